From an optimization exercise on the open Yosys and OpenROAD flow, aimed at small area, a short achievable clock period and few clock cycles per item; shortcuts taken in it are not production practice. In this exercise RTL edits were held to simulation tests only and were not proved equivalent to the original. Runs are listed by start time; runs that overlapped did not see each other's results, and the first one shown may already differ from the original design. The series may have gaps, and a smaller design here may also do less where the tests do not look. No activity file was given, so power comes from the tool's default toggle rates.

==> design.v <==
module constrained_multi_queue_dispatcher_top (
   input  logic        clock,
   input  logic        reset,
   input  logic        req_tvalid,
   output logic        req_tready,
   input  logic [23:0] req_tdata,   
   input  logic [2:0]  req_tuser,   
   output logic        rsp_tvalid,
   input  logic        rsp_tready,
   output logic [23:0] rsp_tdata,   
   output logic [2:0]  rsp_tuser,   
   input  logic        csr_valid,
   output logic        csr_ready,
   input  logic [2:0]  csr_index,
   input  logic [19:0] csr_data
);
   localparam logic [2:0] ST_ADDED      = 3'd0;
   localparam logic [2:0] ST_DROPPED    = 3'd1;
   localparam logic [2:0] ST_DISPATCHED = 3'd2;
   localparam logic [2:0] ST_NOTHING    = 3'd3;
   localparam logic [2:0] ST_COMPLETED  = 3'd4;
   localparam logic [2:0] ST_CERROR     = 3'd5;
   logic [2:0]  qiu_ff;
   logic [19:0] set_ff [4];
   logic [5:0]  tp_ff  [4];      
   logic [7:0]  act_ff [4];
   logic [15:0] wb_tag_ff;       
   logic [1:0]  wb_q_ff;
   logic [4:0]  wb_idx_ff;
   logic [3:0]  wb_top_ff;       
   logic        out_v_ff, skid_v_ff;
   logic [20:0] out_ff, skid_ff;  
   logic [1:0]  mode;
   logic        dirty;
   logic [15:0] rtag;
   logic [4:0]  zoom;
   logic [1:0]  qidx;
   assign rtag  = req_tdata[15:0];
   assign zoom  = req_tdata[20:16];
   assign qidx  = req_tdata[22:21];
   assign mode  = req_tuser[1:0];
   assign dirty = req_tuser[2];
   logic accept, out_free;
   assign req_tready = !skid_v_ff;
   assign accept     = req_tvalid && !skid_v_ff;
   assign out_free   = !out_v_ff || rsp_tready;
   assign csr_ready  = 1'b1;
   assign rsp_tvalid = out_v_ff;
   assign rsp_tuser  = out_ff[20:18];
   assign rsp_tdata  = {6'd0, out_ff[15:0], out_ff[17:16]};
   logic [15:0] top_tag [4];
   genvar gq;
   generate
      for (gq = 0; gq < 4; gq++) begin : g_stk
         logic [15:0] stk [32];
         always_ff @(posedge clock) begin
            if (wb_q_ff == 2'(gq)) begin
               stk[wb_idx_ff] <= wb_tag_ff;
            end
         end
         assign top_tag[gq] = wb_top_ff[gq] ? wb_tag_ff : stk[tp_ff[gq][4:0]];
      end
   endgenerate
   logic [3:0] en, full, empty, take, serve, sub_sel, fet_sel;
   logic       sub_hit, fet_hit, cpl_ok;
   logic [1:0] sub_q, fet_q;
   always_comb begin
      for (int q = 0; q < 4; q++) begin
         logic [4:0] minz, maxz;
         logic [1:0] dm;
         logic       zok, dok;
         minz = set_ff[q][4:0];
         maxz = set_ff[q][9:5];
         dm   = set_ff[q][11:10];
         en[q]    = (qiu_ff > 3'(q));
         full[q]  = (tp_ff[q] == 6'h1f);
         empty[q] = tp_ff[q][5];
         zok = (zoom >= minz) && (zoom <= maxz);
         case (dm)
            2'd0:    dok = !dirty;
            2'd1:    dok = dirty;
            default: dok = 1'b1;
         endcase
         take[q]  = en[q] && !full[q] && ((dm == 2'd3) || (zok && dok));
         serve[q] = en[q] && !empty[q] && (act_ff[q] < set_ff[q][19:12]);
      end
      sub_sel[0] = take[0];
      sub_sel[1] = take[1] && !take[0];
      sub_sel[2] = take[2] && !take[1] && !take[0];
      sub_sel[3] = take[3] && !take[2] && !take[1] && !take[0];
      fet_sel[0] = serve[0];
      fet_sel[1] = serve[1] && !serve[0];
      fet_sel[2] = serve[2] && !serve[1] && !serve[0];
      fet_sel[3] = serve[3] && !serve[2] && !serve[1] && !serve[0];
      sub_hit = |take;
      fet_hit = |serve;
      sub_q   = {sub_sel[3] | sub_sel[2], sub_sel[3] | sub_sel[1]};
      fet_q   = {fet_sel[3] | fet_sel[2], fet_sel[3] | fet_sel[1]};
      cpl_ok  = (act_ff[qidx] != 8'd0);
   end
   logic [15:0] fet_tag;
   assign fet_tag = top_tag[fet_q];
   logic        do_sub, do_fet, do_cpl;
   logic [20:0] res;
   always_comb begin
      do_sub = 1'b0;
      do_fet = 1'b0;
      do_cpl = 1'b0;
      res    = {ST_NOTHING, 2'd0, 16'd0};
      case (mode)
         2'd0: begin
            do_sub = sub_hit;
            res    = sub_hit ? {ST_ADDED, sub_q, 16'd0} : {ST_DROPPED, 2'd0, 16'd0};
         end
         2'd1: begin
            do_fet = fet_hit;
            res    = fet_hit ? {ST_DISPATCHED, fet_q, fet_tag} : {ST_NOTHING, 2'd0, 16'd0};
         end
         2'd2: begin
            do_cpl = cpl_ok;
            res    = {cpl_ok ? ST_COMPLETED : ST_CERROR, qidx, 16'd0};
         end
         default: res = {ST_NOTHING, 2'd0, 16'd0};
      endcase
   end
   always_ff @(posedge clock) begin
      if (reset) begin
         qiu_ff <= 3'd1;
         for (int q = 0; q < 4; q++) begin
            set_ff[q] <= 20'd19424;
            tp_ff[q]  <= 6'h3f;
            act_ff[q] <= 8'd0;
         end
         wb_top_ff <= 4'd0;
         out_v_ff  <= 1'b0;
         skid_v_ff <= 1'b0;
      end else begin
         if (csr_valid && csr_index == 3'd0) qiu_ff <= csr_data[2:0];
         for (int q = 0; q < 4; q++) begin
            if (csr_valid && csr_index == 3'(q + 1)) set_ff[q] <= csr_data;
         end
         if (accept) begin
            for (int q = 0; q < 4; q++) begin
               if (do_sub && sub_sel[q]) tp_ff[q] <= tp_ff[q] + 6'd1;
               if (do_fet && fet_sel[q]) tp_ff[q] <= tp_ff[q] - 6'd1;
               if (do_fet && fet_sel[q]) act_ff[q] <= act_ff[q] + 8'd1;
               if (do_cpl && qidx == 2'(q)) act_ff[q] <= act_ff[q] - 8'd1;
            end
            if (do_sub) wb_top_ff <= sub_sel;
            else if (do_fet) wb_top_ff <= wb_top_ff & ~fet_sel;
         end
         if (out_free) begin
            out_v_ff  <= skid_v_ff || accept;
            skid_v_ff <= 1'b0;
         end else if (accept) begin
            skid_v_ff <= 1'b1;
         end
      end
   end
   logic [4:0] sub_idx;
   always_comb begin
      sub_idx = 5'd0;
      for (int q = 0; q < 4; q++) begin
         if (sub_sel[q]) sub_idx = 5'(tp_ff[q] + 6'd1);
      end
   end
   always_ff @(posedge clock) begin
      if (accept && do_sub) begin
         wb_tag_ff <= rtag;
         wb_q_ff   <= sub_q;
         wb_idx_ff <= sub_idx;
      end
      if (out_free) begin
         out_ff <= skid_v_ff ? skid_ff : res;
      end
      if (!skid_v_ff) begin
         skid_ff <= res;
      end
   end
endmodule
==> run.sh <==
#!/bin/bash
# synth_recipe.tcl (not shown) runs the flow's synth.tcl, then flattens the netlist and writes it again
# the make line also repeats each setting of config.mk as NAME=value (left out here)
make -C /OpenROAD-flow-scripts/flow DESIGN_CONFIG=/design/flow/config.mk WORK_HOME=/design/flow/orfs CLKGATE_MAP_FILE= SYNTH_SCRIPT=/design/flow/synth_recipe.tcl finish
==> config.mk <==
export PLATFORM = sky130hd
export DESIGN_NAME = constrained_multi_queue_dispatcher_top
export DESIGN_NICKNAME = constrained_multi_queue_dispatcher_top
export VERILOG_FILES = /design/flow/design.v
export SDC_FILE = /design/flow/constraint.sdc
export NUM_CORES = 4
export LEC_CHECK = 0
export CAP_MARGIN = 20
export CORE_MARGIN = 2
export CORE_UTILIZATION = 40
export SLEW_MARGIN = 20
==> constraint.sdc <==
create_clock -name core_clock -period 6.0 [get_ports {clock}]
set_input_delay 1.2000 -clock core_clock [delete_from_list [all_inputs] [get_ports {clock}]]
set_output_delay 1.2000 -clock core_clock [all_outputs]
set_load 0.01 [all_outputs]
==> impl_metrics.py, run 1 <==
metrics = {
    "floorplanning": {
        "die_w_um": 480,
        "fp.dieArea_um2": 230000,
        "die_h_um": 480,
        "pin_count": 85,
        "core_region_area_um2": 225000,
        "rows": 174,
        "initial_utilization_pct": 40.2,
    },
    "critical_path": {
        "r2r_start": "act_ff[2][5]$_SDFFE_PP0P_",
        "crit_required_ps": 6690,
        "crit_fanout": 16,
        "cp-start-kind": "flop",
        "r2r_end": "out_ff[7]$_DFFE_PP_",
        "reg2reg_depth": 10,
        "reg2reg_slack_ps": 1800,
        "worst_ep_arrival_time_ps": 4880,
        "endpoint_kind": "flop",
        "path_class": "reg2reg",
    },
    "min_path": {
        "hold_depth": 2,
        "hold_end": "set_ff[2][3]$_SDFFE_PP0P_",
        "hold_class": "reg2reg",
        "min_from": "set_ff[2][3]$_SDFFE_PP0P_",
    },
    "synth": {
        "synth_edf_count": 2092,
        "yosysUniqueCellTypes": 72,
        "syn_inst": 4601,
        "ys_async_sr_fraction_pct": 0,
        "syn_avg_cell_area_um2": 19.7,
        "synth_warnings": 5,
        "ys_seq_area_share_pct": 73.6,
        "ys.flop_type": "edfxtp_1",
        "syn_area_um2": 90500,
        "ys_ff_latch": 2278,
    },
    "route": {
        "ant_nets": 0,
        "drt-vias-per-instance": 5.67,
        "drc": 0,
        "drtIter0Drc": 4982,
        "drt-pass1-iter-count": 6,
        "num_vias": 45691,
        "wire_per_inst_um": 28.3,
        "routed_wl_um": 228000,
    },
    "place": {
        "dp_slack_ps": 990,
        "post-dp-hpwl_um": 133000,
        "placed_cells": 7630,
        "gp_congestion": 0.835,
        "portBuffers": 76,
    },
    "outcome": {
        "status": "complete, no violations",
    },
    "timing": {
        "slew_headroom_pct": 22.6,
        "fin_crit_ps": 4200,
        "max_clock_freq_ghz": 0.238,
        "slew_viol_final": 0,
        "worstMarginPinSlew_ps": 1160,
        "hold_viol": 0,
        "setup_slack_ps": 1800,
        "setup_viol": 0,
        "period_share_pct": 69.9,
        "skew_ps": 36.7,
        "fin_hold_ws_ps": 455,
        "rsz0062_at_grt": "false",
        "setup_tns_ps": 0,
    },
    "global_route": {
        "grt_pass1_vias": 45530,
        "grt_pass1_wl_um": 326000,
        "overflow": 0,
        "antenna_found_initial": 3,
        "grt_max_degree": 133,
        "grt_usage_pct": 19.6,
    },
    "power_and_ir_drop": {
        "p_leak_uw": 0.0341,
        "p_per_area_nw_per_um2": 311,
        "peakVddDrop_mv": 0.258,
    },
    "finish": {
        "layout-drive-gt1-share_pct": 24.3,
        "fin_nets": 5025,
        "seqCellArea_um2": 66600,
        "fill_cells": 18748,
        "area_growth_pct": 14.2,
        "final_cells": 8052,
        "multi_input_area_um2": 22800,
    },
    "cts": {
        "clkSinkCount": 2278,
        "cts_setup_buffers": 0,
        "cts_tree": "done",
        "clk_latency_ps": 880,
        "clk_pin_slew_ps": 60,
        "cts_hold_buf": 0,
        "cts_resized": 0,
        "cts_buffers": 223,
        "cts-htree-levels": 4,
        "cts_root_buf": "clkbuf_16",
        "clockBufferDepth": 3,
    },
    "flow_run": {
        "cap_violations": 0,
    },
}
## critical path, cell delays in order, from the launching register on
cell	delay, ps
dfxtp_1	410
ha_1	290
a2111oi_0	420
o21ai_0	210
a21oi_1	670
nor2_1	170
a21oi_2	680
buf_4	410
a221o_1	210
o21ai_0	230
a2bb2oi_1	280
## state kept, by name, summed over array words and instances (netlist names), 4 cells and up, named ones only
signal     flops
act_ff        32
g_stk.stk   2048
out_ff        21
set_ff        80
skid_ff       21
tp_ff         24
wb_idx_ff      5
wb_tag_ff     16
wb_top_ff      4
## cell usage after synthesis, drive strengths merged (18+ instances only)
cell type  count  area [µm²]
mux4         633       14300
nor3          27         135
nand2        240         901
nor2b         32         200
inv           93         349
dfxtp        186        3720
mux2i         76         761
clkbuf       145         544
buf           99         444
edfxtp      2092       62800
o211ai        40         300
nand3         44         220
ha           100        1250
xnor2         40         350
a21oi        166         846
o21ai         54         274
nand2b        18         113
nor2         277        1040
o22ai         24         150
## report_power, final
| group | internal (µW) | total [µW] | switching [µW] |
|---|---|---|---|
| clock | 7980 | 14000 | 6040 |
| combinational | 318 | 825 | 507 |
| sequential | 17300 | 17300 | 74.4 |
## metal layers
metal  vias up  routed length (µm)  part of all wire (%)  global-route usage (%)
met3       340               16400                   7.2                    3.53
met2      1742              111000                    49                    32.1
met1     24317               93700                    41                    26.9
met4         2                6640                   2.9                    6.07
met5         -                  13                0.0057                       0
li1      19290                   -                     -                       -
## stage by stage
step	power, µW	area, µm²	utilization (%)
global route	33100	103000	46.0
finish	32200	103000	46.0
detailed placement	18500	96000	42.7
floorplan	18100	90500	-
CTS	32400	103000	45.9
global placement	18500	95900	42.6
## worst max path at each step
stage                              startpoint                         to  slack [ps]  depth (start not counted)
CTS                 act_ff[2][5]$_SDFFE_PP0P_        out_ff[7]$_DFFE_PP_        1910                         10
finish              act_ff[2][5]$_SDFFE_PP0P_        out_ff[7]$_DFFE_PP_        1800                         10
global route                    req_tdata[22]  act_ff[3][7]$_SDFFE_PP0P_        1680                         16
floorplan                       req_tdata[16]  wb_top_ff[0]$_SDFFE_PP0P_        1650                         10
global placement                req_tdata[22]  act_ff[3][7]$_SDFFE_PP0P_        1030                         16
detailed placement              req_tdata[22]  act_ff[3][7]$_SDFFE_PP0P_         990                         16
## cell usage in the layout, fill, tap and decap left out, types with 21 or more instances in the layout
cell type / instances
buf_4: 176
clkinv_2: 34
o211ai_1: 40
a21oi_1: 163
mux4_2: 633
clkbuf_16: 224
clkdlybuf4s50_1: 75
xnor2_1: 40
nor2b_1: 32
nand2_1: 239
mux2i_1: 76
dfxtp_1: 173
buf_12: 21
nor2_2: 24
clkbuf_1: 48
nor3_1: 27
inv_1: 92
edfxtp_1: 2092
nor2_1: 244
clkinv_1: 55
o22ai_1: 24
o21ai_0: 53
bufinv_16: 25
ha_1: 100
nand3_1: 44
## area by class of cell
class / count / share of cell area (%)
tap: 2992 / 3.62
clock buffer: 275 / 5.63
sequential: 2278 / 64.4
inverter: 94 / 0.341
multi-input combinational: 1990 / 22.0
antenna: 3 / 0.00726
timing repair buffer: 279 / 2.51
clock inverter: 141 / 1.44
## cells by family (layout without fill, tap and decap cells)
kind of cell    count (synthesis)  in the layout  share of synthesized area, %
flops                        2278           2278                          73.6
mux                           726            726                          16.8
simple gates                  703            703                          3.38
compound gates                402            402                          2.83
buf+inv                       338            789                          1.48
fa+ha+maj                     104            104                          1.47
xor+xnor                       48             48                         0.465
other cells                     2             10                       0.00830
Testbench counts, summed over its fixed seeds: cycles 12,008, items 12,000.
==> run 2: changes to the inputs <==
--- a/design.v
+++ b/design.v
@@ -20,14 +20,21 @@
    localparam logic [2:0] ST_NOTHING    = 3'd3;
    localparam logic [2:0] ST_COMPLETED  = 3'd4;
    localparam logic [2:0] ST_CERROR     = 3'd5;
-   logic [2:0]  qiu_ff;
+   localparam logic [5:0] RP_EMPTY = 6'h3e;   
+   localparam logic [5:0] RP_FULL  = 6'h1e;   
+   logic [3:0]  en_ff;           
    logic [19:0] set_ff [4];
-   logic [5:0]  tp_ff  [4];      
+   logic [5:0]  rp_ff  [4];      
+   logic [3:0]  empty_ff;        
+   logic [3:0]  full_ff;         
+   logic [15:0] top_ff [4];      
    logic [7:0]  act_ff [4];
-   logic [15:0] wb_tag_ff;       
+   logic [3:0]  lt_ff;           
+   logic [3:0]  nz_ff;           
+   logic        wb_we_ff;        
+   logic [15:0] wb_tag_ff;
    logic [1:0]  wb_q_ff;
    logic [4:0]  wb_idx_ff;
-   logic [3:0]  wb_top_ff;       
    logic        out_v_ff, skid_v_ff;
    logic [20:0] out_ff, skid_ff;  
    logic [1:0]  mode;
@@ -48,20 +55,36 @@
    assign rsp_tvalid = out_v_ff;
    assign rsp_tuser  = out_ff[20:18];
    assign rsp_tdata  = {6'd0, out_ff[15:0], out_ff[17:16]};
-   logic [15:0] top_tag [4];
+   logic [15:0] refill [4];      
    genvar gq;
    generate
       for (gq = 0; gq < 4; gq++) begin : g_stk
-         logic [15:0] stk [32];
+         logic [15:0] stk [31];
          always_ff @(posedge clock) begin
-            if (wb_q_ff == 2'(gq)) begin
+            if (wb_we_ff && wb_q_ff == 2'(gq)) begin
                stk[wb_idx_ff] <= wb_tag_ff;
             end
          end
-         assign top_tag[gq] = wb_top_ff[gq] ? wb_tag_ff : stk[tp_ff[gq][4:0]];
+         logic [3:0]  lo;
+         logic [7:0]  hi;
+         logic [30:0] rsel;
+         logic [15:0] rd;
+         always_comb begin
+            for (int i = 0; i < 4; i++) lo[i] = (rp_ff[gq][1:0] == 2'(i));
+            for (int i = 0; i < 8; i++) hi[i] = (rp_ff[gq][4:2] == 3'(i));
+            for (int i = 0; i < 31; i++) rsel[i] = lo[i % 4] && hi[i / 4];
+            rd = 16'd0;
+            for (int i = 0; i < 31; i++) begin
+               rd = rd | (stk[i] & {16{rsel[i]}});
+            end
+         end
+         assign refill[gq] = (wb_we_ff && wb_q_ff == 2'(gq)) ? wb_tag_ff : rd;
       end
    endgenerate
-   logic [3:0] en, full, empty, take, serve, sub_sel, fet_sel;
+   logic [3:0] take, serve, sub_sel, fet_sel;
+   logic [3:0] lt_inc, lt_dec, is1;
+   logic [7:0] act_p1 [4];
+   logic [5:0] rp_p1  [4];
    logic       sub_hit, fet_hit, cpl_ok;
    logic [1:0] sub_q, fet_q;
    always_comb begin
@@ -72,17 +95,19 @@
          minz = set_ff[q][4:0];
          maxz = set_ff[q][9:5];
          dm   = set_ff[q][11:10];
-         en[q]    = (qiu_ff > 3'(q));
-         full[q]  = (tp_ff[q] == 6'h1f);
-         empty[q] = tp_ff[q][5];
          zok = (zoom >= minz) && (zoom <= maxz);
          case (dm)
             2'd0:    dok = !dirty;
             2'd1:    dok = dirty;
             default: dok = 1'b1;
          endcase
-         take[q]  = en[q] && !full[q] && ((dm == 2'd3) || (zok && dok));
-         serve[q] = en[q] && !empty[q] && (act_ff[q] < set_ff[q][19:12]);
+         take[q]  = en_ff[q] && !full_ff[q] && ((dm == 2'd3) || (zok && dok));
+         serve[q] = en_ff[q] && !empty_ff[q] && lt_ff[q];
+         act_p1[q] = act_ff[q] + 8'd1;
+         rp_p1[q]  = rp_ff[q] + 6'd1;
+         lt_inc[q] = (act_p1[q] != set_ff[q][19:12]);
+         lt_dec[q] = lt_ff[q] || (act_ff[q] == set_ff[q][19:12]);
+         is1[q]    = (act_ff[q] == 8'd1);
       end
       sub_sel[0] = take[0];
       sub_sel[1] = take[1] && !take[0];
@@ -96,10 +121,10 @@
       fet_hit = |serve;
       sub_q   = {sub_sel[3] | sub_sel[2], sub_sel[3] | sub_sel[1]};
       fet_q   = {fet_sel[3] | fet_sel[2], fet_sel[3] | fet_sel[1]};
-      cpl_ok  = (act_ff[qidx] != 8'd0);
+      cpl_ok  = nz_ff[qidx];
    end
    logic [15:0] fet_tag;
-   assign fet_tag = top_tag[fet_q];
+   assign fet_tag = top_ff[fet_q];
    logic        do_sub, do_fet, do_cpl;
    logic [20:0] res;
    always_comb begin
@@ -125,30 +150,52 @@
    end
    always_ff @(posedge clock) begin
       if (reset) begin
-         qiu_ff <= 3'd1;
+         en_ff <= 4'b0001;
          for (int q = 0; q < 4; q++) begin
             set_ff[q] <= 20'd19424;
-            tp_ff[q]  <= 6'h3f;
+            rp_ff[q]  <= RP_EMPTY;
+            empty_ff[q] <= 1'b1;
+            full_ff[q]  <= 1'b0;
             act_ff[q] <= 8'd0;
          end
-         wb_top_ff <= 4'd0;
+         lt_ff     <= 4'b1111;
+         nz_ff     <= 4'b0000;
+         wb_we_ff  <= 1'b0;
          out_v_ff  <= 1'b0;
          skid_v_ff <= 1'b0;
       end else begin
-         if (csr_valid && csr_index == 3'd0) qiu_ff <= csr_data[2:0];
+         if (csr_valid && csr_index == 3'd0) begin
+            for (int q = 0; q < 4; q++) en_ff[q] <= (csr_data[2:0] > 3'(q));
+         end
          for (int q = 0; q < 4; q++) begin
-            if (csr_valid && csr_index == 3'(q + 1)) set_ff[q] <= csr_data;
+            if (csr_valid && csr_index == 3'(q + 1)) begin
+               set_ff[q] <= csr_data;
+               lt_ff[q]  <= (act_ff[q] < csr_data[19:12]);
+            end
          end
          if (accept) begin
             for (int q = 0; q < 4; q++) begin
-               if (do_sub && sub_sel[q]) tp_ff[q] <= tp_ff[q] + 6'd1;
-               if (do_fet && fet_sel[q]) tp_ff[q] <= tp_ff[q] - 6'd1;
-               if (do_fet && fet_sel[q]) act_ff[q] <= act_ff[q] + 8'd1;
-               if (do_cpl && qidx == 2'(q)) act_ff[q] <= act_ff[q] - 8'd1;
-            end
-            if (do_sub) wb_top_ff <= sub_sel;
-            else if (do_fet) wb_top_ff <= wb_top_ff & ~fet_sel;
-         end
+               if (do_sub && sub_sel[q]) begin
+                  rp_ff[q]    <= rp_p1[q];
+                  empty_ff[q] <= 1'b0;
+                  full_ff[q]  <= (rp_p1[q] == RP_FULL);
+               end
+               if (do_fet && fet_sel[q]) begin
+                  rp_ff[q]    <= rp_ff[q] - 6'd1;
+                  empty_ff[q] <= (rp_ff[q] == 6'h3f);
+                  full_ff[q]  <= 1'b0;
+                  act_ff[q] <= act_p1[q];
+                  lt_ff[q]  <= lt_inc[q];
+                  nz_ff[q]  <= 1'b1;
+               end
+               if (do_cpl && qidx == 2'(q)) begin
+                  act_ff[q] <= act_ff[q] - 8'd1;
+                  lt_ff[q]  <= lt_dec[q];
+                  nz_ff[q]  <= !is1[q];
+               end
+            end
+         end
+         wb_we_ff <= accept && do_sub && !empty_ff[sub_q];
          if (out_free) begin
             out_v_ff  <= skid_v_ff || accept;
             skid_v_ff <= 1'b0;
@@ -157,19 +204,16 @@
          end
       end
    end
-   logic [4:0] sub_idx;
-   always_comb begin
-      sub_idx = 5'd0;
+   always_ff @(posedge clock) begin
       for (int q = 0; q < 4; q++) begin
-         if (sub_sel[q]) sub_idx = 5'(tp_ff[q] + 6'd1);
+         if (accept && do_sub && sub_sel[q]) top_ff[q] <= rtag;
+         else if (accept && do_fet && fet_sel[q]) top_ff[q] <= refill[q];
       end
    end
    always_ff @(posedge clock) begin
-      if (accept && do_sub) begin
-         wb_tag_ff <= rtag;
-         wb_q_ff   <= sub_q;
-         wb_idx_ff <= sub_idx;
-      end
+      wb_tag_ff <= top_ff[sub_q];
+      wb_q_ff   <= sub_q;
+      wb_idx_ff <= rp_p1[sub_q][4:0];
       if (out_free) begin
          out_ff <= skid_v_ff ? skid_ff : res;
       end
--- a/config.mk
+++ b/config.mk
@@ -8,4 +8,5 @@
 export CAP_MARGIN = 20
 export CORE_MARGIN = 2
 export CORE_UTILIZATION = 40
+export SETUP_SLACK_MARGIN = 3.0
 export SLEW_MARGIN = 20
==> run 2 against run 1 <==
Effect of this change:
- still clean
- design area about the same
- register-to-register slack improved by 1200 ps
- synthesized area shrank 3.3%
- maximum frequency up 39%
- via count grew 26%
- sequential power about the same
- total power up 0.20%
- critical endpoint is now rp_ff[2][1]$_SDFFE_PP1P_
==> impl_metrics.py, run 2 <==
metrics = {
    "floorplanning": {
        "initial_utilization_pct": 40.3,
        "pin_count": 85,
        "fp.dieArea_um2": 223000,
        "die_h_um": 472,
        "rows": 171,
        "core_region_area_um2": 217000,
        "die_w_um": 472,
    },
    "critical_path": {
        "endpoint_kind": "flop",
        "crit_required_ps": 6770,
        "cp-start-kind": "input port",
        "worst_ep_arrival_time_ps": 3790,
        "crit_fanout": 6,
        "path_class": "in2reg",
    },
    "synth": {
        "ys.flop_type": "edfxtp_1",
        "yosysUniqueCellTypes": 83,
        "post-synth-top-count-cell": "edfxtp_1",
        "synth_top_area_share_pct": 71.0,
        "syn_area_um2": 87500,
        "syn_avg_cell_area_um2": 15.6,
        "syn_inst": 5612,
        "ys_ff_latch": 2272,
        "ys_async_sr_fraction_pct": 0,
        "synth_warnings": 8,
        "ys_seq_area_share_pct": 75.6,
        "synth_edf_count": 2069,
        "synth_area_leaders": "edfxtp_1 (71%), dfxtp_1 (4.6%), a22o_1 (3.4%)",
        "synth_top_area_cell": "edfxtp_1",
        "synth_common_cells": "edfxtp_1 (2069), nand2_1 (376), nor2_1 (362)",
    },
    "timing": {
        "setup_viol": 0,
        "setup_tns_ps": 0,
        "period_share_pct": 50.2,
        "worstMarginPinSlew_ps": 1230,
        "slew_viol_final": 0,
        "fin_hold_ws_ps": 452,
        "skew_ps": 42.0,
        "fin_crit_ps": 3010,
        "slew_headroom_pct": 18.3,
        "hold_viol": 0,
        "max_clock_freq_ghz": 0.332,
        "rsz0062_at_grt": "true",
    },
    "finish": {
        "layout-drive-gt1-share_pct": 17.3,
        "multi_input_area_um2": 22100,
        "final_cell_mix": "edfxtp_1 (2069), nand2_1 (361), a22o_1 (336), a22oi_1 (321), buf_4 (283)",
        "final_common_cell": "edfxtp_1",
        "largest_reg_flops": 1984,
        "area_growth_pct": 18.1,
        "largest_register": "g_stk.stk",
        "fill_cells": 18313,
        "final_util_pct": 47.6,
        "final_cells": 9035,
        "largestRegisters": "g_stk.stk (1984), set_ff (80), top_ff (64)",
        "fin_nets": 6141,
        "seqCellArea_um2": 66300,
    },
    "global_route": {
        "antenna_found_initial": 21,
        "grt_pass1_vias": 53789,
        "grt_pass1_wl_um": 424000,
        "grt_usage_pct": 26.9,
        "overflow": 0,
        "grt_max_degree": 97,
    },
    "cts": {
        "clkSinkCount": 2272,
        "cts_buffers": 221,
        "clk_pin_slew_ps": 60,
        "cts_root_buf": "clkbuf_16",
        "clk_latency_ps": 890,
        "cts-htree-levels": 4,
        "clockBufferDepth": 3,
        "cts_tree": "done",
    },
    "route": {
        "drt-pass1-iter-count": 10,
        "routed_wl_um": 307000,
        "drtIter0Drc": 9315,
        "ant_nets": 0,
        "num_vias": 57782,
        "drc": 0,
        "wire_per_inst_um": 34.0,
        "drt-vias-per-instance": 6.40,
    },
    "power_and_ir_drop": {
        "p_per_area_nw_per_um2": 312,
        "peakVddDrop_mv": 0.338,
        "p_leak_uw": 0.0329,
        "p_total_uw": 32300,
    },
    "flow_run": {
        "cap_violations": 0,
    },
    "place": {
        "portBuffers": 76,
        "gp_congestion": 0.909,
        "placed_cells": 8524,
        "post-dp-hpwl_um": 176000,
    },
    "outcome": {
        "status": "complete, no violations",
    },
    "min_path": {
        "hold_class": "reg2reg",
    },
}
-- run 2: cell count changes in the layout (fill, tap and decap cells not counted), sizes merged, moves of 35 or more --
cell    previous run  this run
mux4             633         1
a22o               0       336
a221oi             2       321
a22oi              4       321
buf              204       358
nand2            240       378
nand4              9       140
nand3             44       146
nor2             277       366
o21ai             54       133
o32ai              1        65
mux2i             76        13
xor2               8        47
inv              103        68
-- run 2: area by class of cell --
| class | instances | area share (%) |
|---|---|---|
| diodes | 4 | 0.00968 |
| clock buffers | 281 | 5.64 |
| clock inverters | 133 | 1.33 |
| inverters | 65 | 0.250 |
| multi-input cells | 2993 | 21.4 |
| flip-flops and latches | 2272 | 64.1 |
| well taps | 2854 | 3.45 |
| repair buffers | 433 | 3.81 |
-- run 2: timing repair --
action,CTS,global route
setup buffers,49,35
gates resized for setup,257,155
hold buffers,0,0
setup endpoints to repair,214,162
pin swaps,50,66
gates cloned,8,1
-- run 2: report_power, final --
group | switching, µW | internal (µW) | leakage, µW
logic | 564 | 221 | 0.00915
clock network | 6100 | 7800 | 0.00349
registers | 196 | 17400 | 0.0203
total | 6860 | 25400 | 0.0329
-- run 2: cell families (layout without fill, tap and decap cells) --
kind of cell	Yosys count	count (layout)	share of synthesized area, %
AOI/OAI and AO/OA	1534	1535	13.4
xor gates and xnor gates	102	102	1.02
adders and majority gates	100	100	1.43
buffers and inverters	355	912	1.66
DFF	2272	2272	75.6
muxes	16	16	0.200
other	2	11	0.00858
and+or+nand+nor	1231	1233	6.62
-- run 2: routing by layer --
metal  wire length [µm]  vias to the layer above  GRT usage [%]
met1             115000                    29495           36.4
met5                 97                        -              0
met3              37800                      696           6.08
met4              14600                       12           10.9
li1                   -                    23536              -
met2             140000                     4043           42.0
-- run 2: worst paths after layout --
| check | from | endpoint | slack [ps] | cells past startpoint |
|---|---|---|---|---|
| min | skid_ff[16]$_DFF_P_ | skid_ff[16]$_DFF_P_ | 450 | 2 |
| max | req_tvalid | rp_ff[2][1]$_SDFFE_PP1P_ | 2990 | 9 |
| max reg2reg | rp_ff[2][0]$_SDFFE_PP0P_ | top_ff[2][15]$_DFFE_PP_ | 3010 | 10 |
| min reg2reg | skid_ff[16]$_DFF_P_ | skid_ff[16]$_DFF_P_ | 450 | 2 |
-- run 2: per-stage QoR --
step	worst slack, ps	cell area (µm²)
finish	2990	103000
global route	2940	103000
CTS	2970	102000
detailed placement	665	93400
global placement	682	93400
floorplan	2550	87700
-- run 2: critical path, cell delays in order --
cell and delay [ps]:
clkdlybuf4s50_1 630, nand2_1 170, nor3_4 340, nand2_2 270, nor2_4 300, buf_4 180, nand3_4 100, or3_1 380
a31o_2 210
Testbench counts for the RTL of run 2, summed over its fixed seeds: cycles 12,008, items 12,000.
==> run 3: changes to the inputs <==
--- a/design.v
+++ b/design.v
@@ -35,8 +35,8 @@
    logic [15:0] wb_tag_ff;
    logic [1:0]  wb_q_ff;
    logic [4:0]  wb_idx_ff;
-   logic        out_v_ff, skid_v_ff;
-   logic [20:0] out_ff, skid_ff;  
+   logic        out_v_ff;
+   logic [20:0] out_ff;           
    logic [1:0]  mode;
    logic        dirty;
    logic [15:0] rtag;
@@ -48,9 +48,9 @@
    assign mode  = req_tuser[1:0];
    assign dirty = req_tuser[2];
    logic accept, out_free;
-   assign req_tready = !skid_v_ff;
-   assign accept     = req_tvalid && !skid_v_ff;
    assign out_free   = !out_v_ff || rsp_tready;
+   assign req_tready = out_free;
+   assign accept     = req_tvalid && out_free;
    assign csr_ready  = 1'b1;
    assign rsp_tvalid = out_v_ff;
    assign rsp_tuser  = out_ff[20:18];
@@ -162,7 +162,6 @@
          nz_ff     <= 4'b0000;
          wb_we_ff  <= 1'b0;
          out_v_ff  <= 1'b0;
-         skid_v_ff <= 1'b0;
       end else begin
          if (csr_valid && csr_index == 3'd0) begin
             for (int q = 0; q < 4; q++) en_ff[q] <= (csr_data[2:0] > 3'(q));
@@ -196,12 +195,7 @@
             end
          end
          wb_we_ff <= accept && do_sub && !empty_ff[sub_q];
-         if (out_free) begin
-            out_v_ff  <= skid_v_ff || accept;
-            skid_v_ff <= 1'b0;
-         end else if (accept) begin
-            skid_v_ff <= 1'b1;
-         end
+         if (out_free) out_v_ff <= accept;
       end
    end
    always_ff @(posedge clock) begin
@@ -215,10 +209,7 @@
       wb_q_ff   <= sub_q;
       wb_idx_ff <= rp_p1[sub_q][4:0];
       if (out_free) begin
-         out_ff <= skid_v_ff ? skid_ff : res;
-      end
-      if (!skid_v_ff) begin
-         skid_ff <= res;
+         out_ff <= res;
       end
    end
 endmodule
--- a/config.mk
+++ b/config.mk
@@ -8,5 +8,7 @@
 export CAP_MARGIN = 20
 export CORE_MARGIN = 2
 export CORE_UTILIZATION = 40
+export CTS_CLUSTER_DIAMETER = 100
+export CTS_CLUSTER_SIZE = 30
 export SETUP_SLACK_MARGIN = 3.0
 export SLEW_MARGIN = 20
==> run 3 against run 2 <==
Effect of this change:
- via count down 1.2%
- maximum frequency fell by 3.3%
- non-clock buffer count up 48
- core utilization down 1.6 points
- first-iteration DRC count up 5.4%
- critical endpoint is now top_ff[2][12]$_DFFE_PP_
- worst hold slack improved by 11 ps
- clock-buffer cell count is 169 lower
- still clean
- routed wire length rose by 0.30%
- sequential power barely moved
==> impl_metrics.py, run 3 <==
metrics = {
    "critical_path": {
        "worstSetupStartpoint": "rp_ff[2][1]$_SDFFE_PP1P_",
        "cp_slowest_cell": "o32ai_1",
        "endpoint_kind": "flop",
        "worst-path-buf-inv": 2,
        "path_cells": "clkinvlp_4, ha_4, nand2_2, nor2_1, buf_6, a22o_1, a221oi_1, nand4_1, o32ai_1, o21ai_1",
        "r2r_start": "rp_ff[2][1]$_SDFFE_PP1P_",
        "worst_path_largest_cell_delay_ps": 770,
        "crit_fanout": 16,
        "worst_ep_arrival_time_ps": 3620,
        "cp-start-kind": "flop",
        "critical-path-top-delay-family": "compound AO/OA/AOI/OAI gates",
        "crit_required_ps": 6510,
        "path_class": "reg2reg",
    },
    "route": {
        "wire_per_inst_um": 35.2,
        "drt-pass1-iter-count": 6,
        "num_vias": 57081,
        "routed_wl_um": 308000,
        "ant_nets": 0,
        "drc": 0,
        "drt-vias-per-instance": 6.51,
        "drtIter0Drc": 9820,
    },
    "finish": {
        "fin_nets": 6017,
        "final_util_pct": 46.0,
        "largest_register": "g_stk.stk",
        "final_cell_mix": "edfxtp_1 (2069), a22oi_1 (346), nand2_1 (326), a22o_1 (315), buf_4 (294)",
        "fill_cells": 18536,
        "area_growth_pct": 14.6,
        "largest_reg_flops": 1984,
        "largestRegisters": "g_stk.stk (1984), set_ff (80), top_ff (64)",
        "final_area_um2": 99600,
        "layout-drive-gt1-share_pct": 16.4,
        "final_common_cell": "edfxtp_1",
        "final_cells": 8763,
    },
    "min_path": {
        "min_from": "set_ff[3][4]$_SDFFE_PP0P_",
        "hold_class": "reg2reg",
    },
    "global_route": {
        "grt_usage_pct": 26.7,
        "grt_max_degree": 91,
        "grt_pass1_wl_um": 419000,
        "use_met1_pct": 36.6,
        "overflow": 0,
        "grt_pass1_vias": 52394,
        "use_met2_pct": 41.4,
        "antenna_found_initial": 13,
        "met3_usage_pct": 5.45,
        "grt_busiest_layer": "met2",
    },
    "timing": {
        "fin_crit_ps": 3120,
        "max_clock_freq_ghz": 0.321,
        "slew_viol_final": 0,
        "slew_headroom_pct": 18.5,
        "hold_viol": 0,
        "period_share_pct": 51.9,
        "skew_ps": 62.6,
        "worstMarginPinSlew_ps": 1220,
        "rsz0062_at_grt": "true",
        "setup_viol": 0,
        "setup_slack_ps": 2880,
        "setup_tns_ps": 0,
    },
    "floorplanning": {
        "core_region_area_um2": 217000,
        "rows": 171,
        "die_w_um": 470,
        "pin_count": 85,
        "die_h_um": 470,
        "initial_utilization_pct": 40.1,
        "fp.dieArea_um2": 221000,
    },
    "synth": {
        "ys_seq_area_share_pct": 75.7,
        "syn_inst": 5569,
        "synth_top_area_share_pct": 71.5,
        "synth_area_leaders": "edfxtp_1 (71%), dfxtp_1 (4.2%), a221oi_1 (3.2%)",
        "ys_ff_latch": 2250,
        "yosysUniqueCellTypes": 82,
        "synth_common_cells": "edfxtp_1 (2069), nor2_1 (367), a22oi_1 (346)",
        "syn_avg_cell_area_um2": 15.6,
        "syn_area_um2": 86900,
        "synth_top_area_cell": "edfxtp_1",
        "ys_async_sr_fraction_pct": 0,
        "synth_warnings": 8,
        "ys.flop_type": "edfxtp_1",
        "synth_edf_count": 2069,
        "post-synth-top-count-cell": "edfxtp_1",
    },
    "cts": {
        "clk_latency_ps": 810,
        "clkSinkCount": 2250,
        "clockBufferDepth": 3,
        "cts_buffers": 91,
        "cts-htree-levels": 3,
        "cts_tree": "done",
        "cts_root_buf": "clkbuf_16",
        "cts_hold_buf": 0,
        "clk_pin_slew_ps": 110,
    },
    "place": {
        "post-dp-hpwl_um": 174000,
        "dp_slack_ps": 886,
        "portBuffers": 76,
        "placed_cells": 8460,
        "gp_congestion": 0.916,
        "place_area_um2": 92700,
    },
    "power_and_ir_drop": {
        "p_leak_uw": 0.0309,
        "p_per_area_nw_per_um2": 266,
        "peakVddDrop_mv": 0.237,
    },
    "flow_run": {
        "cap_violations": 0,
    },
    "outcome": {
        "status": "complete, no violations",
    },
}
-- run 3: timing repair --
action,CTS,global route
hold endpoints to repair,0,0
pin swaps,57,102
resized for setup,296,220
setup buffers,62,85
setup endpoints to repair,466,306
gates cloned,10,6
-- run 3: worst register-to-register path, delay by kind of cell, from the launching register on --
family                     cells  cell delay, ps
buffers and inverters          2             410
AOI/OAI and AO/OA              4            1410
and+or+nand+nor                3             360
DFF                            1             420
adders and majority gates      1             260
-- run 3: report_power, final --
group | internal [µW] | leakage, µW | total (µW) | switching (µW)
logic | 338 | 0.00946 | 1060 | 720
registers | 17200 | 0.0201 | 17400 | 230
clock network | 3140 | 0.00137 | 8070 | 4930
total | 20600 | 0.0309 | 26500 | 5880
-- run 3: through the flow --
| stage | hold slack, ps | total power [µW] |
|---|---|---|
| after floorplan | 436 | 18100 |
| after detailed placement | 449 | 18600 |
| after global routing | 491 | 27100 |
| after CTS | 465 | 26400 |
| final | 463 | 26500 |
| after global placement | 443 | 18600 |
-- run 3: area by class of cell --
class                           count  area [µm²]  area share (%)
Timing Repair Buffer              481        4590            4.61
Multi-Input combinational cell   2965       22400            22.5
Clock buffer                      112        2440            2.45
Inverter                           72         309           0.310
Tap cell                         2854        3570            3.58
Sequential cell                  2250       65900            66.1
Antenna cell                        3        7.51         0.00754
Timing Repair inverter              1        6.26         0.00628
Clock inverter                     25         388           0.389
-- run 3: path summary, 6_finish.rpt --
path | to | slack [ps] | depth (start not counted)
setup / recovery | top_ff[2][12]$_DFFE_PP_ | 2880 | 10
hold / removal | set_ff[3][4]$_SDFFE_PP0P_ | 460 | 2
setup reg to reg | top_ff[2][12]$_DFFE_PP_ | 2880 | 10
hold reg to reg | set_ff[3][4]$_SDFFE_PP0P_ | 460 | 2
-- run 3: per-layer routing --
layer | up-vias | share of wire [%]
met5 | - | 0.021
met4 | 10 | 5.1
met3 | 665 | 12
met2 | 4048 | 45
met1 | 29293 | 38
li1 | 23065 | -
-- run 3: cells by family after synthesis --
| logic type | synth area share (%) |
|---|---|
| AOI/OAI and AO/OA | 13.6 |
| xor gates and xnor gates | 1.03 |
| adders and majority gates | 1.44 |
| buffers and inverters | 1.69 |
| DFF | 75.7 |
| muxes | 0.180 |
| other | 0.00864 |
| and+or+nand+nor | 6.37 |
Testbench counts for the RTL of run 3, summed over its fixed seeds: cycles 12,008, items 12,000.
==> run 4: changes to the inputs <==
--- a/design.v
+++ b/design.v
@@ -31,12 +31,12 @@
    logic [7:0]  act_ff [4];
    logic [3:0]  lt_ff;           
    logic [3:0]  nz_ff;           
-   logic        wb_we_ff;        
-   logic [15:0] wb_tag_ff;
-   logic [1:0]  wb_q_ff;
-   logic [4:0]  wb_idx_ff;
-   logic        out_v_ff;
+   logic [3:0]  wb_we_ff;        
+   logic [15:0] wb_tag_ff [4];   
+   logic        out_v_ff;         
+   logic        busy_ff;          
    logic [20:0] out_ff;           
+   logic [20:0] hold_ff;          
    logic [1:0]  mode;
    logic        dirty;
    logic [15:0] rtag;
@@ -48,7 +48,7 @@
    assign mode  = req_tuser[1:0];
    assign dirty = req_tuser[2];
    logic accept, out_free;
-   assign out_free   = !out_v_ff || rsp_tready;
+   assign out_free   = !busy_ff || rsp_tready;
    assign req_tready = out_free;
    assign accept     = req_tvalid && out_free;
    assign csr_ready  = 1'b1;
@@ -60,11 +60,6 @@
    generate
       for (gq = 0; gq < 4; gq++) begin : g_stk
          logic [15:0] stk [31];
-         always_ff @(posedge clock) begin
-            if (wb_we_ff && wb_q_ff == 2'(gq)) begin
-               stk[wb_idx_ff] <= wb_tag_ff;
-            end
-         end
          logic [3:0]  lo;
          logic [7:0]  hi;
          logic [30:0] rsel;
@@ -78,7 +73,12 @@
                rd = rd | (stk[i] & {16{rsel[i]}});
             end
          end
-         assign refill[gq] = (wb_we_ff && wb_q_ff == 2'(gq)) ? wb_tag_ff : rd;
+         always_ff @(posedge clock) begin
+            for (int i = 0; i < 31; i++) begin
+               if (wb_we_ff[gq] && rsel[i]) stk[i] <= wb_tag_ff[gq];
+            end
+         end
+         assign refill[gq] = wb_we_ff[gq] ? wb_tag_ff[gq] : rd;
       end
    endgenerate
    logic [3:0] take, serve, sub_sel, fet_sel;
@@ -160,8 +160,9 @@
          end
          lt_ff     <= 4'b1111;
          nz_ff     <= 4'b0000;
-         wb_we_ff  <= 1'b0;
+         wb_we_ff  <= 4'd0;
          out_v_ff  <= 1'b0;
+         busy_ff   <= 1'b0;
       end else begin
          if (csr_valid && csr_index == 3'd0) begin
             for (int q = 0; q < 4; q++) en_ff[q] <= (csr_data[2:0] > 3'(q));
@@ -194,8 +195,11 @@
                end
             end
          end
-         wb_we_ff <= accept && do_sub && !empty_ff[sub_q];
+         for (int q = 0; q < 4; q++) begin
+            wb_we_ff[q] <= accept && do_sub && sub_sel[q] && !empty_ff[q];
+         end
          if (out_free) out_v_ff <= accept;
+         busy_ff <= accept || (busy_ff && !rsp_tready);
       end
    end
    always_ff @(posedge clock) begin
@@ -205,11 +209,8 @@
       end
    end
    always_ff @(posedge clock) begin
-      wb_tag_ff <= top_ff[sub_q];
-      wb_q_ff   <= sub_q;
-      wb_idx_ff <= rp_p1[sub_q][4:0];
-      if (out_free) begin
-         out_ff <= res;
-      end
+      for (int q = 0; q < 4; q++) wb_tag_ff[q] <= top_ff[q];
+      out_ff  <= out_free ? res : hold_ff;
+      hold_ff <= out_free ? res : out_ff;
    end
 endmodule
--- a/config.mk
+++ b/config.mk
@@ -8,7 +8,7 @@
 export CAP_MARGIN = 20
 export CORE_MARGIN = 2
 export CORE_UTILIZATION = 40
-export CTS_CLUSTER_DIAMETER = 100
-export CTS_CLUSTER_SIZE = 30
-export SETUP_SLACK_MARGIN = 3.0
+export CTS_CLUSTER_DIAMETER = 90
+export CTS_CLUSTER_SIZE = 25
+export SETUP_SLACK_MARGIN = 3.1
 export SLEW_MARGIN = 20
==> run 4 against run 3 <==
Effect of this change:
- still clean on timing, DRC and antenna
- routed wire length down 4.4%
- design area up 2.2%
- critical path depth up 7
- combinational power down 56%
- clock-buffer cell count up 51
- sequential power about the same
- worst hold slack worse by 84 ps
- maximum frequency up 2.4%
- global-route usage down 1.2 points
- synthesized cell count up 0.48%
- via count down 1.7%
- critical path type is now in2reg
==> impl_metrics.py, run 4 <==
metrics = {
    "cts": {
        "cts-htree-levels": 3,
        "cts_buffers": 107,
        "clockBufferDepth": 3,
        "cts_hold_buf": 0,
        "cts_tree": "done",
        "cts_root_buf": "clkbuf_16",
        "clkSinkCount": 2316,
        "clk_pin_slew_ps": 100,
        "clk_latency_ps": 840,
    },
    "timing": {
        "worstMarginPinSlew_ps": 1240,
        "slew_headroom_pct": 17.3,
        "setup_tns_ps": 0,
        "fin_crit_ps": 3040,
        "rsz0062_at_grt": "true",
        "skew_ps": 67.4,
        "slew_viol_final": 0,
        "period_share_pct": 50.7,
        "hold_viol": 0,
        "max_clock_freq_ghz": 0.329,
        "setup_viol": 0,
    },
    "synth": {
        "ys.flop_type": "edfxtp_1",
        "syn_inst": 5596,
        "post-synth-top-count-cell": "edfxtp_1",
        "ys_seq_area_share_pct": 76.0,
        "syn_avg_cell_area_um2": 15.7,
        "synth_edf_count": 2048,
        "syn_area_um2": 88000,
        "synth_top_area_cell": "edfxtp_1",
        "synth_area_leaders": "edfxtp_1 (70%), dfxtp_1 (6.1%), a22oi_1 (3.0%)",
        "ys_async_sr_fraction_pct": 0,
        "synth_warnings": 13,
        "synth_common_cells": "edfxtp_1 (2048), a22oi_1 (357), nand2_1 (318)",
        "yosysUniqueCellTypes": 82,
        "synth_top_area_share_pct": 69.9,
        "ys_ff_latch": 2316,
    },
    "global_route": {
        "grt_pass1_wl_um": 408000,
        "antenna_found_initial": 4,
        "use_met2_pct": 39.9,
        "use_met1_pct": 35.8,
        "grt_busiest_layer": "met2",
        "grt_pass1_vias": 52538,
        "overflow": 0,
        "grt_usage_pct": 25.5,
        "grt_max_degree": 64,
        "met3_usage_pct": 4.63,
    },
    "critical_path": {
        "critical-path-top-delay-family": "buffers and inverters",
        "worst_path_largest_cell_delay_ps": 280,
        "endpoint_kind": "flop",
        "crit_fanout": 6,
        "cp-start-kind": "input port",
        "cp_slowest_cell": "a221o_1",
        "reg2reg_depth": 7,
        "cpMostUsedCell": "buf_6",
        "worst_ep_arrival_time_ps": 3780,
        "crit_required_ps": 6740,
        "path_cells": "buf_6, clkinvlp_4, buf_6, buf_6, ha_4, inv_1, o32ai_2, buf_4, nand4_1, buf_4, buf_6, a311oi_4, buf_6, a31oi_4, buf_6, a21o_1, a221o_1",
        "worst-path-buf-inv": 10,
        "path_class": "in2reg",
        "crit_cells": 17,
    },
    "finish": {
        "fin_nets": 6127,
        "largest_reg_flops": 1984,
        "layout-drive-gt1-share_pct": 19.5,
        "final_common_cell": "edfxtp_1",
        "final_util_pct": 46.5,
        "final_cell_mix": "edfxtp_1 (2048), buf_4 (378), a22oi_1 (357), nand2_1 (292), a22o_1 (287)",
        "largestRegisters": "g_stk.stk (1984), set_ff (80)",
        "largest_register": "g_stk.stk",
        "area_growth_pct": 15.7,
        "final_area_um2": 102000,
    },
    "route": {
        "drtIter0Drc": 8337,
        "ant_nets": 0,
        "routed_wl_um": 295000,
        "wire_per_inst_um": 33.0,
        "drt-pass1-iter-count": 7,
        "num_vias": 56097,
        "drc": 0,
        "drt-vias-per-instance": 6.29,
    },
    "floorplanning": {
        "die_w_um": 473,
        "initial_utilization_pct": 40.2,
        "rows": 172,
        "fp.dieArea_um2": 224000,
        "die_h_um": 473,
        "pin_count": 85,
        "core_region_area_um2": 219000,
    },
    "power_and_ir_drop": {
        "p_per_area_nw_per_um2": 259,
        "p_leak_uw": 0.0331,
        "peakVddDrop_mv": 0.252,
    },
    "min_path": {
        "hold_class": "reg2reg",
        "hold_depth": 0,
    },
    "outcome": {
        "status": "complete, no violations",
    },
    "place": {
        "place_area_um2": 94200,
        "portBuffers": 76,
        "gp_congestion": 0.876,
        "post-dp-hpwl_um": 178000,
    },
    "flow_run": {
        "cap_violations": 0,
    },
}
-- run 4: changes by cell type after synthesis, moves of 42 or more --
cell,change
nand3_1,-42
nor2_1,-128
and2_1,+69
nor3_1,+89
dfxtp_1,+87
o32ai_1,-47
-- run 4: cells by family (layout without fill, tap and decap cells) --
group                    after synthesis  count (layout)  share of synthesized area, %
AO/OA/AOI/OAI                       1471            1471                          12.7
XOR/XNOR                              92              92                         0.916
adder cells (fa/ha/maj)              100             100                          1.42
buffers and inverters                410             855                          1.86
flip-flops                          2316            2316                          76.0
multiplexers                          52              52                         0.664
other                                  2              11                       0.00854
AND/OR/NAND/NOR                     1153            1156                          6.42
-- run 4: path summary, 6_finish.rpt --
kind | slack, ps | from | to
setup / recovery | 2960 | req_tdata[16] | rp_ff[2][5]$_SDFFE_PP1P_
hold / removal | 380 | top_ff[3][15]$_DFFE_PP_ | wb_tag_ff[3][15]$_DFF_P_
setup reg to reg | 2990 | rp_ff[2][1]$_SDFFE_PP1P_ | g_stk[2].stk[29][9]$_DFFE_PP_
hold reg to reg | 380 | top_ff[3][15]$_DFFE_PP_ | wb_tag_ff[3][15]$_DFF_P_
-- run 4: worst reg2reg max path: cells and delay by family (launching register included) --
kind	cells	cell delay [ps]
and+or+nand+nor	3	1120
buffers and inverters	3	820
DFF	1	400
adders and majority gates	1	340
-- run 4: through the flow --
stage	hold WS (ps)	setup slack, ps	cells	power [µW]
after floorplan	347	2560	5601	17900
after global placement	351	688	8548	18100
after detailed placement	354	679	8549	18100
after CTS	373	2930	8837	26400
after global routing	388	2870	8922	27000
final	379	2960	8924	26400
-- run 4: final cells by class --
cell class	instances	area (µm²)
multi-input cells	2878	22400
clock buffers	163	2920
clock inverters	23	269
flip-flops and latches	2316	67000
fillers	18703	117000
diodes	4	10.0
well taps	2871	3590
inverters	108	425
repair buffers	561	5210
-- run 4: metal layers --
metal  wire length (µm)  part of all wire (%)
met3              32900                    11
met5                 13                0.0044
met2             135000                    46
met1             115000                    39
met4              11300                   3.8
-- run 4: timing repair --
action | in CTS | in global routing
gates cloned | 10 | 8
gates resized for setup | 446 | 178
pin swaps | 79 | 81
setup buffers | 92 | 75
setup endpoints to repair | 632 | 367
-- run 4: where the power goes --
group / internal, µW / switching [µW]
logic: 175 / 296
clock network: 3460 / 5110
registers: 17300 / 42.8
total: 20900 / 5450
Testbench counts for the RTL of run 4, summed over its fixed seeds: cycles 12,008, items 12,000.
==> run 5: changes to the inputs <==
--- a/design.v
+++ b/design.v
@@ -31,8 +31,10 @@
    logic [7:0]  act_ff [4];
    logic [3:0]  lt_ff;           
    logic [3:0]  nz_ff;           
-   logic [3:0]  wb_we_ff;        
-   logic [15:0] wb_tag_ff [4];   
+   logic        wb_we_ff;        
+   logic [15:0] wb_tag_ff;
+   logic [1:0]  wb_q_ff;
+   logic [4:0]  wb_idx_ff;
    logic        out_v_ff;         
    logic        busy_ff;          
    logic [20:0] out_ff;           
@@ -60,6 +62,11 @@
    generate
       for (gq = 0; gq < 4; gq++) begin : g_stk
          logic [15:0] stk [31];
+         always_ff @(posedge clock) begin
+            if (wb_we_ff && wb_q_ff == 2'(gq)) begin
+               stk[wb_idx_ff] <= wb_tag_ff;
+            end
+         end
          logic [3:0]  lo;
          logic [7:0]  hi;
          logic [30:0] rsel;
@@ -73,12 +80,7 @@
                rd = rd | (stk[i] & {16{rsel[i]}});
             end
          end
-         always_ff @(posedge clock) begin
-            for (int i = 0; i < 31; i++) begin
-               if (wb_we_ff[gq] && rsel[i]) stk[i] <= wb_tag_ff[gq];
-            end
-         end
-         assign refill[gq] = wb_we_ff[gq] ? wb_tag_ff[gq] : rd;
+         assign refill[gq] = (wb_we_ff && wb_q_ff == 2'(gq)) ? wb_tag_ff : rd;
       end
    endgenerate
    logic [3:0] take, serve, sub_sel, fet_sel;
@@ -160,7 +162,7 @@
          end
          lt_ff     <= 4'b1111;
          nz_ff     <= 4'b0000;
-         wb_we_ff  <= 4'd0;
+         wb_we_ff  <= 1'b0;
          out_v_ff  <= 1'b0;
          busy_ff   <= 1'b0;
       end else begin
@@ -195,9 +197,7 @@
                end
             end
          end
-         for (int q = 0; q < 4; q++) begin
-            wb_we_ff[q] <= accept && do_sub && sub_sel[q] && !empty_ff[q];
-         end
+         wb_we_ff <= accept && do_sub && !empty_ff[sub_q];
          if (out_free) out_v_ff <= accept;
          busy_ff <= accept || (busy_ff && !rsp_tready);
       end
@@ -209,7 +209,9 @@
       end
    end
    always_ff @(posedge clock) begin
-      for (int q = 0; q < 4; q++) wb_tag_ff[q] <= top_ff[q];
+      wb_tag_ff <= top_ff[sub_q];
+      wb_q_ff   <= sub_q;
+      wb_idx_ff <= rp_p1[sub_q][4:0];
       out_ff  <= out_free ? res : hold_ff;
       hold_ff <= out_free ? res : out_ff;
    end
==> run 5 against run 4 <==
Effect of this change:
- still clean
- routed wire length is 5.8% higher
- cell count is 0.11% lower
- clock power is 0.5% lower
- design area is 0.63% lower
- combinational power grew to 2.5 times the previous value
- sequential share of layout area is 0.44 points lower
- setup slack worse by 3.9 ps
==> impl_metrics.py, run 5 <==
metrics = {
    "outcome": {
        "status": "complete, no violations",
    },
    "min_path": {
        "hold_class": "reg2reg",
        "hold_depth": 2,
    },
    "critical_path": {
        "path_class": "in2reg",
        "cp-start-kind": "input port",
        "endpoint_kind": "flop",
        "cpMostUsedCell": "buf_4",
        "critical-path-top-delay-family": "buffers and inverters",
        "path_cells": "buf_6, clkinvlp_4, buf_12, ha_4, and4_1, a21oi_1, o31a_1, buf_6, nor4b_4, buf_4, nor2_4, buf_4, buf_12, buf_4, nand4_4, a21oi_2, o31a_1",
        "crit_cells": 17,
        "cp_slowest_cell": "nor4b_4",
        "crit_fanout": 8,
        "reg2reg_slack_ps": 3030,
        "worst_path_largest_cell_delay_ps": 320,
        "reg2reg_depth": 7,
        "crit_required_ps": 6690,
        "worst_ep_arrival_time_ps": 3740,
        "worst-path-buf-inv": 8,
    },
    "global_route": {
        "grt_max_degree": 86,
        "grt_pass1_vias": 53341,
        "use_met2_pct": 41.5,
        "grt_busiest_layer": "met2",
        "grt_pass1_wl_um": 425000,
        "antenna_found_initial": 8,
        "grt_usage_pct": 27.0,
        "use_met1_pct": 37.1,
        "overflow": 0,
        "met3_usage_pct": 5.75,
    },
    "power_and_ir_drop": {
        "switching_share_pct": 22.2,
        "peakVddDrop_mv": 0.248,
        "p_leak_uw": 0.0327,
        "p_seq_share_pct": 64.3,
        "p_switching_uw": 6050,
        "p_comb_share_pct": 4.4,
        "p_per_area_nw_per_um2": 269,
        "intPower_uw": 21200,
        "p_clk_share_pct": 31.4,
    },
    "route": {
        "drt-pass1-iter-count": 8,
        "num_vias": 57886,
        "drt-vias-per-instance": 6.49,
        "drtIter0Drc": 9512,
        "routed_wl_um": 312000,
        "ant_nets": 0,
        "wire_per_inst_um": 35.0,
        "drc": 0,
    },
    "finish": {
        "final_area_um2": 101000,
        "layout-drive-gt1-share_pct": 18.7,
        "final_cell_mix": "edfxtp_1 (2048), nand2_1 (406), a22o_1 (355), a221oi_1 (297), buf_4 (285)",
        "final_common_cell": "edfxtp_1",
        "largest_reg_flops": 1984,
        "area_growth_pct": 15.4,
        "fin_nets": 6168,
        "largestRegisters": "g_stk.stk (1984), set_ff (80), top_ff (64)",
        "largest_register": "g_stk.stk",
    },
    "synth": {
        "synth_top_area_cell": "edfxtp_1",
        "ys_async_sr_fraction_pct": 0,
        "synth_common_cells": "edfxtp_1 (2048), nand2_1 (420), a221oi_1 (384)",
        "ys_seq_area_share_pct": 75.3,
        "syn_inst": 5678,
        "synth_edf_count": 2048,
        "synth_warnings": 8,
        "synth_top_area_share_pct": 70.2,
        "post-synth-top-count-cell": "edfxtp_1",
        "yosysUniqueCellTypes": 97,
        "syn_avg_cell_area_um2": 15.4,
        "synth_area_leaders": "edfxtp_1 (70%), dfxtp_1 (5.1%), a221oi_1 (3.8%)",
        "syn_area_um2": 87700,
        "ys.flop_type": "edfxtp_1",
        "ys_ff_latch": 2272,
    },
    "cts": {
        "clockBufferDepth": 3,
        "cts_tree": "done",
        "cts_buffers": 106,
        "clk_latency_ps": 830,
        "clk_pin_slew_ps": 100,
        "cts_root_buf": "clkbuf_16",
        "clkSinkCount": 2272,
        "cts-htree-levels": 3,
    },
    "floorplanning": {
        "pin_count": 85,
        "core_region_area_um2": 218000,
        "die_h_um": 472,
        "fp.dieArea_um2": 223000,
        "rows": 171,
        "die_w_um": 472,
        "initial_utilization_pct": 40.3,
    },
    "place": {
        "gp_congestion": 0.911,
        "portBuffers": 76,
        "post-dp-hpwl_um": 177000,
        "place_area_um2": 93400,
    },
    "timing": {
        "slew_viol_final": 0,
        "rsz0062_at_grt": "true",
        "worstMarginPinSlew_ps": 1230,
        "fin_crit_ps": 3050,
        "hold_viol": 0,
        "max_clock_freq_ghz": 0.328,
        "skew_ps": 42.8,
        "setup_tns_ps": 0,
        "setup_viol": 0,
        "period_share_pct": 50.8,
        "slew_headroom_pct": 18.0,
    },
    "flow_run": {
        "cap_violations": 0,
    },
}
==> run 5: cell count changes in the layout (fill, tap and decap cells not counted), sizes merged, moves of 40 or more <==
cell    delta
nor2     +159
a22oi    -134
nand2    +106
a221oi    +95
a21oi     -84
nor3      -71
a22o      +68
and2      -66
buf       -65
dfxtp     -44
o22ai     +44
nand3     +41
mux2      -40
==> run 5: final timing paths <==
path,end,start
hold / removal,out_ff[19]$_DFF_P_,hold_ff[19]$_DFF_P_
setup / recovery,rp_ff[3][4]$_SDFFE_PP1P_,req_tdata[16]
setup reg to reg,empty_ff[1]$_SDFFE_PP1P_,empty_ff[0]$_SDFFE_PP1P_
hold reg to reg,out_ff[19]$_DFF_P_,hold_ff[19]$_DFF_P_
==> run 5: cell type report <==
| type | count | area (µm²) |
|---|---|---|
| tap | 2854 | 3570 |
| antenna | 2 | 5.00 |
| multi-input combinational | 3041 | 23000 |
| fill | 18547 | 116000 |
| clock inverter | 22 | 302 |
| timing repair inverter | 1 | 8.76 |
| clock buffer | 131 | 2810 |
| sequential | 2272 | 66100 |
| inverter | 91 | 387 |
| timing repair buffer | 500 | 4930 |
==> run 5: per-layer routing <==
metal | share of wire (%) | wire (µm) | vias up
met2 | 45 | 139000 | 4048
met4 | 5.4 | 16800 | 12
li1 | - | - | 23413
met5 | 0.035 | 108 | -
met1 | 38 | 118000 | 29726
met3 | 12 | 37800 | 687
==> run 5: cells by family (layout without fill, tap and decap cells) <==
logic type / after synthesis / after routing / share of synthesized area [%]
flops: 2272 / 2272 / 75.3
xor+xnor: 98 / 98 / 0.979
buf+inv: 380 / 745 / 1.84
other cells: 2 / 9 / 0.00857
fa+ha+maj: 100 / 100 / 1.43
mux: 11 / 11 / 0.146
simple gates: 1322 / 1331 / 7.13
compound gates: 1493 / 1494 / 13.2
==> run 5: repair_timing <==
action,4_1_cts,5_1_grt
setup buffers,81,82
hold buffers,0,0
setup endpoints to repair,278,218
resized for setup,380,262
pin swaps,85,136
cloned,12,13
==> run 5: power by group through the flow <==
| stage | clock network (µW) | registers, µW | logic (µW) |
|---|---|---|---|
| floorplan | 0 | 17800 | 447 |
| global placement | 0 | 17800 | 946 |
| detailed placement | 0 | 17800 | 964 |
| CTS | 8520 | 17500 | 1080 |
| global route | 9000 | 17500 | 1230 |
| finish | 8530 | 17500 | 1190 |
==> run 5: stage by stage <==
step	instances	worst slack (ps)	hold WS [ps]	total power (µW)	util (%)
after CTS	8817	3050	435	27100	45.5
final	8914	2950	431	27200	46.5
after floorplan	5683	2580	399	18300	-
after global routing	8913	2880	453	27700	46.5
after detailed placement	8571	938	409	18800	42.9
after global placement	8570	943	405	18800	42.9
==> run 5: worst register-to-register path, stage by stage (launching register included) <==
cell and delay, ps:
dfxtp_1 440, and3b_1 560, nor2_1 140, a31oi_2 390
nand2_4 260, nor3_1 840, mux2i_1 160, nand2_1 100
Testbench counts for the RTL of run 5, summed over its fixed seeds: cycles 12,008, items 12,000.
==> run 6: changes to the inputs <==
--- a/design.v
+++ b/design.v
@@ -20,21 +20,18 @@
    localparam logic [2:0] ST_NOTHING    = 3'd3;
    localparam logic [2:0] ST_COMPLETED  = 3'd4;
    localparam logic [2:0] ST_CERROR     = 3'd5;
-   localparam logic [5:0] RP_EMPTY = 6'h3e;   
-   localparam logic [5:0] RP_FULL  = 6'h1e;   
    logic [3:0]  en_ff;           
    logic [19:0] set_ff [4];
-   logic [5:0]  rp_ff  [4];      
+   logic [3:0]  lo_ff  [4];      
+   logic [7:0]  hi_ff  [4];      
    logic [3:0]  empty_ff;        
    logic [3:0]  full_ff;         
    logic [15:0] top_ff [4];      
    logic [7:0]  act_ff [4];
    logic [3:0]  lt_ff;           
    logic [3:0]  nz_ff;           
-   logic        wb_we_ff;        
-   logic [15:0] wb_tag_ff;
-   logic [1:0]  wb_q_ff;
-   logic [4:0]  wb_idx_ff;
+   logic [3:0]  wb_we_ff;        
+   logic [15:0] wb_tag_ff [4];   
    logic        out_v_ff;         
    logic        busy_ff;          
    logic [20:0] out_ff;           
@@ -58,35 +55,34 @@
    assign rsp_tuser  = out_ff[20:18];
    assign rsp_tdata  = {6'd0, out_ff[15:0], out_ff[17:16]};
    logic [15:0] refill [4];      
+   logic [3:0]  push, pop, cpl;   
    genvar gq;
    generate
       for (gq = 0; gq < 4; gq++) begin : g_stk
          logic [15:0] stk [31];
-         always_ff @(posedge clock) begin
-            if (wb_we_ff && wb_q_ff == 2'(gq)) begin
-               stk[wb_idx_ff] <= wb_tag_ff;
-            end
-         end
-         logic [3:0]  lo;
-         logic [7:0]  hi;
          logic [30:0] rsel;
          logic [15:0] rd;
          always_comb begin
-            for (int i = 0; i < 4; i++) lo[i] = (rp_ff[gq][1:0] == 2'(i));
-            for (int i = 0; i < 8; i++) hi[i] = (rp_ff[gq][4:2] == 3'(i));
-            for (int i = 0; i < 31; i++) rsel[i] = lo[i % 4] && hi[i / 4];
+            for (int i = 0; i < 31; i++) rsel[i] = lo_ff[gq][i % 4] && hi_ff[gq][i / 4];
             rd = 16'd0;
             for (int i = 0; i < 31; i++) begin
                rd = rd | (stk[i] & {16{rsel[i]}});
             end
          end
-         assign refill[gq] = (wb_we_ff && wb_q_ff == 2'(gq)) ? wb_tag_ff : rd;
+         always_ff @(posedge clock) begin
+            for (int i = 0; i < 31; i++) begin
+               if (wb_we_ff[gq] && rsel[i]) stk[i] <= wb_tag_ff[gq];
+            end
+         end
+         assign refill[gq] = wb_we_ff[gq] ? wb_tag_ff[gq] : rd;
       end
    endgenerate
    logic [3:0] take, serve, sub_sel, fet_sel;
    logic [3:0] lt_inc, lt_dec, is1;
    logic [7:0] act_p1 [4];
-   logic [5:0] rp_p1  [4];
+   logic [7:0] act_m1 [4];
+   logic [3:0] lo_up [4], lo_dn [4];
+   logic [7:0] hi_up [4], hi_dn [4];
    logic       sub_hit, fet_hit, cpl_ok;
    logic [1:0] sub_q, fet_q;
    always_comb begin
@@ -106,7 +102,11 @@
          take[q]  = en_ff[q] && !full_ff[q] && ((dm == 2'd3) || (zok && dok));
          serve[q] = en_ff[q] && !empty_ff[q] && lt_ff[q];
          act_p1[q] = act_ff[q] + 8'd1;
-         rp_p1[q]  = rp_ff[q] + 6'd1;
+         act_m1[q] = act_ff[q] - 8'd1;
+         lo_up[q] = {lo_ff[q][2:0], lo_ff[q][3]};
+         lo_dn[q] = {lo_ff[q][0], lo_ff[q][3:1]};
+         hi_up[q] = lo_ff[q][3] ? {hi_ff[q][6:0], hi_ff[q][7]} : hi_ff[q];
+         hi_dn[q] = lo_ff[q][0] ? {hi_ff[q][0], hi_ff[q][7:1]} : hi_ff[q];
          lt_inc[q] = (act_p1[q] != set_ff[q][19:12]);
          lt_dec[q] = lt_ff[q] || (act_ff[q] == set_ff[q][19:12]);
          is1[q]    = (act_ff[q] == 8'd1);
@@ -125,6 +125,13 @@
       fet_q   = {fet_sel[3] | fet_sel[2], fet_sel[3] | fet_sel[1]};
       cpl_ok  = nz_ff[qidx];
    end
+   always_comb begin
+      for (int q = 0; q < 4; q++) begin
+         push[q] = accept && do_sub && sub_sel[q];
+         pop[q]  = accept && do_fet && fet_sel[q];
+         cpl[q]  = accept && do_cpl && (qidx == 2'(q));
+      end
+   end
    logic [15:0] fet_tag;
    assign fet_tag = top_ff[fet_q];
    logic        do_sub, do_fet, do_cpl;
@@ -155,14 +162,15 @@
          en_ff <= 4'b0001;
          for (int q = 0; q < 4; q++) begin
             set_ff[q] <= 20'd19424;
-            rp_ff[q]  <= RP_EMPTY;
+            lo_ff[q]  <= 4'b0100;        
+            hi_ff[q]  <= 8'b1000_0000;
             empty_ff[q] <= 1'b1;
             full_ff[q]  <= 1'b0;
             act_ff[q] <= 8'd0;
          end
          lt_ff     <= 4'b1111;
          nz_ff     <= 4'b0000;
-         wb_we_ff  <= 1'b0;
+         wb_we_ff  <= 4'd0;
          out_v_ff  <= 1'b0;
          busy_ff   <= 1'b0;
       end else begin
@@ -175,43 +183,33 @@
                lt_ff[q]  <= (act_ff[q] < csr_data[19:12]);
             end
          end
-         if (accept) begin
-            for (int q = 0; q < 4; q++) begin
-               if (do_sub && sub_sel[q]) begin
-                  rp_ff[q]    <= rp_p1[q];
-                  empty_ff[q] <= 1'b0;
-                  full_ff[q]  <= (rp_p1[q] == RP_FULL);
-               end
-               if (do_fet && fet_sel[q]) begin
-                  rp_ff[q]    <= rp_ff[q] - 6'd1;
-                  empty_ff[q] <= (rp_ff[q] == 6'h3f);
-                  full_ff[q]  <= 1'b0;
-                  act_ff[q] <= act_p1[q];
-                  lt_ff[q]  <= lt_inc[q];
-                  nz_ff[q]  <= 1'b1;
-               end
-               if (do_cpl && qidx == 2'(q)) begin
-                  act_ff[q] <= act_ff[q] - 8'd1;
-                  lt_ff[q]  <= lt_dec[q];
-                  nz_ff[q]  <= !is1[q];
-               end
-            end
-         end
-         wb_we_ff <= accept && do_sub && !empty_ff[sub_q];
+         for (int q = 0; q < 4; q++) begin
+            if (push[q] || pop[q]) begin
+               lo_ff[q]    <= mode[0] ? lo_dn[q] : lo_up[q];
+               hi_ff[q]    <= mode[0] ? hi_dn[q] : hi_up[q];
+               empty_ff[q] <= mode[0] && lo_ff[q][3] && hi_ff[q][7];
+               full_ff[q]  <= !mode[0] && lo_ff[q][1] && hi_ff[q][7];
+            end
+            if (pop[q] || cpl[q]) begin
+               act_ff[q] <= mode[0] ? act_p1[q] : act_m1[q];
+               lt_ff[q]  <= mode[0] ? lt_inc[q] : lt_dec[q];
+               nz_ff[q]  <= mode[0] || !is1[q];
+            end
+         end
+         for (int q = 0; q < 4; q++) begin
+            wb_we_ff[q] <= push[q] && !empty_ff[q];
+         end
          if (out_free) out_v_ff <= accept;
          busy_ff <= accept || (busy_ff && !rsp_tready);
       end
    end
    always_ff @(posedge clock) begin
       for (int q = 0; q < 4; q++) begin
-         if (accept && do_sub && sub_sel[q]) top_ff[q] <= rtag;
-         else if (accept && do_fet && fet_sel[q]) top_ff[q] <= refill[q];
+         if (push[q] || pop[q]) top_ff[q] <= mode[0] ? refill[q] : rtag;
       end
    end
    always_ff @(posedge clock) begin
-      wb_tag_ff <= top_ff[sub_q];
-      wb_q_ff   <= sub_q;
-      wb_idx_ff <= rp_p1[sub_q][4:0];
+      for (int q = 0; q < 4; q++) wb_tag_ff[q] <= top_ff[q];
       out_ff  <= out_free ? res : hold_ff;
       hold_ff <= out_free ? res : out_ff;
    end
--- a/config.mk
+++ b/config.mk
@@ -10,5 +10,5 @@
 export CORE_UTILIZATION = 40
 export CTS_CLUSTER_DIAMETER = 90
 export CTS_CLUSTER_SIZE = 25
-export SETUP_SLACK_MARGIN = 3.1
+export SETUP_SLACK_MARGIN = 3.3
 export SLEW_MARGIN = 20
==> run 6 against run 5 <==
Effect of this change:
- clock-buffer cell count increased by 52
- critical path depth decreased by 6
- flip-flop and latch count increased by 68
- setup slack got worse by 75 ps
- synthesized cell count decreased by 0.21%
- sequential power about the same
- highest routed layer unchanged
- still clean
- register-to-register slack improved by 70 ps
- sequential share of layout area increased by 3.2 points
- via count decreased by 4.2%
- die area increased by 1.2%
- clock power increased by 2%
- worst hold slack got worse by 50 ps
==> impl_metrics.py, run 6 <==
metrics = {
    "place": {
        "portBuffers": 76,
        "post-dp-hpwl_um": 169000,
        "place_area_um2": 93400,
        "gp_congestion": 0.876,
    },
    "critical_path": {
        "endpoint_kind": "flop",
        "worst_ep_arrival_time_ps": 3680,
        "worst_path_largest_cell_delay_ps": 460,
        "critical-path-top-delay-family": "compound AO/OA/AOI/OAI gates",
        "r2r_start": "set_ff[1][7]$_SDFFE_PP1P_",
        "worst-path-buf-inv": 4,
        "r2r_end": "top_ff[2][15]$_DFFE_PP_",
        "crit_required_ps": 6560,
        "cp-start-kind": "input port",
        "crit_fanout": 8,
        "path_class": "in2reg",
        "path_cells": "buf_4, ha_1, o21ai_2, a21oi_2, o31a_1, o31ai_2, a41oi_2, a31oi_4, clkinvlp_4, buf_4, buf_16",
        "cpMostUsedCell": "buf_4",
        "cp_slowest_cell": "a31oi_4",
        "reg2reg_slack_ps": 3100,
        "reg2reg_depth": 11,
    },
    "floorplanning": {
        "die_h_um": 475,
        "die_w_um": 475,
        "initial_utilization_pct": 40.3,
        "core_region_area_um2": 220000,
        "rows": 172,
        "fp.dieArea_um2": 226000,
        "pin_count": 85,
    },
    "synth": {
        "synth_top_area_cell": "edfxtp_1",
        "synth_area_leaders": "edfxtp_1 (69%), dfxtp_1 (6.6%), a22o_1 (3.2%)",
        "syn_area_um2": 88700,
        "post-synth-top-count-cell": "edfxtp_1",
        "synth_top_area_share_pct": 69.3,
        "yosysUniqueCellTypes": 83,
        "synth_edf_count": 2048,
        "ys_seq_area_share_pct": 75.9,
        "synth_warnings": 18,
        "ys_ff_latch": 2340,
        "syn_inst": 5666,
        "syn_avg_cell_area_um2": 15.7,
        "ys.flop_type": "edfxtp_1",
        "synth_common_cells": "edfxtp_1 (2048), clkbuf_1 (398), a22oi_1 (323)",
        "ys_async_sr_fraction_pct": 0,
    },
    "route": {
        "routed_wl_um": 293000,
        "drt-pass1-iter-count": 6,
        "ant_nets": 0,
        "wire_per_inst_um": 33.4,
        "drc": 0,
        "drt-vias-per-instance": 6.33,
        "num_vias": 55464,
        "drtIter0Drc": 9150,
    },
    "timing": {
        "worstMarginPinSlew_ps": 1160,
        "setup_tns_ps": 0,
        "period_share_pct": 52.0,
        "rsz0062_at_grt": "true",
        "slew_headroom_pct": 22.2,
        "skew_ps": 48.4,
        "setup_viol": 0,
        "fin_hold_ws_ps": 381,
        "fin_crit_ps": 3120,
        "hold_viol": 0,
        "slew_viol_final": 0,
        "max_clock_freq_ghz": 0.320,
    },
    "global_route": {
        "grt_max_degree": 79,
        "overflow": 0,
        "antenna_found_initial": 9,
        "grt_pass1_vias": 51564,
        "grt_usage_pct": 25.4,
        "grt_pass1_wl_um": 404000,
    },
    "finish": {
        "area_growth_pct": 10.8,
        "largest_reg_flops": 1984,
        "final_area_um2": 98300,
        "final_util_pct": 44.7,
        "largestRegisters": "g_stk.stk (1984), set_ff (80)",
        "layout-drive-gt1-share_pct": 12.4,
        "final_cell_mix": "edfxtp_1 (2048), a22oi_1 (323), a22o_1 (321), a221oi_1 (311), buf_4 (256)",
        "final_common_cell": "edfxtp_1",
        "fin_nets": 5840,
        "largest_register": "g_stk.stk",
    },
    "power_and_ir_drop": {
        "p_switching_uw": 5590,
        "intPower_uw": 21200,
        "p_clk_share_pct": 32.5,
        "p_per_area_nw_per_um2": 272,
        "p_comb_share_pct": 2.0,
        "peakVddDrop_mv": 0.270,
        "p_total_uw": 26800,
        "switching_share_pct": 20.9,
        "p_leak_uw": 0.0318,
        "p_seq_share_pct": 65.5,
    },
    "cts": {
        "cts_hold_buf": 0,
        "clk_pin_slew_ps": 100,
        "clk_latency_ps": 820,
        "cts_tree": "done",
        "cts-htree-levels": 3,
        "cts_buffers": 108,
        "cts_root_buf": "clkbuf_16",
        "clkSinkCount": 2340,
        "clockBufferDepth": 3,
    },
    "flow_run": {
        "cap_violations": 0,
    },
    "min_path": {
        "hold_class": "reg2reg",
        "min_from": "top_ff[3][1]$_DFFE_PP_",
        "hold_end": "wb_tag_ff[3][1]$_DFF_P_",
        "hold_depth": 0,
    },
    "outcome": {
        "status": "complete, no violations",
    },
}
-- run 6: cell count changes after synthesis, sizes merged, moves of 56 or more --
cell,change
nor2,-280
clkbuf,+222
nand2,-195
and3,+124
and2,+123
a22oi,+100
a21oi,+89
buf,-81
a221oi,-68
dfxtp,+68
o21ai,+65
o22ai,-59
nand3,-57
o211ai,-56
-- run 6: area by class of cell --
class,count,area [µm²]
antenna,4,10.0
tap,2958,3700
sequential,2340,67400
fill,19236,122000
multi-input combinational,2831,20600
timing repair inverter,4,70.1
timing repair buffer,350,2920
clock inverter,22,273
inverter,70,304
clock buffer,183,2990
-- run 6: layer usage --
metal	routed length (µm)	part of all wire, %	track usage (%)	up-vias
li1	-	-	-	22710
met1	115000	39	35.8	28661
met2	130000	44	38.4	3538
met3	34100	12	5.19	547
met4	13600	4.7	10.2	8
met5	46	0.016	0	-
-- run 6: power groups by stage --
stage / Clock, µW / Sequential [µW] / Combinational, µW
global route: 9290 / 17600 / 564
global placement: 0 / 17900 / 471
floorplan: 0 / 17900 / 272
finish: 8700 / 17500 / 526
detailed placement: 0 / 17900 / 476
CTS: 8740 / 17500 / 508
-- run 6: metrics by stage --
stage	setup WS, ps	instances
after floorplan	2490	5671
after global placement	1060	8514
after detailed placement	1050	8516
after CTS	3010	8751
after global routing	2860	8760
final	2880	8762
-- run 6: cell families after synthesis --
group | Yosys count | share of synthesized area, %
adders and majority gates | 80 | 1.13
AOI/OAI and AO/OA | 1547 | 13.0
and+or+nand+nor | 1072 | 6.44
muxes | 51 | 0.594
other | 2 | 0.00847
DFF | 2340 | 75.9
xor gates and xnor gates | 73 | 0.721
buffers and inverters | 501 | 2.21
-- run 6: repair_timing --
item	4_1_cts	5_1_grt
gates resized for setup	339	91
endpoints found under the setup margin	279	245
cloned	7	1
pin swaps	56	21
endpoints found under the hold margin	0	0
setup buffers	23	5
-- run 6: worst max-delay path by stage --
stage,startpoint,endpoint,slack [ps],depth (start not counted)
6_report,req_tdata[18],top_ff[2][15]$_DFFE_PP_,2880,11
4_1_cts,req_tdata[18],hi_ff[3][2]$_SDFFE_PP0P_,3010,10
5_1_grt,req_tdata[18],top_ff[2][15]$_DFFE_PP_,2860,11
3_3_place_gp,req_tdata[18],lo_ff[2][2]$_SDFFE_PP1P_,1060,11
3_5_place_dp,req_tdata[18],empty_ff[2]$_SDFFE_PP1P_,1050,11
2_1_floorplan,req_tdata[16],empty_ff[3]$_SDFFE_PP1P_,2490,10
-- run 6: worst register-to-register path: cells and delay by family (launching register included) --
kind	cells	cell delay [ps]
AOI/OAI and AO/OA	6	1430
buffers and inverters	4	590
DFF	1	320
adders and majority gates	1	300
Testbench counts for the RTL of run 6, summed over its fixed seeds: cycles 12,008, items 12,000.
==> run 7: changes to the inputs <==
--- a/design.v
+++ b/design.v
@@ -32,10 +32,15 @@
    logic [3:0]  nz_ff;           
    logic [3:0]  wb_we_ff;        
    logic [15:0] wb_tag_ff [4];   
+   logic        pp_v_ff;         
+   logic [3:0]  pp_sel_ff;
+   logic [15:0] pp_tag_ff;
    logic        out_v_ff;         
    logic        busy_ff;          
    logic [20:0] out_ff;           
    logic [20:0] hold_ff;          
+   logic        skid_v_ff;        
+   logic [20:0] skid_ff;
    logic [1:0]  mode;
    logic        dirty;
    logic [15:0] rtag;
@@ -48,14 +53,13 @@
    assign dirty = req_tuser[2];
    logic accept, out_free;
    assign out_free   = !busy_ff || rsp_tready;
-   assign req_tready = out_free;
-   assign accept     = req_tvalid && out_free;
+   assign req_tready = !skid_v_ff;
+   assign accept     = req_tvalid && !skid_v_ff;
    assign csr_ready  = 1'b1;
    assign rsp_tvalid = out_v_ff;
    assign rsp_tuser  = out_ff[20:18];
    assign rsp_tdata  = {6'd0, out_ff[15:0], out_ff[17:16]};
    logic [15:0] refill [4];      
-   logic [3:0]  push, pop, cpl;   
    genvar gq;
    generate
       for (gq = 0; gq < 4; gq++) begin : g_stk
@@ -77,39 +81,56 @@
          assign refill[gq] = wb_we_ff[gq] ? wb_tag_ff[gq] : rd;
       end
    endgenerate
-   logic [3:0] take, serve, sub_sel, fet_sel;
-   logic [3:0] lt_inc, lt_dec, is1;
-   logic [7:0] act_p1 [4];
-   logic [7:0] act_m1 [4];
-   logic [3:0] lo_up [4], lo_dn [4];
-   logic [7:0] hi_up [4], hi_dn [4];
-   logic       sub_hit, fet_hit, cpl_ok;
-   logic [1:0] sub_q, fet_q;
+   function automatic logic ge5(input logic [4:0] a, input logic [4:0] b);
+      logic r;
+      r = 1'b1;
+      for (int i = 0; i < 5; i++) begin
+         r = (a[i] & ~b[i]) | (~(a[i] ^ b[i]) & r);
+      end
+      ge5 = r;
+   endfunction
+   logic [3:0]  ppq;             
+   logic [3:0]  n31;             
+   logic [3:0]  eff_empty, eff_full;
+   logic [15:0] eff_top [4];
+   logic [3:0]  take, serve, sub_sel, fet_sel;
+   logic [3:0]  lt_inc, lt_dec, is1;
+   logic [7:0]  act_p1 [4];
+   logic [7:0]  act_m1 [4];
+   logic [3:0]  lo_up [4], lo_dn [4];
+   logic [7:0]  hi_up [4], hi_dn [4];
+   logic        sub_hit, fet_hit, cpl_ok;
+   logic [1:0]  sub_q, fet_q;
    always_comb begin
       for (int q = 0; q < 4; q++) begin
          logic [4:0] minz, maxz;
          logic [1:0] dm;
          logic       zok, dok;
+         ppq[q]       = pp_v_ff && pp_sel_ff[q];
+         n31[q]       = lo_ff[q][1] && hi_ff[q][7];
+         eff_empty[q] = empty_ff[q] && !ppq[q];
+         eff_full[q]  = full_ff[q] || (ppq[q] && n31[q]);
+         eff_top[q]   = ppq[q] ? pp_tag_ff : top_ff[q];
          minz = set_ff[q][4:0];
          maxz = set_ff[q][9:5];
          dm   = set_ff[q][11:10];
-         zok = (zoom >= minz) && (zoom <= maxz);
+         zok = ge5(zoom, minz) && ge5(maxz, zoom);
          case (dm)
             2'd0:    dok = !dirty;
             2'd1:    dok = dirty;
             default: dok = 1'b1;
          endcase
-         take[q]  = en_ff[q] && !full_ff[q] && ((dm == 2'd3) || (zok && dok));
-         serve[q] = en_ff[q] && !empty_ff[q] && lt_ff[q];
+         take[q]  = en_ff[q] && !eff_full[q] && ((dm == 2'd3) || (zok && dok));
+         serve[q] = en_ff[q] && !eff_empty[q] && lt_ff[q];
          act_p1[q] = act_ff[q] + 8'd1;
          act_m1[q] = act_ff[q] - 8'd1;
+         lt_inc[q] = (act_p1[q] != set_ff[q][19:12]);
+         lt_dec[q] = lt_ff[q] || (act_ff[q] == set_ff[q][19:12]);
+         is1[q]    = (act_ff[q] == 8'd1);
          lo_up[q] = {lo_ff[q][2:0], lo_ff[q][3]};
          lo_dn[q] = {lo_ff[q][0], lo_ff[q][3:1]};
          hi_up[q] = lo_ff[q][3] ? {hi_ff[q][6:0], hi_ff[q][7]} : hi_ff[q];
          hi_dn[q] = lo_ff[q][0] ? {hi_ff[q][0], hi_ff[q][7:1]} : hi_ff[q];
-         lt_inc[q] = (act_p1[q] != set_ff[q][19:12]);
-         lt_dec[q] = lt_ff[q] || (act_ff[q] == set_ff[q][19:12]);
-         is1[q]    = (act_ff[q] == 8'd1);
       end
       sub_sel[0] = take[0];
       sub_sel[1] = take[1] && !take[0];
@@ -125,15 +146,8 @@
       fet_q   = {fet_sel[3] | fet_sel[2], fet_sel[3] | fet_sel[1]};
       cpl_ok  = nz_ff[qidx];
    end
-   always_comb begin
-      for (int q = 0; q < 4; q++) begin
-         push[q] = accept && do_sub && sub_sel[q];
-         pop[q]  = accept && do_fet && fet_sel[q];
-         cpl[q]  = accept && do_cpl && (qidx == 2'(q));
-      end
-   end
    logic [15:0] fet_tag;
-   assign fet_tag = top_ff[fet_q];
+   assign fet_tag = eff_top[fet_q];
    logic        do_sub, do_fet, do_cpl;
    logic [20:0] res;
    always_comb begin
@@ -157,6 +171,17 @@
          default: res = {ST_NOTHING, 2'd0, 16'd0};
       endcase
    end
+   logic [3:0] pop, cpl, apply, pop_old;
+   always_comb begin
+      for (int q = 0; q < 4; q++) begin
+         pop[q]     = accept && do_fet && fet_sel[q];
+         cpl[q]     = accept && do_cpl && (qidx == 2'(q));
+         apply[q]   = ppq[q] && !pop[q];
+         pop_old[q] = pop[q] && !ppq[q];
+      end
+   end
+   logic [20:0] new_head;
+   assign new_head = skid_v_ff ? skid_ff : res;
    always_ff @(posedge clock) begin
       if (reset) begin
          en_ff <= 4'b0001;
@@ -171,8 +196,10 @@
          lt_ff     <= 4'b1111;
          nz_ff     <= 4'b0000;
          wb_we_ff  <= 4'd0;
+         pp_v_ff   <= 1'b0;
          out_v_ff  <= 1'b0;
          busy_ff   <= 1'b0;
+         skid_v_ff <= 1'b0;
       end else begin
          if (csr_valid && csr_index == 3'd0) begin
             for (int q = 0; q < 4; q++) en_ff[q] <= (csr_data[2:0] > 3'(q));
@@ -184,11 +211,16 @@
             end
          end
          for (int q = 0; q < 4; q++) begin
-            if (push[q] || pop[q]) begin
-               lo_ff[q]    <= mode[0] ? lo_dn[q] : lo_up[q];
-               hi_ff[q]    <= mode[0] ? hi_dn[q] : hi_up[q];
-               empty_ff[q] <= mode[0] && lo_ff[q][3] && hi_ff[q][7];
-               full_ff[q]  <= !mode[0] && lo_ff[q][1] && hi_ff[q][7];
+            if (apply[q]) begin
+               lo_ff[q]    <= lo_up[q];
+               hi_ff[q]    <= hi_up[q];
+               empty_ff[q] <= 1'b0;
+               full_ff[q]  <= n31[q];
+            end else if (pop_old[q]) begin
+               lo_ff[q]    <= lo_dn[q];
+               hi_ff[q]    <= hi_dn[q];
+               empty_ff[q] <= lo_ff[q][3] && hi_ff[q][7];
+               full_ff[q]  <= 1'b0;
             end
             if (pop[q] || cpl[q]) begin
                act_ff[q] <= mode[0] ? act_p1[q] : act_m1[q];
@@ -197,20 +229,26 @@
             end
          end
          for (int q = 0; q < 4; q++) begin
-            wb_we_ff[q] <= push[q] && !empty_ff[q];
-         end
-         if (out_free) out_v_ff <= accept;
-         busy_ff <= accept || (busy_ff && !rsp_tready);
+            wb_we_ff[q] <= apply[q] && !empty_ff[q];
+         end
+         pp_v_ff <= accept && do_sub;
+         if (out_free) out_v_ff <= skid_v_ff || accept;
+         busy_ff   <= skid_v_ff || accept || (busy_ff && !rsp_tready);
+         skid_v_ff <= !out_free && (skid_v_ff || accept);
       end
    end
    always_ff @(posedge clock) begin
       for (int q = 0; q < 4; q++) begin
-         if (push[q] || pop[q]) top_ff[q] <= mode[0] ? refill[q] : rtag;
+         if (apply[q]) top_ff[q] <= pp_tag_ff;
+         else if (pop_old[q]) top_ff[q] <= refill[q];
       end
    end
    always_ff @(posedge clock) begin
       for (int q = 0; q < 4; q++) wb_tag_ff[q] <= top_ff[q];
-      out_ff  <= out_free ? res : hold_ff;
-      hold_ff <= out_free ? res : out_ff;
+      pp_sel_ff <= sub_sel;
+      pp_tag_ff <= rtag;
+      out_ff  <= out_free ? new_head : hold_ff;
+      hold_ff <= out_free ? new_head : out_ff;
+      if (!skid_v_ff) skid_ff <= res;
    end
 endmodule
--- a/config.mk
+++ b/config.mk
@@ -10,5 +10,5 @@
 export CORE_UTILIZATION = 40
 export CTS_CLUSTER_DIAMETER = 90
 export CTS_CLUSTER_SIZE = 25
-export SETUP_SLACK_MARGIN = 3.3
+export SETUP_SLACK_MARGIN = 3.2
 export SLEW_MARGIN = 20
==> run 7 against run 6 <==
Effect of this change:
- design area is 1.6% higher
- synthesized area rose by 2.0%
- global-route usage fell by 0.77 points
- core utilization shrank 0.30 points
- sequential share of layout area down 0.23 points
- non-clock buffer count increased by 26
- die area increased by 2.0%
- largest power group unchanged
==> impl_metrics.py, run 7 <==
metrics = {
    "outcome": {
        "status": "complete, no violations",
    },
    "timing": {
        "period_share_pct": 47.2,
        "hold_viol": 0,
        "slew_viol_final": 0,
        "max_clock_freq_ghz": 0.353,
        "fin_crit_ps": 2830,
        "setup_slack_ps": 3170,
        "setup_viol": 0,
        "slew_headroom_pct": 15.6,
        "skew_ps": 74.5,
        "worstMarginPinSlew_ps": 1270,
        "rsz0062_at_grt": "true",
        "setup_tns_ps": 0,
    },
    "cts": {
        "cts-htree-levels": 3,
        "clockBufferDepth": 3,
        "cts_tree": "done",
        "cts_hold_buf": 0,
        "clkSinkCount": 2383,
        "cts_root_buf": "clkbuf_16",
        "clk_pin_slew_ps": 100,
        "clk_latency_ps": 830,
        "cts_buffers": 109,
    },
    "critical_path": {
        "critPathCapture": "req_tready",
        "path_cells": "clkinvlp_4, clkbuf_2",
        "r2r_end": "hi_ff[0][1]$_SDFFE_PP0P_",
        "r2r_start": "lt_ff[2]$_SDFFE_PP1P_",
        "path_class": "reg2out",
        "cp_slowest_cell": "dfxtp_4",
        "endpoint_kind": "output pin",
        "worst_path_largest_cell_delay_ps": 380,
        "crit_required_ps": 4800,
        "reg2reg_depth": 11,
        "worst_ep_arrival_time_ps": 1630,
        "worstSetupStartpoint": "skid_v_ff$_SDFF_PP0_",
        "crit_fanout": 2,
        "reg2reg_slack_ps": 3190,
        "cp-start-kind": "flop",
    },
    "floorplanning": {
        "core_region_area_um2": 225000,
        "rows": 174,
        "die_w_um": 479,
        "initial_utilization_pct": 40.2,
        "pin_count": 85,
        "fp.dieArea_um2": 230000,
        "die_h_um": 479,
    },
    "synth": {
        "synth_common_cells": "edfxtp_1 (2048), nand2_1 (469), clkbuf_1 (413)",
        "ys_ff_latch": 2383,
        "syn_area_um2": 90400,
        "ys_seq_area_share_pct": 75.4,
        "ys.flop_type": "edfxtp_1",
        "post-synth-top-count-cell": "edfxtp_1",
        "syn_avg_cell_area_um2": 15.2,
        "ys_async_sr_fraction_pct": 0,
        "synth_top_area_cell": "edfxtp_1",
        "yosysUniqueCellTypes": 77,
        "synth_edf_count": 2048,
        "synth_top_area_share_pct": 68.0,
        "syn_inst": 5949,
        "synth_area_leaders": "edfxtp_1 (68%), dfxtp_1 (7.4%), a221oi_1 (3.1%)",
        "synth_warnings": 19,
    },
    "route": {
        "ant_nets": 0,
        "drtIter0Drc": 8109,
        "wire_per_inst_um": 32.2,
        "drc": 0,
        "drt-vias-per-instance": 6.21,
        "num_vias": 56354,
        "routed_wl_um": 292000,
        "drt-pass1-iter-count": 6,
    },
    "finish": {
        "final_area_um2": 99800,
        "final_common_cell": "edfxtp_1",
        "largest_reg_flops": 1984,
        "largestRegisters": "g_stk.stk (1984), set_ff (80)",
        "fin_nets": 6111,
        "largest_register": "g_stk.stk",
        "layout-drive-gt1-share_pct": 10.7,
        "area_growth_pct": 10.4,
        "final_cell_mix": "edfxtp_1 (2048), nand2_1 (465), a22o_1 (323), a221oi_1 (323), a22oi_1 (321)",
    },
    "place": {
        "gp_congestion": 0.861,
        "post-dp-hpwl_um": 173000,
        "place_area_um2": 95300,
        "dp_slack_ps": 1590,
        "portBuffers": 76,
    },
    "min_path": {
        "min_from": "top_ff[3][2]$_DFFE_PP_",
        "hold_class": "reg2reg",
    },
    "global_route": {
        "grt_max_degree": 96,
        "antenna_found_initial": 16,
        "grt_usage_pct": 24.6,
        "overflow": 0,
        "grt_pass1_wl_um": 404000,
        "grt_pass1_vias": 52162,
    },
    "power_and_ir_drop": {
        "p_leak_uw": 0.0319,
        "peakVddDrop_mv": 0.240,
        "p_per_area_nw_per_um2": 271,
    },
    "flow_run": {
        "cap_violations": 0,
    },
}
## run 7: kinds of logic after synthesis
| logic type | synth area share [%] |
|---|---|
| and+or+nand+nor | 6.87 |
| AOI/OAI and AO/OA | 13.3 |
| other | 0.00830 |
| DFF | 75.4 |
| buffers and inverters | 2.23 |
| muxes | 0.470 |
| xor gates and xnor gates | 0.707 |
| adders and majority gates | 1.05 |
## run 7: layout make-up
| class | instances | area, µm² |
|---|---|---|
| clock buffers | 180 | 3020 |
| well taps | 2992 | 3740 |
| repair buffers | 376 | 3100 |
| multi-input cells | 3051 | 21100 |
| diodes | 8 | 20.0 |
| fillers | 19556 | 125000 |
| inverters | 59 | 253 |
| clock inverters | 20 | 283 |
| flip-flops and latches | 2383 | 68300 |
## run 7: how the worst min path moves through the flow
stage	to	slack (ps)	cells after the start
floorplan	wb_tag_ff[0][0]$_DFF_P_	350	0
global placement	wb_tag_ff[2][14]$_DFF_P_	370	0
detailed placement	wb_tag_ff[3][10]$_DFF_P_	360	0
CTS	wb_tag_ff[3][2]$_DFF_P_	370	0
global route	wb_tag_ff[3][2]$_DFF_P_	400	0
finish	wb_tag_ff[3][2]$_DFF_P_	380	0
## run 7: metrics by stage
step           std cells  util [%]  hold slack [ps]  power (µW)
2_1_floorplan       5954         -              348       18400
3_3_place_gp        8818      42.4              366       18500
3_5_place_dp        8819      42.4              360       18500
4_1_cts             9047      44.2              372       27100
5_1_grt             9065      44.4              403       27600
6_report            9069      44.4              381       27000
## run 7: what timing repair did
| action | in CTS | in global routing |
|---|---|---|
| resized for setup | 151 | 86 |
| setup buffers | 28 | 13 |
| pin swaps | 8 | 13 |
| endpoints found under the setup margin | 248 | 96 |
## run 7: critical path, delay by kind of cell (launching register included)
family   cells  cell delay (ps)
buf+inv      2              420
flops        1              380
## run 7: layer usage
metal  vias to the layer above  global-route usage, %  wire, µm
met5                         -                      0        12
met1                     28897                   34.0    114000
met4                         2                   10.7     13800
met2                      3343                   38.4    133000
li1                      23566                      -         -
met3                       546                   4.27     30500
## run 7: power breakdown
group,switching (µW),internal [µW],total (µW)
Clock,5230,3600,8840
Combinational,244,133,377
Sequential,59.2,17700,17800
Testbench counts for the RTL of run 7, summed over its fixed seeds: cycles 12,008, items 12,000.
==> run 8: changes to the inputs <==
--- a/config.mk
+++ b/config.mk
@@ -10,5 +10,5 @@
 export CORE_UTILIZATION = 40
 export CTS_CLUSTER_DIAMETER = 90
 export CTS_CLUSTER_SIZE = 25
-export SETUP_SLACK_MARGIN = 3.2
+export SETUP_SLACK_MARGIN = 3.5
 export SLEW_MARGIN = 20
==> run 8 against run 7 <==
Effect of this change:
- total power grew 0.11%
- highest routed layer unchanged
- largest cell class unchanged
- setup slack gained 150 ps
- via count grew 1.6%
- cell count grew 0.87%
- sequential share of layout area shrank 1.5 points
==> impl_metrics.py, run 8 <==
metrics = {
    "global_route": {
        "overflow": 0,
        "grt_max_degree": 87,
        "grt_usage_pct": 25.0,
        "grt_pass1_wl_um": 410000,
        "antenna_found_initial": 11,
        "met3_usage_pct": 4.31,
        "grt_busiest_layer": "met2",
        "use_met2_pct": 39.3,
        "use_met1_pct": 33.9,
        "grt_pass1_vias": 52963,
    },
    "finish": {
        "largest_register": "g_stk.stk",
        "largest_reg_flops": 1984,
        "area_growth_pct": 13.2,
        "largestRegisters": "g_stk.stk (1984), set_ff (80)",
        "final_area_um2": 102000,
        "layout-drive-gt1-share_pct": 16.2,
        "final_common_cell": "edfxtp_1",
        "final_cells": 9148,
        "fill_cells": 19429,
        "fin_nets": 6186,
        "final_cell_mix": "edfxtp_1 (2048), nand2_1 (460), a22o_1 (323), a22oi_1 (321), buf_4 (307)",
    },
    "cts": {
        "clockBufferDepth": 3,
        "clkSinkCount": 2383,
        "clk_pin_slew_ps": 110,
        "cts-htree-levels": 3,
        "cts_root_buf": "clkbuf_16",
        "cts_tree": "done",
        "clk_latency_ps": 850,
        "cts_buffers": 108,
    },
    "route": {
        "drt-pass1-iter-count": 8,
        "drt-vias-per-instance": 6.26,
        "drc": 0,
        "routed_wl_um": 297000,
        "drtIter0Drc": 8690,
        "wire_per_inst_um": 32.5,
        "ant_nets": 0,
        "num_vias": 57233,
    },
    "power_and_ir_drop": {
        "p_total_uw": 27100,
        "p_per_area_nw_per_um2": 264,
        "p_leak_uw": 0.0328,
        "peakVddDrop_mv": 0.250,
    },
    "critical_path": {
        "path_class": "reg2out",
        "worst_ep_arrival_time_ps": 1480,
        "cp_slowest_cell": "dfxtp_4",
        "cp-start-kind": "flop",
        "crit_fanout": 2,
        "path_cells": "buf_12, inv_8, buf_6",
        "worst_path_largest_cell_delay_ps": 370,
        "endpoint_kind": "output pin",
        "crit_required_ps": 4800,
        "reg2reg_slack_ps": 3460,
        "reg2reg_depth": 7,
    },
    "place": {
        "post-dp-hpwl_um": 173000,
        "placed_cells": 8810,
        "place_area_um2": 95800,
        "gp_congestion": 0.865,
        "portBuffers": 76,
    },
    "timing": {
        "period_share_pct": 44.7,
        "hold_viol": 0,
        "fin_crit_ps": 2680,
        "skew_ps": 56.3,
        "setup_tns_ps": 0,
        "slew_headroom_pct": 19.2,
        "slew_viol_final": 0,
        "setup_viol": 0,
        "worstMarginPinSlew_ps": 1210,
        "max_clock_freq_ghz": 0.373,
        "rsz0062_at_grt": "true",
    },
    "synth": {
        "syn_area_um2": 90400,
        "yosysUniqueCellTypes": 77,
        "synth_warnings": 19,
        "syn_inst": 5949,
        "synth_area_leaders": "edfxtp_1 (68%), dfxtp_1 (7.4%), a221oi_1 (3.1%)",
        "syn_avg_cell_area_um2": 15.2,
        "synth_top_area_cell": "edfxtp_1",
        "synth_edf_count": 2048,
        "synth_common_cells": "edfxtp_1 (2048), nand2_1 (469), clkbuf_1 (413)",
        "ys.flop_type": "edfxtp_1",
        "post-synth-top-count-cell": "edfxtp_1",
        "ys_ff_latch": 2383,
        "ys_seq_area_share_pct": 75.4,
        "synth_top_area_share_pct": 68.0,
        "ys_async_sr_fraction_pct": 0,
    },
    "floorplanning": {
        "pin_count": 85,
        "initial_utilization_pct": 40.2,
        "fp.dieArea_um2": 230000,
        "die_h_um": 479,
        "die_w_um": 479,
        "core_region_area_um2": 225000,
        "rows": 174,
    },
    "flow_run": {
        "cap_violations": 0,
    },
    "min_path": {
        "hold_class": "reg2reg",
        "hold_depth": 0,
    },
    "outcome": {
        "status": "complete, no violations",
    },
}
run 8: where the power goes:
part | switching [µW] | leakage [µW] | internal, µW
clock network | 5230 | 0.00157 | 3590
registers | 75.2 | 0.0212 | 17700
logic | 251 | 0.0101 | 167
run 8: final cells by class:
class / instances / area (µm²) / area share [%]
Timing Repair Buffer: 449 / 4010 / 3.91
Multi-Input combinational cell: 3054 / 22500 / 22.0
Clock inverter: 16 / 210 / 0.205
Antenna cell: 5 / 12.5 / 0.0122
Inverter: 59 / 329 / 0.322
Tap cell: 2992 / 3740 / 3.66
Sequential cell: 2383 / 68400 / 66.8
Clock buffer: 190 / 3090 / 3.02
run 8: metrics by stage:
stage	utilization, %	worst slack [ps]	hold WS (ps)
2_1_floorplan	-	2870	348
3_3_place_gp	42.6	1450	359
3_5_place_dp	42.6	1460	354
4_1_cts	44.9	3290	379
5_1_grt	45.5	3310	391
6_report	45.5	3320	382
run 8: layer usage:
layer	wire length [µm]	vias to the layer above
met2	137000	3430
li1	-	23749
met1	114000	29439
met5	22	-
met3	31500	611
met4	15000	4
run 8: worst paths after layout:
path,endpoint,start
max,req_tready,skid_v_ff$_SDFF_PP0_
max reg2reg,top_ff[0][2]$_DFFE_PP_,lo_ff[0][3]$_SDFFE_PP0P_
min,wb_tag_ff[3][12]$_DFF_P_,top_ff[3][12]$_DFFE_PP_
min reg2reg,wb_tag_ff[3][12]$_DFF_P_,top_ff[3][12]$_DFFE_PP_
run 8: cell families after synthesis:
| kind of cell | Yosys count | synth area share, % |
|---|---|---|
| flip-flops | 2383 | 75.4 |
| AO/OA/AOI/OAI | 1605 | 13.3 |
| AND/OR/NAND/NOR | 1249 | 6.87 |
| buffers and inverters | 520 | 2.23 |
| adder cells (fa/ha/maj) | 76 | 1.05 |
| XOR/XNOR | 73 | 0.707 |
| multiplexers | 41 | 0.470 |
| other | 2 | 0.00830 |
run 8: timing repair:
action                                  4_1_cts  5_1_grt
pin swaps                                    38       73
hold buffers                                  0        0
endpoints found under the setup margin      394      233
gates cloned                                  1        4
setup buffers                                66       54
resized for setup                           476      229
run 8: critical path: cells and delay by family, from the launching register on:
| family | cells | cell delay [ps] |
|---|---|---|
| flops | 1 | 370 |
| buf+inv | 3 | 290 |
==> run 9: changes to the inputs <==
--- a/design.v
+++ b/design.v
@@ -40,6 +40,7 @@
    logic [20:0] out_ff;           
    logic [20:0] hold_ff;          
    logic        skid_v_ff;        
+   logic        ready_ff;         
    logic [20:0] skid_ff;
    logic [1:0]  mode;
    logic        dirty;
@@ -53,7 +54,7 @@
    assign dirty = req_tuser[2];
    logic accept, out_free;
    assign out_free   = !busy_ff || rsp_tready;
-   assign req_tready = !skid_v_ff;
+   assign req_tready = ready_ff;
    assign accept     = req_tvalid && !skid_v_ff;
    assign csr_ready  = 1'b1;
    assign rsp_tvalid = out_v_ff;
@@ -200,6 +201,7 @@
          out_v_ff  <= 1'b0;
          busy_ff   <= 1'b0;
          skid_v_ff <= 1'b0;
+         ready_ff  <= 1'b1;
       end else begin
          if (csr_valid && csr_index == 3'd0) begin
             for (int q = 0; q < 4; q++) en_ff[q] <= (csr_data[2:0] > 3'(q));
@@ -235,6 +237,7 @@
          if (out_free) out_v_ff <= skid_v_ff || accept;
          busy_ff   <= skid_v_ff || accept || (busy_ff && !rsp_tready);
          skid_v_ff <= !out_free && (skid_v_ff || accept);
+         ready_ff  <= out_free || !(skid_v_ff || accept);
       end
    end
    always_ff @(posedge clock) begin
==> run 9 against run 8 <==
Effect of this change:
- combinational power is 3% higher
- routed wire length rose by 0.72%
- critical path type unchanged
- total power increased by 0.81%
- critical endpoint is now rsp_tuser[0]
- flip-flop and latch count up 1
==> impl_metrics.py, run 9 <==
metrics = {
    "global_route": {
        "grt_pass1_wl_um": 412000,
        "overflow": 0,
        "grt_pass1_vias": 52610,
        "antenna_found_initial": 11,
        "grt_usage_pct": 25.1,
        "grt_max_degree": 82,
    },
    "power_and_ir_drop": {
        "intPower_uw": 21600,
        "p_switching_uw": 5660,
        "switching_share_pct": 20.7,
        "p_total_uw": 27300,
        "p_comb_share_pct": 1.6,
        "p_leak_uw": 0.0328,
        "peakVddDrop_mv": 0.324,
        "p_seq_share_pct": 65.4,
        "p_clk_share_pct": 33.0,
        "p_per_area_nw_per_um2": 267,
    },
    "route": {
        "wire_per_inst_um": 33.1,
        "drtIter0Drc": 8741,
        "drt-vias-per-instance": 6.26,
        "drc": 0,
        "num_vias": 56597,
        "routed_wl_um": 299000,
        "ant_nets": 0,
        "drt-pass1-iter-count": 6,
    },
    "synth": {
        "ys.flop_type": "edfxtp_1",
        "synth_top_area_share_pct": 67.8,
        "synth_common_cells": "edfxtp_1 (2048), clkbuf_1 (408), nand2_1 (341)",
        "synth_top_area_cell": "edfxtp_1",
        "post-synth-top-count-cell": "edfxtp_1",
        "syn_avg_cell_area_um2": 15.4,
        "synth_warnings": 19,
        "ys_ff_latch": 2384,
        "synth_area_leaders": "edfxtp_1 (68%), dfxtp_1 (7.4%), a221oi_1 (3.1%)",
        "synth_edf_count": 2048,
        "ys_seq_area_share_pct": 75.2,
        "syn_area_um2": 90700,
        "syn_inst": 5870,
        "yosysUniqueCellTypes": 83,
        "ys_async_sr_fraction_pct": 0,
    },
    "floorplanning": {
        "initial_utilization_pct": 40.3,
        "die_h_um": 480,
        "fp.dieArea_um2": 230000,
        "rows": 174,
        "core_region_area_um2": 225000,
        "die_w_um": 480,
        "pin_count": 85,
    },
    "critical_path": {
        "path_class": "reg2out",
        "reg2reg_depth": 8,
        "critical-path-top-delay-family": "flip-flops",
        "crit_required_ps": 4800,
        "worst_ep_arrival_time_ps": 1400,
        "crit_fanout": 2,
        "worst-path-buf-inv": 1,
        "crit_cells": 1,
        "path_cells": "buf_6",
        "worst_path_largest_cell_delay_ps": 440,
        "cp-start-kind": "flop",
        "cp_slowest_cell": "dfxtp_4",
        "endpoint_kind": "output pin",
    },
    "cts": {
        "clk_pin_slew_ps": 100,
        "clk_latency_ps": 830,
        "clockBufferDepth": 3,
        "cts_buffers": 111,
        "cts-htree-levels": 3,
        "clkSinkCount": 2384,
        "cts_tree": "done",
        "cts_root_buf": "clkbuf_16",
    },
    "timing": {
        "rsz0062_at_grt": "true",
        "fin_crit_ps": 2600,
        "slew_headroom_pct": 19.0,
        "fin_hold_ws_ps": 353,
        "slew_viol_final": 0,
        "setup_viol": 0,
        "setup_tns_ps": 0,
        "period_share_pct": 43.4,
        "skew_ps": 57.4,
        "max_clock_freq_ghz": 0.384,
        "hold_viol": 0,
        "worstMarginPinSlew_ps": 1210,
    },
    "finish": {
        "layout-drive-gt1-share_pct": 16.0,
        "final_cell_mix": "edfxtp_1 (2048), nand2_1 (336), a22oi_1 (322), a22o_1 (320), buf_4 (289)",
        "largestRegisters": "g_stk.stk (1984), set_ff (80)",
        "final_util_pct": 45.4,
        "final_area_um2": 102000,
        "final_common_cell": "edfxtp_1",
        "area_growth_pct": 12.7,
        "largest_reg_flops": 1984,
        "fin_nets": 6083,
        "largest_register": "g_stk.stk",
    },
    "place": {
        "post-dp-hpwl_um": 173000,
        "place_area_um2": 95600,
        "gp_congestion": 0.881,
        "portBuffers": 76,
    },
    "outcome": {
        "status": "complete, no violations",
    },
    "min_path": {
        "hold_class": "reg2reg",
        "hold_depth": 0,
    },
    "flow_run": {
        "cap_violations": 0,
    },
}
[run 9: changes by cell type after synthesis, sizes merged, moves of 17 or more]
cell,delta
mux2i,+34
a21oi,-33
nand2,-125
nand3b,+27
nor4,-17
nand3,-25
[run 9: path summary, 6_finish.rpt]
path | start | end | slack [ps]
hold reg to reg | top_ff[2][8]$_DFFE_PP_ | wb_tag_ff[2][8]$_DFF_P_ | 350
hold / removal | top_ff[2][8]$_DFFE_PP_ | wb_tag_ff[2][8]$_DFF_P_ | 350
setup reg to reg | pp_sel_ff[2]$_DFF_P_ | out_ff[6]$_DFF_P_ | 3440
setup / recovery | out_ff[18]$_DFF_P_ | rsp_tuser[0] | 3400
[run 9: final cells by class]
| cell class | instances | area [µm²] |
|---|---|---|
| tap | 2992 | 3740 |
| fill | 19463 | 123000 |
| inverter | 59 | 279 |
| antenna | 6 | 15.0 |
| multi-input combinational | 2972 | 22500 |
| clock inverter | 23 | 312 |
| clock buffer | 179 | 3090 |
| sequential | 2384 | 68400 |
| timing repair buffer | 424 | 3850 |
[run 9: timing repair]
item,4_1_cts,5_1_grt
gates cloned,2,4
setup endpoints to repair,315,203
hold buffers,0,0
pin swaps,44,83
setup buffers,47,46
resized for setup,463,234
[run 9: logic make-up after synthesis]
group	after synthesis	synth area share (%)
adder cells (fa/ha/maj)	76	1.05
other	2	0.00828
AO/OA/AOI/OAI	1593	13.3
buffers and inverters	520	2.23
AND/OR/NAND/NOR	1134	6.49
XOR/XNOR	71	0.686
flip-flops	2384	75.2
multiplexers	90	1.03
[run 9: power by group through the flow]
| stage | registers [µW] | clock network (µW) | logic (µW) |
|---|---|---|---|
| 2_1_floorplan | 18200 | 0 | 220 |
| 3_3_place_gp | 18200 | 0 | 383 |
| 3_5_place_dp | 18200 | 0 | 391 |
| 4_1_cts | 17800 | 9050 | 412 |
| 5_1_grt | 17800 | 9580 | 459 |
| 6_report | 17800 | 9010 | 431 |
[run 9: worst register-to-register path, delay by kind of cell (launching register included)]
family,cells,cell delay (ps)
flip-flops,1,500
AND/OR/NAND/NOR,3,780
AO/OA/AOI/OAI,5,1210
[run 9: metrics by stage]
step | cells | worst slack [ps]
floorplan | 5875 | 3020
global placement | 8732 | 1480
detailed placement | 8732 | 1420
CTS | 8983 | 3360
global route | 9037 | 3370
finish | 9039 | 3400
[run 9: per-layer routing]
metal / vias to the layer above / track usage [%] / share of wire [%]
met1: 29106 / 34.3 / 39
met2: 3456 / 39.2 / 46
met4: 0 / 11.2 / 4.9
met5: - / 0 / 0
li1: 23492 / - / -
met3: 543 / 4.49 / 10
Testbench counts for the RTL of run 9, summed over its fixed seeds: cycles 12,008, items 12,000.
==> run 10: changes to the inputs <==
--- a/config.mk
+++ b/config.mk
@@ -10,5 +10,5 @@
 export CORE_UTILIZATION = 40
 export CTS_CLUSTER_DIAMETER = 90
 export CTS_CLUSTER_SIZE = 25
-export SETUP_SLACK_MARGIN = 3.5
+export SETUP_SLACK_MARGIN = 3.8
 export SLEW_MARGIN = 20
==> run 10 against run 9 <==
Effect of this change:
- still clean
- worst hold slack improved by 5.3 ps
- sequential power about the same
- critical path depth increased by 13
- synthesized cell count unchanged
- clock skew decreased by 6.7 ps
- synthesized area unchanged
- design area increased by 5.6%
- largest cell class unchanged
- register-to-register slack got worse by 110 ps
- cell count increased by 2.9%
==> impl_metrics.py, run 10 <==
metrics = {
    "outcome": {
        "status": "complete, no violations",
    },
    "finish": {
        "layout-drive-gt1-share_pct": 24.9,
        "final_common_cell": "edfxtp_1",
        "seqCellArea_um2": 68500,
        "final_cell_mix": "edfxtp_1 (2048), buf_4 (361), a22oi_1 (322), a22o_1 (320), nand2_1 (290)",
        "fill_cells": 18820,
        "fin_nets": 6342,
        "largest_register": "g_stk.stk",
        "multi_input_area_um2": 24500,
        "largest_reg_flops": 1984,
        "largestRegisters": "g_stk.stk (1984), set_ff (80)",
        "final_cells": 9304,
        "area_growth_pct": 19.0,
    },
    "timing": {
        "skew_ps": 50.7,
        "fin_crit_ps": 2670,
        "hold_viol": 0,
        "rsz0062_at_grt": "true",
        "slew_headroom_pct": 23.8,
        "setup_viol": 0,
        "max_clock_freq_ghz": 0.374,
        "slew_viol_final": 0,
        "setup_tns_ps": 0,
        "setup_slack_ps": 3330,
        "worstMarginPinSlew_ps": 1140,
        "period_share_pct": 44.5,
    },
    "synth": {
        "synth_edf_count": 2048,
        "ys_async_sr_fraction_pct": 0,
        "synth_top_area_share_pct": 67.8,
        "ys_ff_latch": 2384,
        "synth_common_cells": "edfxtp_1 (2048), clkbuf_1 (408), nand2_1 (341)",
        "yosysUniqueCellTypes": 83,
        "synth_warnings": 19,
        "syn_avg_cell_area_um2": 15.4,
        "syn_inst": 5870,
        "syn_area_um2": 90700,
        "ys_seq_area_share_pct": 75.2,
        "synth_top_area_cell": "edfxtp_1",
        "synth_area_leaders": "edfxtp_1 (68%), dfxtp_1 (7.4%), a221oi_1 (3.1%)",
        "post-synth-top-count-cell": "edfxtp_1",
        "ys.flop_type": "edfxtp_1",
    },
    "critical_path": {
        "endpoint_kind": "flop",
        "cp-start-kind": "flop",
        "path_class": "reg2reg",
        "crit_required_ps": 6730,
        "crit_fanout": 8,
        "worst_ep_arrival_time_ps": 3400,
    },
    "route": {
        "num_vias": 58674,
        "drt-pass1-iter-count": 6,
        "ant_nets": 0,
        "drt-vias-per-instance": 6.31,
        "routed_wl_um": 314000,
        "wire_per_inst_um": 33.8,
        "drc": 0,
        "drtIter0Drc": 9193,
    },
    "place": {
        "placed_cells": 8730,
        "dp_slack_ps": 1370,
        "post-dp-hpwl_um": 173000,
        "gp_congestion": 0.863,
        "portBuffers": 76,
    },
    "global_route": {
        "antenna_found_initial": 13,
        "grt_pass1_wl_um": 427000,
        "grt_usage_pct": 26.0,
        "overflow": 0,
        "grt_pass1_vias": 54819,
        "grt_max_degree": 156,
    },
    "power_and_ir_drop": {
        "p_seq_share_pct": 65.3,
        "p_switching_uw": 5680,
        "p_leak_uw": 0.0352,
        "p_per_area_nw_per_um2": 253,
        "switching_share_pct": 20.8,
        "p_comb_share_pct": 1.8,
        "peakVddDrop_mv": 0.237,
        "p_clk_share_pct": 32.9,
        "intPower_uw": 21600,
    },
    "cts": {
        "clk_latency_ps": 820,
        "cts_root_buf": "clkbuf_16",
        "cts-htree-levels": 3,
        "clkSinkCount": 2384,
        "cts_tree": "done",
        "clockBufferDepth": 3,
        "clk_pin_slew_ps": 100,
        "cts_buffers": 110,
    },
    "flow_run": {
        "cap_violations": 0,
    },
    "floorplanning": {
        "rows": 174,
        "pin_count": 85,
        "fp.dieArea_um2": 230000,
        "die_h_um": 480,
        "core_region_area_um2": 225000,
        "initial_utilization_pct": 40.3,
        "die_w_um": 480,
    },
    "min_path": {
        "hold_class": "reg2reg",
    },
}
run 10: cell counts after synthesis:
No cell type changed its count.
run 10: metrics by stage:
stage               util [%]  total power, µW  instance area, µm²  hold WS [ps]
global route            47.9            27900              108000           386
global placement        42.5            18600               95700           353
finish                  47.9            27300              108000           358
floorplan                  -            18400               91300           342
detailed placement      42.5            18600               95700           356
CTS                     46.7            27300              105000           359
run 10: cell type report:
cell class / instances / area share (%)
flip-flops and latches: 2384 / 63.4
multi-input cells: 2974 / 22.7
repair buffers: 682 / 6.96
well taps: 2992 / 3.47
clock buffers: 192 / 2.92
inverters: 59 / 0.281
clock inverters: 16 / 0.195
diodes: 5 / 0.0116
run 10: power groups by stage:
stage	Sequential (µW)	Combinational, µW	Clock, µW
floorplan	18200	225	0
global placement	18200	392	0
detailed placement	18200	400	0
CTS	17800	454	9030
global route	17800	537	9550
finish	17800	503	8980
run 10: critical path, stage by stage (launching register included):
cell and delay [ps]:
dfxtp_4 390, buf_12 130, nand2_8 60, a21oi_4 80, o41ai_4 450, nor2_4 90, buf_12 150, buf_6 120
nand3_4 80, ha_4 200, nand2_1 140, a21oi_4 250, buf_12 180, nor2_1 40, a211oi_1 200
run 10: what timing repair did:
item / CTS / global route
cloned: 15 / 20
pin swaps: 200 / 166
endpoints found under the setup margin: 860 / 412
resized for setup: 1060 / 400
hold buffers: 0 / 0
setup buffers: 241 / 84
hold endpoints to repair: 0 / 0
run 10: metal layers:
layer / wire length [µm] / up-vias / track usage [%]
met1: 118000 / 30121 / 34.5
met4: 17300 / 4 / 11.9
met2: 145000 / 3802 / 41.3
met3: 34700 / 745 / 5.18
met5: 46 / - / 0
li1: - / 24002 / -
run 10: final timing paths:
kind,start,end,slack [ps],cells past startpoint
worst max-delay path,pp_v_ff$_SDFF_PP0_,hi_ff[1][2]$_SDFFE_PP0P_,3330,14
worst min-delay path,top_ff[3][13]$_DFFE_PP_,wb_tag_ff[3][13]$_DFF_P_,360,0
worst max register to register,pp_v_ff$_SDFF_PP0_,hi_ff[1][2]$_SDFFE_PP0P_,3330,14
worst min register to register,top_ff[3][13]$_DFFE_PP_,wb_tag_ff[3][13]$_DFF_P_,360,0
run 10: cells by family (layout without fill, tap and decap cells):
group                    Yosys count  count (layout)  synth area share, %
AO/OA/AOI/OAI                   1593            1593                 13.3
AND/OR/NAND/NOR                 1134            1137                 6.49
other                              2              12              0.00828
multiplexers                      90              90                 1.03
buffers and inverters            520             949                 2.23
adder cells (fa/ha/maj)           76              76                 1.05
XOR/XNOR                          71              71                0.686
flip-flops                      2384            2384                 75.2
==> run 11: changes to the inputs <==
--- a/config.mk
+++ b/config.mk
@@ -10,5 +10,5 @@
 export CORE_UTILIZATION = 40
 export CTS_CLUSTER_DIAMETER = 90
 export CTS_CLUSTER_SIZE = 25
-export SETUP_SLACK_MARGIN = 3.8
+export SETUP_SLACK_MARGIN = 3.4
 export SLEW_MARGIN = 20
==> run 11 against run 10 <==
Effect of this change:
- clock-buffer cell count fell by 2
- synthesized cell count is the same
- register-to-register slack better by 60 ps
- clock power is 2.6% higher
- largest cell class unchanged
==> impl_metrics.py, run 11 <==
metrics = {
    "cts": {
        "clkSinkCount": 2384,
        "clk_pin_slew_ps": 100,
        "cts_tree": "done",
        "cts-htree-levels": 3,
        "clk_latency_ps": 830,
        "clockBufferDepth": 3,
        "cts_root_buf": "clkbuf_16",
        "cts_buffers": 113,
        "cts_hold_buf": 0,
    },
    "synth": {
        "ys_async_sr_fraction_pct": 0,
        "ys_ff_latch": 2384,
        "syn_avg_cell_area_um2": 15.4,
        "syn_inst": 5870,
        "synth_area_leaders": "edfxtp_1 (68%), dfxtp_1 (7.4%), a221oi_1 (3.1%)",
        "syn_area_um2": 90700,
        "yosysUniqueCellTypes": 83,
        "synth_edf_count": 2048,
        "synth_top_area_share_pct": 67.8,
        "synth_top_area_cell": "edfxtp_1",
        "post-synth-top-count-cell": "edfxtp_1",
        "ys_seq_area_share_pct": 75.2,
        "ys.flop_type": "edfxtp_1",
        "synth_common_cells": "edfxtp_1 (2048), clkbuf_1 (408), nand2_1 (341)",
        "synth_warnings": 19,
    },
    "route": {
        "ant_nets": 0,
        "drt-vias-per-instance": 6.26,
        "drtIter0Drc": 8622,
        "routed_wl_um": 298000,
        "num_vias": 56603,
        "drc": 0,
        "drt-pass1-iter-count": 6,
        "wire_per_inst_um": 33.0,
    },
    "timing": {
        "worstMarginPinSlew_ps": 1290,
        "rsz0062_at_grt": "true",
        "max_clock_freq_ghz": 0.383,
        "skew_ps": 59.8,
        "slew_headroom_pct": 13.8,
        "fin_crit_ps": 2610,
        "setup_tns_ps": 0,
        "setup_viol": 0,
        "hold_viol": 0,
        "slew_viol_final": 0,
        "period_share_pct": 43.5,
    },
    "min_path": {
        "hold_class": "reg2reg",
    },
    "critical_path": {
        "worstSetupStartpoint": "pp_v_ff$_SDFF_PP0_",
        "reg2reg_slack_ps": 3390,
        "cp_slowest_cell": "dfxtp_4",
        "critical-path-top-delay-family": "compound AO/OA/AOI/OAI gates",
        "endpoint_kind": "flop",
        "crit_required_ps": 6750,
        "worst_ep_arrival_time_ps": 3360,
        "path_class": "reg2reg",
        "critPathCapture": "hi_ff[2][4]$_SDFFE_PP0P_",
        "r2r_start": "pp_v_ff$_SDFF_PP0_",
        "crit_cells": 13,
        "crit_fanout": 6,
        "worst_path_largest_cell_delay_ps": 470,
        "reg2reg_depth": 13,
        "path_cells": "buf_12, nand2_8, a21oi_4, o41ai_4, nor2_4, buf_12, nand3_4, ha_4, nand2b_4, a21oi_4, buf_6, nor2_1, a211oi_2",
        "worst-path-buf-inv": 3,
        "r2r_end": "hi_ff[2][4]$_SDFFE_PP0P_",
        "cp-start-kind": "flop",
    },
    "finish": {
        "area_growth_pct": 12.5,
        "layout-drive-gt1-share_pct": 15.1,
        "final_util_pct": 45.3,
        "largest_reg_flops": 1984,
        "largestRegisters": "g_stk.stk (1984), set_ff (80)",
        "fin_nets": 6084,
        "final_common_cell": "edfxtp_1",
        "largest_register": "g_stk.stk",
        "final_cell_mix": "edfxtp_1 (2048), nand2_1 (335), a22oi_1 (322), a22o_1 (320), a221oi_1 (304)",
    },
    "power_and_ir_drop": {
        "switching_share_pct": 20.9,
        "intPower_uw": 21700,
        "p_total_uw": 27400,
        "p_seq_share_pct": 65.0,
        "p_per_area_nw_per_um2": 269,
        "p_switching_uw": 5720,
        "p_clk_share_pct": 33.5,
        "p_leak_uw": 0.0327,
        "peakVddDrop_mv": 0.264,
        "p_comb_share_pct": 1.5,
    },
    "outcome": {
        "status": "complete, no violations",
    },
    "floorplanning": {
        "pin_count": 85,
        "die_h_um": 480,
        "fp.dieArea_um2": 230000,
        "initial_utilization_pct": 40.3,
        "die_w_um": 480,
        "core_region_area_um2": 225000,
        "rows": 174,
    },
    "global_route": {
        "grt_pass1_wl_um": 411000,
        "antenna_found_initial": 8,
        "grt_pass1_vias": 52903,
        "overflow": 0,
        "grt_max_degree": 122,
        "grt_usage_pct": 25.0,
    },
    "place": {
        "portBuffers": 76,
        "post-dp-hpwl_um": 171000,
        "gp_congestion": 0.905,
    },
    "flow_run": {
        "cap_violations": 0,
    },
}
==> run 11: changes by cell type in the layout (fill, tap and decap cells not counted), sizes merged, moves of 3 or more <==
cell,before,now
clkdlybuf4s50,33,36
bufbuf,5,1
clkbuf,208,200
buf,616,367
inv,56,67
clkinvlp,11,8
==> run 11: final cells by class <==
type,count,area [µm²]
Fill cell,19466,123000
Sequential cell,2384,68300
Multi-Input combinational cell,2973,22300
Tap cell,2992,3740
Timing Repair Buffer,422,3720
Clock buffer,190,3220
Clock inverter,26,333
Inverter,59,274
Antenna cell,3,7.51
==> run 11: per-layer routing <==
layer  global-route usage (%)  wire length, µm
met1                     33.7           114000
met3                     5.09            33000
met5                        0                0
met2                     39.7           137000
met4                     10.2            14100
==> run 11: power groups by stage <==
stage | sequential [µW] | combinational [µW] | clock, µW
finish | 17800 | 404 | 9210
global route | 17800 | 438 | 9780
detailed placement | 18200 | 372 | 0
floorplan | 18200 | 219 | 0
global placement | 18200 | 367 | 0
CTS | 17800 | 388 | 9240
==> run 11: what timing repair did <==
action	in CTS	in global routing
setup buffers	62	38
cloned	2	4
pin swaps	36	70
resized for setup	400	158
setup endpoints to repair	344	205
==> run 11: kinds of logic (layout without fill, tap and decap cells) <==
family | Yosys count | in the layout | share of synthesized area, %
simple gates | 1134 | 1135 | 6.49
xor+xnor | 71 | 71 | 0.686
compound gates | 1593 | 1594 | 13.3
flops | 2384 | 2384 | 75.2
other cells | 2 | 10 | 0.00828
fa+ha+maj | 76 | 76 | 1.05
buf+inv | 520 | 697 | 2.23
mux | 90 | 90 | 1.03
==> run 11: worst min-delay path by stage <==
stage,from,to,slack (ps),cells past startpoint
2_1_floorplan,top_ff[3][0]$_DFFE_PP_,wb_tag_ff[3][0]$_DFF_P_,340,0
3_3_place_gp,top_ff[0][10]$_DFFE_PP_,wb_tag_ff[0][10]$_DFF_P_,350,0
3_5_place_dp,top_ff[3][12]$_DFFE_PP_,wb_tag_ff[3][12]$_DFF_P_,350,0
4_1_cts,top_ff[3][12]$_DFFE_PP_,wb_tag_ff[3][12]$_DFF_P_,380,0
5_1_grt,top_ff[2][11]$_DFFE_PP_,wb_tag_ff[2][11]$_DFF_P_,390,0
6_report,top_ff[3][12]$_DFFE_PP_,wb_tag_ff[3][12]$_DFF_P_,370,0
==> run 11: metrics by stage <==
step | hold WS (ps) | setup WS [ps] | instances | instance area (µm²)
finish | 372 | 3390 | 9049 | 102000
global route | 392 | 3270 | 9047 | 102000
CTS | 377 | 3300 | 9003 | 101000
detailed placement | 354 | 1260 | 8723 | 95600
global placement | 353 | 1280 | 8723 | 95500
floorplan | 342 | 3020 | 5875 | 91100
==> run 11: worst register-to-register path: cells and delay by family, from the launching register on <==
kind	cells	cell delay, ps
compound gates	4	840
simple gates	5	540
flops	1	470
buf+inv	3	470
fa+ha+maj	1	260

[static timing again, ports no longer ideal]
In the flow no input, the clock included, has a driving cell. The finished layouts below were timed again as built, in two steps.
Step 1 assumes that a clkbuf_16 drives the clock port and a buf_2 every other input.
Step 2 moves the port delays by t, midway between the first and last clock arrival at a register: inputs arrive t later, outputs are due t later. That takes back most of the time a late clock gives input paths.
a / b / c = no drivers / after step 1 / after step 2; a / b = the first two.
run | t, ns | setup slack, ns | pins driven straight from the clock port
run 1 | 0.958 | 1.804 / 1.804 / 0.961 | 1
run 2 | 0.962 | 2.987 / 2.936 / 2.086 | 1
run 3 | 0.865 | 2.885 / 2.885 / 2.180 | 1
run 4 | 0.889 | 2.956 / 2.951 / 2.113 | 1
run 5 | 0.907 | 2.952 / 3.009 / 2.103 | 1
run 6 | 0.891 | 2.878 / 2.938 / 2.046 | 1
run 7 | 0.882 | 3.170 / 3.089 / 2.352 | 1
run 8 | 0.903 | 3.316 / 3.227 / 2.570 | 1
run 9 | 0.907 | 3.399 / 3.295 / 2.615 | 1
run 10 | 0.889 | 3.328 / 3.318 / 2.460 | 1
run 11 | 0.895 | 3.388 / 3.335 / 2.573 | 1
After both steps every run listed still meets setup and hold. For run 2, which loses most, drivers alone change the setup slack by -0.051 ns; drivers and shift together by -0.901 ns.
